Background: an optimization exercise with open tools, aiming at small area. Do not read the settings as production practice.
Only simulation tests tie the RTL to the original design; equivalence was not proved.
Runs are listed by start time; runs that overlapped did not see each other's results, and the first one shown may already differ from the original design.
Some runs may be left out. An edit can pass the tests and still lose a function that they never use.
No activity file was given, so power comes from the tool's default toggle rates.

`flow/run.sh`:
```
#!/bin/bash
# synth_recipe.tcl (not shown) runs the flow's synth.tcl, then flattens the netlist and writes it again
# the make line also repeats each setting of config.mk as NAME=value (left out here)
make -C /OpenROAD-flow-scripts/flow DESIGN_CONFIG=/design/flow/config.mk WORK_HOME=/design/flow/orfs CLKGATE_MAP_FILE= SYNTH_SCRIPT=/design/flow/synth_recipe.tcl finish
```
`flow/config.mk`:
```
export PLATFORM = sky130hd
export DESIGN_NAME = kavach_top
export DESIGN_NICKNAME = kavach_top
export VERILOG_FILES = /design/flow/design.v
export SDC_FILE = /design/flow/constraint.sdc
export NUM_CORES = 4
export LEC_CHECK = 0
export CAP_MARGIN = 20
export CORE_MARGIN = 2
export CORE_UTILIZATION = 40
export SLEW_MARGIN = 20
```
`flow/constraint.sdc`:
```
create_clock -name core_clock -period 8.0 [get_ports {clk}]
set_input_delay 1.6000 -clock core_clock [delete_from_list [all_inputs] [get_ports {clk}]]
set_output_delay 1.6000 -clock core_clock [all_outputs]
set_load 0.01 [all_outputs]
```
`flow/design.v`:
```
`timescale 1ns/1ps
package kavach_pkg;
    localparam int TIMESTAMP_WIDTH = 16;
    typedef logic [11:0] adc_sample_t;
    typedef enum logic [1:0] {
        SEV_NONE   = 2'd0,
        SEV_MINOR  = 2'd1,
        SEV_MAJOR  = 2'd2,
        SEV_SEVERE = 2'd3
    } severity_e;
    typedef enum logic [2:0] {
        LVL_NONE     = 3'd0,
        LVL_LOW      = 3'd1,
        LVL_MEDIUM   = 3'd2,
        LVL_HIGH     = 3'd3,
        LVL_CRITICAL = 3'd4
    } threat_level_e;
    typedef enum logic [3:0] {
        ATK_NONE         = 4'd0,
        ATK_POWER_GLITCH = 4'd1,
        ATK_THERMAL      = 4'd2,
        ATK_COMBINED     = 4'd3
    } attack_type_e;
    typedef struct packed {
        logic      volt_anomaly;
        logic      curr_anomaly;
        severity_e severity;
    } power_flags_t;
    typedef struct packed {
        logic      temp_hi;
        logic      temp_lo;
        logic      sustained;
        severity_e severity;
    } temp_flags_t;
    typedef struct packed {
        threat_level_e level;
        attack_type_e  attack_type;
        logic [7:0]    score;
    } threat_t;
    typedef struct packed {
        logic alert_irq;
        logic clk_throttle_en;
        logic bus_isolate;
        logic sys_lockdown;
        logic crypto_zeroize;
    } response_t;
    typedef struct packed {
        logic [TIMESTAMP_WIDTH-1:0] timestamp;
        threat_t                    threat;
        adc_sample_t                snap_vdd;
        adc_sample_t                snap_temp;
    } forensic_entry_t;
endpackage
`timescale 1ns/1ps
module kavach_power_monitor #(
    parameter int unsigned             EWMA_SHIFT  = 4,
    parameter kavach_pkg::adc_sample_t VOLT_THRESH = 12'd200,
    parameter kavach_pkg::adc_sample_t CURR_THRESH = 12'd150
) (
    input  logic                     clk,
    input  logic                     reset,
    input  kavach_pkg::adc_sample_t  vdd_sample,
    input  kavach_pkg::adc_sample_t  idd_sample,
    input  logic                     sample_valid,
    output kavach_pkg::power_flags_t power_flags,
    output logic                     flags_valid
);
    function automatic logic [1:0] grade(input logic [11:0] delta, input logic [11:0] thresh);
        logic [13:0] d;
        logic [13:0] t;
        d = {2'b00, delta};
        t = {2'b00, thresh};
        if (d <= t)
            grade = kavach_pkg::SEV_NONE;
        else if (d <= (t << 1))
            grade = kavach_pkg::SEV_MINOR;
        else if (d <= (t << 2))
            grade = kavach_pkg::SEV_MAJOR;
        else
            grade = kavach_pkg::SEV_SEVERE;
    endfunction
    kavach_pkg::adc_sample_t        volt_base;
    kavach_pkg::adc_sample_t        curr_base;
    logic               primed;
    logic signed [12:0] volt_diff;
    logic signed [12:0] curr_diff;
    kavach_pkg::adc_sample_t        volt_delta;
    kavach_pkg::adc_sample_t        curr_delta;
    kavach_pkg::severity_e          volt_sev;
    kavach_pkg::severity_e          curr_sev;
    kavach_pkg::power_flags_t       flags_next;
    assign volt_diff  = $signed({1'b0, vdd_sample}) - $signed({1'b0, volt_base});
    assign curr_diff  = $signed({1'b0, idd_sample}) - $signed({1'b0, curr_base});
    assign volt_delta = volt_diff[12] ? kavach_pkg::adc_sample_t'(-volt_diff) : kavach_pkg::adc_sample_t'(volt_diff);
    assign curr_delta = curr_diff[12] ? kavach_pkg::adc_sample_t'(-curr_diff) : kavach_pkg::adc_sample_t'(curr_diff);
    assign volt_sev   = kavach_pkg::severity_e'(grade(volt_delta, VOLT_THRESH));
    assign curr_sev   = kavach_pkg::severity_e'(grade(curr_delta, CURR_THRESH));
    assign flags_next.volt_anomaly = (volt_sev != kavach_pkg::SEV_NONE);
    assign flags_next.curr_anomaly = (curr_sev != kavach_pkg::SEV_NONE);
    assign flags_next.severity     = (volt_sev > curr_sev) ? volt_sev : curr_sev;
    always_ff @(posedge clk) begin
        if (reset) begin
            primed      <= 1'b0;
            volt_base   <= '0;
            curr_base   <= '0;
            power_flags <= '0;
            flags_valid <= 1'b0;
        end else begin
            flags_valid <= sample_valid;
            if (sample_valid) begin
                if (!primed) begin
                    primed      <= 1'b1;
                    volt_base   <= vdd_sample;
                    curr_base   <= idd_sample;
                    power_flags <= '0;
                end else begin
                    power_flags <= flags_next;
                    if (!flags_next.volt_anomaly)
                        volt_base <= volt_base + kavach_pkg::adc_sample_t'(volt_diff >>> EWMA_SHIFT);
                    if (!flags_next.curr_anomaly)
                        curr_base <= curr_base + kavach_pkg::adc_sample_t'(curr_diff >>> EWMA_SHIFT);
                end
            end
        end
    end
endmodule
`timescale 1ns/1ps
module kavach_temp_monitor #(
    parameter kavach_pkg::adc_sample_t TEMP_HI_THRESH  = 12'd150,
    parameter kavach_pkg::adc_sample_t TEMP_LO_THRESH  = 12'd100,
    parameter int unsigned             SUSTAIN_SAMPLES = 3
) (
    input  logic                    clk,
    input  logic                    reset,
    input  kavach_pkg::adc_sample_t temp_sample,
    input  logic                    sample_valid,
    output kavach_pkg::temp_flags_t temp_flags
);
    localparam int CNT_W = $clog2(SUSTAIN_SAMPLES + 1);
    logic [CNT_W-1:0] hi_count;
    logic [CNT_W-1:0] hi_count_next;
    kavach_pkg::temp_flags_t      flags_next;
    always_comb begin
        if (!(temp_sample > TEMP_HI_THRESH))
            hi_count_next = '0;
        else if (hi_count == CNT_W'(SUSTAIN_SAMPLES))
            hi_count_next = hi_count;
        else
            hi_count_next = hi_count + CNT_W'(1);
    end
    always_comb begin
        flags_next.temp_hi   = temp_sample > TEMP_HI_THRESH;
        flags_next.temp_lo   = temp_sample < TEMP_LO_THRESH;
        flags_next.sustained = hi_count_next >= CNT_W'(SUSTAIN_SAMPLES);
        if (flags_next.sustained)
            flags_next.severity = kavach_pkg::SEV_SEVERE;
        else if (flags_next.temp_hi)
            flags_next.severity = kavach_pkg::SEV_MAJOR;
        else if (flags_next.temp_lo)
            flags_next.severity = kavach_pkg::SEV_MINOR;
        else
            flags_next.severity = kavach_pkg::SEV_NONE;
    end
    always_ff @(posedge clk) begin
        if (reset) begin
            hi_count   <= '0;
            temp_flags <= '0;
        end else if (sample_valid) begin
            hi_count   <= hi_count_next;
            temp_flags <= flags_next;
        end
    end
endmodule
`timescale 1ns/1ps
module kavach_threat_classifier #(
    parameter int unsigned CLEAR_SAMPLES = 2
) (
    input  logic                     clk,
    input  logic                     reset,
    input  kavach_pkg::power_flags_t power_flags,
    input  kavach_pkg::temp_flags_t  temp_flags,
    input  logic                     flags_valid,
    output kavach_pkg::threat_t      threat,
    output logic                     threat_valid
);
    localparam int CNT_W = $clog2(CLEAR_SAMPLES + 1);
    kavach_pkg::severity_e        power_sev;
    kavach_pkg::severity_e        temp_sev;
    kavach_pkg::severity_e        peak_sev;
    logic             both_active;
    kavach_pkg::threat_t          candidate;
    logic [CNT_W-1:0] clear_count;
    assign power_sev   = power_flags.severity;
    assign temp_sev    = temp_flags.severity;
    assign both_active = (power_sev != kavach_pkg::SEV_NONE) && (temp_sev != kavach_pkg::SEV_NONE);
    assign peak_sev    = (power_sev > temp_sev) ? power_sev : temp_sev;
    always_comb begin
        candidate.level = kavach_pkg::threat_level_e'({1'b0, peak_sev} + {2'b00, both_active});
        if (both_active)
            candidate.attack_type = kavach_pkg::ATK_COMBINED;
        else if (power_sev != kavach_pkg::SEV_NONE)
            candidate.attack_type = kavach_pkg::ATK_POWER_GLITCH;
        else if (temp_sev != kavach_pkg::SEV_NONE)
            candidate.attack_type = kavach_pkg::ATK_THERMAL;
        else
            candidate.attack_type = kavach_pkg::ATK_NONE;
        candidate.score = (8'(power_sev) + 8'(temp_sev)) << 5;
    end
    always_ff @(posedge clk) begin
        if (reset) begin
            threat       <= '0;
            threat_valid <= 1'b0;
            clear_count  <= '0;
        end else begin
            threat_valid <= flags_valid;
            if (flags_valid) begin
                if (candidate.level != kavach_pkg::LVL_NONE)
                    clear_count <= '0;
                else if (clear_count < CNT_W'(CLEAR_SAMPLES))
                    clear_count <= clear_count + CNT_W'(1);
                if (candidate.level >= threat.level)
                    threat <= candidate;
                else if (candidate.level == kavach_pkg::LVL_NONE &&
                         clear_count >= CNT_W'(CLEAR_SAMPLES - 1))
                    threat <= '0;
            end
        end
    end
endmodule
`timescale 1ns/1ps
module kavach_response_controller (
    input  logic                  clk,
    input  logic                  reset,
    input  kavach_pkg::threat_t   threat,
    input  logic                  threat_valid,
    output kavach_pkg::response_t response,
    output logic                  capture_trigger
);
    kavach_pkg::threat_level_e prev_level;
    kavach_pkg::response_t     response_next;
    logic          is_critical;
    assign is_critical = (threat.level == kavach_pkg::LVL_CRITICAL);
    always_comb begin
        response_next.alert_irq       = threat.level >= kavach_pkg::LVL_LOW;
        response_next.clk_throttle_en = threat.level >= kavach_pkg::LVL_MEDIUM;
        response_next.bus_isolate     = threat.level >= kavach_pkg::LVL_HIGH;
        response_next.sys_lockdown    = response.sys_lockdown || is_critical;
        response_next.crypto_zeroize  = response.crypto_zeroize || is_critical;
    end
    always_ff @(posedge clk) begin
        if (reset) begin
            response        <= '0;
            capture_trigger <= 1'b0;
            prev_level      <= kavach_pkg::LVL_NONE;
        end else begin
            capture_trigger <= threat_valid && (threat.level > prev_level) &&
                               (threat.level >= kavach_pkg::LVL_MEDIUM);
            if (threat_valid) begin
                response   <= response_next;
                prev_level <= threat.level;
            end
        end
    end
endmodule
`timescale 1ns/1ps
module kavach_forensic_log #(
    parameter int unsigned LOG_DEPTH = 8,
    localparam int         SLOT_W    = $clog2(LOG_DEPTH),
    localparam int         COUNT_W   = $clog2(LOG_DEPTH + 1)
) (
    input  logic                        clk,
    input  logic                        reset,
    input  logic                        capture_trigger,
    input  kavach_pkg::threat_t         threat,
    input  kavach_pkg::adc_sample_t     vdd_sample,
    input  kavach_pkg::adc_sample_t     temp_sample,
    input  logic                        sample_valid,
    input  logic [SLOT_W-1:0]           read_slot,
    input  logic                        read_req,
    input  logic                        read_ack,
    output kavach_pkg::forensic_entry_t entry,
    output logic                        read_valid,
    output logic [COUNT_W-1:0]          count
);
    localparam int ENTRY_W = kavach_pkg::TIMESTAMP_WIDTH + 3 + 4 + 8 + 12 + 12;
    logic [ENTRY_W-1:0]                     log_mem [0:LOG_DEPTH-1];
    logic [SLOT_W-1:0]                      wr_ptr;
    logic [kavach_pkg::TIMESTAMP_WIDTH-1:0] cycle_count;
    kavach_pkg::adc_sample_t                snap_vdd;
    kavach_pkg::adc_sample_t                snap_temp;
    kavach_pkg::forensic_entry_t            new_entry;
    assign new_entry = {cycle_count, threat, snap_vdd, snap_temp};
    always_ff @(posedge clk) begin
        if (sample_valid) begin
            snap_vdd  <= vdd_sample;
            snap_temp <= temp_sample;
        end
    end
    always_ff @(posedge clk) begin
        if (capture_trigger)
            log_mem[wr_ptr] <= new_entry;
        if (read_req && !read_valid)
            entry <= log_mem[read_slot];
    end
    always_ff @(posedge clk) begin
        if (reset) begin
            cycle_count <= '0;
            wr_ptr      <= '0;
            count       <= '0;
            read_valid  <= 1'b0;
        end else begin
            cycle_count <= cycle_count + 1'b1;
            if (capture_trigger) begin
                wr_ptr <= (wr_ptr == SLOT_W'(LOG_DEPTH - 1)) ? '0 : wr_ptr + SLOT_W'(1);
                if (count != COUNT_W'(LOG_DEPTH))
                    count <= count + COUNT_W'(1);
            end
            if (read_valid) begin
                if (read_ack)
                    read_valid <= 1'b0;
            end else if (read_req) begin
                read_valid <= 1'b1;
            end
        end
    end
endmodule
`timescale 1ns/1ps
module kavach_top #(
    parameter int unsigned             EWMA_SHIFT      = 4,
    parameter kavach_pkg::adc_sample_t VOLT_THRESH     = 12'd200,
    parameter kavach_pkg::adc_sample_t CURR_THRESH     = 12'd150,
    parameter kavach_pkg::adc_sample_t TEMP_HI_THRESH  = 12'd150,
    parameter kavach_pkg::adc_sample_t TEMP_LO_THRESH  = 12'd100,
    parameter int unsigned             SUSTAIN_SAMPLES = 3,
    parameter int unsigned             CLEAR_SAMPLES   = 2,
    parameter int unsigned             LOG_DEPTH       = 8,
    localparam int                     SLOT_W          = $clog2(LOG_DEPTH),
    localparam int                     COUNT_W         = $clog2(LOG_DEPTH + 1)
) (
    input  logic                        clk,
    input  logic                        reset,
    input  kavach_pkg::adc_sample_t     vdd_sample,
    input  kavach_pkg::adc_sample_t     idd_sample,
    input  kavach_pkg::adc_sample_t     temp_sample,
    input  logic                        sample_valid,
    input  logic [SLOT_W-1:0]           forensic_read_slot,
    input  logic                        forensic_read_req,
    input  logic                        forensic_read_ack,
    output kavach_pkg::threat_t         threat,
    output kavach_pkg::response_t       response,
    output kavach_pkg::forensic_entry_t forensic_entry,
    output logic                        forensic_read_valid,
    output logic [COUNT_W-1:0]          forensic_count
);
    kavach_pkg::power_flags_t power_flags;
    kavach_pkg::temp_flags_t  temp_flags;
    logic         flags_valid;
    logic         threat_valid;
    logic         capture_trigger;
    kavach_power_monitor #(
        .EWMA_SHIFT  (EWMA_SHIFT),
        .VOLT_THRESH (VOLT_THRESH),
        .CURR_THRESH (CURR_THRESH)
    ) u_power_monitor (
        .clk          (clk),
        .reset        (reset),
        .vdd_sample   (vdd_sample),
        .idd_sample   (idd_sample),
        .sample_valid (sample_valid),
        .power_flags  (power_flags),
        .flags_valid  (flags_valid)
    );
    kavach_temp_monitor #(
        .TEMP_HI_THRESH  (TEMP_HI_THRESH),
        .TEMP_LO_THRESH  (TEMP_LO_THRESH),
        .SUSTAIN_SAMPLES (SUSTAIN_SAMPLES)
    ) u_temp_monitor (
        .clk          (clk),
        .reset        (reset),
        .temp_sample  (temp_sample),
        .sample_valid (sample_valid),
        .temp_flags   (temp_flags)
    );
    kavach_threat_classifier #(
        .CLEAR_SAMPLES (CLEAR_SAMPLES)
    ) u_threat_classifier (
        .clk          (clk),
        .reset        (reset),
        .power_flags  (power_flags),
        .temp_flags   (temp_flags),
        .flags_valid  (flags_valid),
        .threat       (threat),
        .threat_valid (threat_valid)
    );
    kavach_response_controller u_response_controller (
        .clk             (clk),
        .reset           (reset),
        .threat          (threat),
        .threat_valid    (threat_valid),
        .response        (response),
        .capture_trigger (capture_trigger)
    );
    kavach_forensic_log #(
        .LOG_DEPTH (LOG_DEPTH)
    ) u_forensic_log (
        .clk             (clk),
        .reset           (reset),
        .capture_trigger (capture_trigger),
        .threat          (threat),
        .vdd_sample      (vdd_sample),
        .temp_sample     (temp_sample),
        .sample_valid    (sample_valid),
        .read_slot       (forensic_read_slot),
        .read_req        (forensic_read_req),
        .read_ack        (forensic_read_ack),
        .entry           (forensic_entry),
        .read_valid      (forensic_read_valid),
        .count           (forensic_count)
    );
endmodule
```
==> impl_metrics.toml, run 1 <==
[power]
p_per_area_nw_per_um2 = 240.8
p_leak_nw = 9.125
peakVddDrop_mv = 0.1962

[sta]
finalSetupViolCount = 0
fmax_mhz = 166.5
max_slew_margin_pct = 28.48
min_period_ns = 6.005
rsz0062_at_grt = "false"
worst_slew_pin_slew_ns = 1.065
finalCritPeriodShare_pct = 75.07
fin_skew_ns = 0.02193
final-hold-violation-count = 0
slew_violations = 0
fin_setup_tns_ns = 0
whs_ns = 0.4735

[detailed_routing]
drc = 0
wl_per_cell_um = 19.97
drt_wl_total_um = 49710
drtAntennaViolNets = 0
drt_iter0_drc = 817
vias = 13322
drtPass1Iterations = 7
via_per_inst = 5.350

[placed_design]
dp_hpwl_um = 28980
dp.cells = 2392
portBuffers = 109
gp_congestion = 0.8264

[run_status]
run_status = "complete, no violations"

[cts]
cts_setup_buffers = 0
cts.sinks = 532
htree_levels = 2
path_clk_slew_ns = 0.07
clockBufferDepth = 3
cts_buffers = 53
clk-insertion-delay-late_ns = 0.58
cts-resized-gates = 0
cts_tree = "done"
postCtsHoldBufs = 0
cts_root_buf = "clkbuf_16"

[cells_and_area]
drive_gt1_share_pct = 16.25
multi_input_area_um2 = 7874
antenna_cells = 0
fillCellCount = 5069
final_cells = 2490
final_common_cell = "edfxtp_1"
layout_common_cells = "edfxtp_1, clkdlybuf4s50_1, mux4_2, nor2_1, dfxtp_1"
syn_to_final_growth_pct = 14.95
fin_nets = 1792
layout.area.seq_um2 = 15210

[floorplanning]
core_area_um2 = 58800
die_area_um2 = 61250
fp.dieW_um = 247.5
die_h_um = 247.5
initial_core_util_pct = 40.33
row_count = 89
io_pins = 124

[yosys]
syn_inst = 1566
synth_cell_types = 82
yosys_warnings = 5
synthesis.area_um2 = 23710
synth_flop_cell = "edfxtp_1"
ys_top_cells_by_area = "edfxtp_1, mux4_2, dfxtp_1"
ys_ff_latch = 532
ys_seq_area_share_pct = 64.16
synth_largest_area_cell = "edfxtp_1"
synth-edff-count = 456
postSynthAreaPerCell_um2 = 15.14
async_flop_share_pct = 0
synth_top_cell_area_share_pct = 57.75

[setup_path]
crit_type = "primary input to flop"
worstPathMaxFanout = 12
cp-end-kind = "flop"
arrival_ns = 6.50
crit_path_start_kind = "primary input"
cp.required_ns = 8.50

[grt]
grt_pass1_wl_um = 77340
first_global_vias = 13610
grt_max_degree = 80
antenna_found_initial = 1
grt-ovfl-total = 0
track_usage_pct = 16.37

[flow_run]
maxCapViolCount = 0

[worst_hold_path]
worstHoldPathType = "flop to flop"
[report_power, final]
part	leakage, nW	switching (mW)	internal [mW]
Combinational	3.47	0.566	0.430
Sequential	4.81	0.0556	3.06
Clock	0.844	1.02	1.43
[critical path, stage by stage]
cell and delay, ns:
clkdlybuf4s50_1 0.45, inv_1 0.08, ha_1 0.16, inv_1 0.05, fa_1 0.42, a21o_1 0.22, a221oi_2 0.34, xnor2_1 0.51
ha_1 0.41, a21oi_1 0.20, o21ai_0 0.12, a21oi_1 0.22, o21a_1 0.15, o21ai_0 0.14, o41a_1 0.34, xnor2_1 0.13
or4_4 0.43, or3_1 0.36, a31oi_1 0.16
[cell usage after synthesis (all sizes together) (8+ instances only)]
| cell type | count |
|---|---|
| and2 | 10 |
| a21boi | 8 |
| nand3 | 25 |
| xor2 | 22 |
| buf | 43 |
| nand2b | 15 |
| edfxtp | 456 |
| mux2i | 21 |
| a21o | 13 |
| clkbuf | 42 |
| o21ai | 47 |
| inv | 73 |
| dfxtp | 76 |
| xnor2 | 26 |
| nand2 | 54 |
| a21oi | 66 |
| o31ai | 12 |
| or4 | 10 |
| a211oi | 24 |
| mux4 | 96 |
| nor2b | 13 |
| nand3b | 8 |
| nor3 | 28 |
| mux2 | 52 |
| or2 | 12 |
| or3 | 17 |
| o211ai | 12 |
| ha | 69 |
| o21a | 15 |
| nor2 | 99 |
[final timing paths]
| check | start | slack [ns] | endpoint | cells after the start |
|---|---|---|---|---|
| min | u_response_controller.response[1]$_SDFFE_PP0P_ | 0.47 | u_response_controller.response[1]$_SDFFE_PP0P_ | 2 |
| max reg2reg | u_power_monitor.volt_base[0]$_SDFFE_PP0P_ | 3.17 | u_power_monitor.volt_base[11]$_SDFFE_PP0P_ | 17 |
| max | vdd_sample[0] | 1.99 | u_power_monitor.volt_base[11]$_SDFFE_PP0P_ | 19 |
| min reg2reg | u_response_controller.response[1]$_SDFFE_PP0P_ | 0.47 | u_response_controller.response[1]$_SDFFE_PP0P_ | 2 |
[cell type report]
class,instances,area share [%]
Sequential cell,532,55.82
Multi-Input combinational cell,887,28.89
Clock buffer,67,5.247
Timing Repair Buffer,125,4.393
Tap cell,773,3.548
Clock inverter,31,1.065
Inverter,75,1.042
[per-layer routing]
layer / vias to the layer above / wire length [µm] / track usage, %
met4: 0 / 847 / 3.822
met2: 277 / 24060 / 27.47
met5: - / 0 / 0
li1: 6259 / - / -
met1: 6725 / 22620 / 22.27
met3: 61 / 2189 / 2.811
[sequential cells by signal, indices dropped and copies added, names as in the netlist, 3 cells and up]
signal,flops
u_threat_classifier.threat,8
u_power_monitor.curr_base,12
u_forensic_log.log_mem,384
u_power_monitor.volt_base,12
u_forensic_log.cycle_count,16
u_forensic_log.count,4
u_forensic_log.entry,48
u_forensic_log.snap_temp,12
u_forensic_log.wr_ptr,3
u_response_controller.prev_level,3
u_forensic_log.snap_vdd,12
u_response_controller.response,5
[logic make-up (layout without fill, tap and decap cells)]
group           count (synthesis)  in the layout  share of synthesized area (%)
simple gates                  319            319                          6.860
xor+xnor                       48             48                          1.805
other cells                     1             14                        0.01581
compound gates                263            263                          7.519
mux                           169            169                          12.47
fa+ha+maj                      74             74                          4.063
buf+inv                       160            298                          3.103
flops                         532            532                          64.16
[metrics by stage]
stage	power (mW)	util [%]	setup WS, ns	instance area (µm²)
after floorplan	3.913	-	2.283	23760
after global placement	4.150	43.43	1.542	25540
after detailed placement	4.173	43.43	1.420	25540
after CTS	6.630	46.36	2.027	27260
after global routing	6.862	46.36	1.592	27260
final	6.565	46.36	1.995	27260
==> run 2: changes to the inputs <==
==> flow/design.v (replaced) <==
`timescale 1ns/1ps
package kavach_pkg;
    localparam int TIMESTAMP_WIDTH = 16;
    typedef logic [11:0] adc_sample_t;
    typedef enum logic [1:0] {
        SEV_NONE   = 2'd0,
        SEV_MINOR  = 2'd1,
        SEV_MAJOR  = 2'd2,
        SEV_SEVERE = 2'd3
    } severity_e;
    typedef enum logic [2:0] {
        LVL_NONE     = 3'd0,
        LVL_LOW      = 3'd1,
        LVL_MEDIUM   = 3'd2,
        LVL_HIGH     = 3'd3,
        LVL_CRITICAL = 3'd4
    } threat_level_e;
    typedef enum logic [3:0] {
        ATK_NONE         = 4'd0,
        ATK_POWER_GLITCH = 4'd1,
        ATK_THERMAL      = 4'd2,
        ATK_COMBINED     = 4'd3
    } attack_type_e;
    typedef struct packed {
        logic      volt_anomaly;
        logic      curr_anomaly;
        severity_e severity;
    } power_flags_t;
    typedef struct packed {
        logic      temp_hi;
        logic      temp_lo;
        logic      sustained;
        severity_e severity;
    } temp_flags_t;
    typedef struct packed {
        threat_level_e level;
        attack_type_e  attack_type;
        logic [7:0]    score;
    } threat_t;
    typedef struct packed {
        logic alert_irq;
        logic clk_throttle_en;
        logic bus_isolate;
        logic sys_lockdown;
        logic crypto_zeroize;
    } response_t;
    typedef struct packed {
        logic [TIMESTAMP_WIDTH-1:0] timestamp;
        threat_t                    threat;
        adc_sample_t                snap_vdd;
        adc_sample_t                snap_temp;
    } forensic_entry_t;
endpackage
`timescale 1ns/1ps
module kavach_top (
    input  logic        clk,
    input  logic        reset,
    input  logic [11:0] vdd_sample,
    input  logic [11:0] idd_sample,
    input  logic [11:0] temp_sample,
    input  logic        sample_valid,
    input  logic [2:0]  forensic_read_slot,
    input  logic        forensic_read_req,
    input  logic        forensic_read_ack,
    output logic [14:0] threat,
    output logic [4:0]  response,
    output logic [54:0] forensic_entry,
    output logic        forensic_read_valid,
    output logic [3:0]  forensic_count
);
    function automatic logic gt_c(input logic [11:0] x, input logic [11:0] c);
        logic gt, eq;
        gt = 1'b0;
        eq = 1'b1;
        for (int i = 11; i >= 0; i--) begin
            gt = gt | (eq & x[i] & !c[i]);
            eq = eq & (x[i] == c[i]);
        end
        gt_c = gt;
    endfunction
    function automatic logic lt_c(input logic [11:0] x, input logic [11:0] c);
        logic lt, eq;
        lt = 1'b0;
        eq = 1'b1;
        for (int i = 11; i >= 0; i--) begin
            lt = lt | (eq & !x[i] & c[i]);
            eq = eq & (x[i] == c[i]);
        end
        lt_c = lt;
    endfunction
    function automatic logic [12:0] sub12(input logic [11:0] a, input logic [11:0] b);
        logic [12:0] r;
        logic c;
        c = 1'b1;
        for (int i = 0; i < 12; i++) begin
            r[i] = a[i] ^ !b[i] ^ c;
            c    = (a[i] & !b[i]) | (a[i] & c) | (!b[i] & c);
        end
        r[12] = !c;
        sub12 = r;
    endfunction
    function automatic logic [11:0] add12_s5(input logic [11:0] a, input logic [4:0] b);
        logic [11:0] r;
        logic [11:0] bx;
        logic c;
        bx = {{7{b[4]}}, b};
        c  = 1'b0;
        for (int i = 0; i < 12; i++) begin
            r[i] = a[i] ^ bx[i] ^ c;
            c    = (a[i] & bx[i]) | (a[i] & c) | (bx[i] & c);
        end
        add12_s5 = r;
    endfunction
    function automatic logic [1:0] grade(input logic [12:0] d, input logic [11:0] t);
        logic o1, o2, o4;
        if (!d[12]) begin
            o1 = gt_c(d[11:0], t);
            o2 = gt_c(d[11:0], t << 1);
            o4 = gt_c(d[11:0], t << 2);
        end else begin
            o1 = lt_c(d[11:0], 12'(4096 - 32'(t)));
            o2 = lt_c(d[11:0], 12'(4096 - 2 * 32'(t)));
            o4 = lt_c(d[11:0], 12'(4096 - 4 * 32'(t)));
        end
        grade = o4 ? 2'd3 : o2 ? 2'd2 : o1 ? 2'd1 : 2'd0;
    endfunction
    function automatic logic [2:0] level_of(input logic [1:0] p, input logic [1:0] t);
        level_of = ((p > t) ? {1'b0, p} : {1'b0, t}) + {2'b00, (p != 2'd0) && (t != 2'd0)};
    endfunction
    function automatic logic [14:0] threat_of(input logic [1:0] p, input logic [1:0] t);
        logic [1:0] atk;
        logic [2:0] sum;
        atk = {t != 2'd0, p != 2'd0};
        sum = {1'b0, p} + {1'b0, t};
        threat_of = {level_of(p, t), 2'b00, atk, sum, 5'b00000};
    endfunction
    logic        primed;
    logic [11:0] volt_base, curr_base;
    logic [12:0] volt_diff, curr_diff;
    logic [1:0]  volt_sev, curr_sev, psev_next;
    logic [1:0]  psev;               
    assign volt_diff  = sub12(vdd_sample, volt_base);
    assign curr_diff  = sub12(idd_sample, curr_base);
    assign volt_sev   = grade(volt_diff, 12'd200);
    assign curr_sev   = grade(curr_diff, 12'd150);
    assign psev_next  = (volt_sev > curr_sev) ? volt_sev : curr_sev;
    always_ff @(posedge clk) begin
        if (reset) begin
            primed    <= 1'b0;
            volt_base <= '0;
            curr_base <= '0;
        end else if (sample_valid) begin
            primed <= 1'b1;
            if (!primed) begin
                volt_base <= vdd_sample;
                curr_base <= idd_sample;
            end else begin
                if (volt_sev == 2'd0)
                    volt_base <= add12_s5(volt_base, volt_diff[8:4]);
                if (curr_sev == 2'd0)
                    curr_base <= add12_s5(curr_base, curr_diff[8:4]);
            end
        end
    end
    always_ff @(posedge clk) begin
        if (reset || !primed)
            psev <= 2'd0;
        else
            psev <= psev_next;
    end
    logic [1:0] hi_count;
    logic       cold;
    logic       hot_now;
    logic [1:0] tsev;
    assign hot_now = gt_c(temp_sample, 12'd150);
    always_ff @(posedge clk) begin
        if (reset)
            hi_count <= '0;
        else if (sample_valid)
            hi_count <= !hot_now ? 2'd0 : (hi_count == 2'd3) ? 2'd3 : hi_count + 2'd1;
    end
    always_ff @(posedge clk) begin
        if (reset)
            cold <= 1'b0;
        else
            cold <= lt_c(temp_sample, 12'd100);
    end
    assign tsev = (hi_count == 2'd3) ? 2'd3 : (hi_count != 2'd0) ? 2'd2 : {1'b0, cold};
    logic       flags_valid, threat_valid;
    logic       quiet;                   
    logic [1:0] thr_p, thr_t;            
    logic [2:0] cand_level, thr_level;
    assign cand_level = level_of(psev, tsev);
    assign thr_level  = level_of(thr_p, thr_t);
    always_ff @(posedge clk) begin
        if (reset) begin
            flags_valid  <= 1'b0;
            threat_valid <= 1'b0;
            quiet        <= 1'b0;
            thr_p        <= '0;
            thr_t        <= '0;
        end else begin
            flags_valid  <= sample_valid;
            threat_valid <= flags_valid;
            if (flags_valid) begin
                quiet <= (cand_level == 3'd0);
                if (cand_level >= thr_level) begin
                    thr_p <= psev;
                    thr_t <= tsev;
                end else if (cand_level == 3'd0 && quiet) begin
                    thr_p <= '0;
                    thr_t <= '0;
                end
            end
        end
    end
    assign threat = threat_of(thr_p, thr_t);
    logic [2:0] prev_level;
    logic       lockdown;
    logic       capture;
    always_ff @(posedge clk) begin
        if (reset) begin
            prev_level <= '0;
            lockdown   <= 1'b0;
            capture    <= 1'b0;
        end else begin
            capture <= threat_valid && (thr_level > prev_level) && (thr_level >= 3'd2);
            if (threat_valid) begin
                prev_level <= thr_level;
                if (thr_level == 3'd4)
                    lockdown <= 1'b1;
            end
        end
    end
    assign response = {prev_level != 3'd0, prev_level >= 3'd2, prev_level >= 3'd3,
                       lockdown, lockdown};
    localparam int EW = 44;
    logic [15:0]   cycle_count;
    logic [11:0]   snap_vdd, snap_temp;
    logic [2:0]    wr_ptr;
    logic          full;
    logic          read_valid;
    logic [EW-1:0] log_mem [0:7];
    logic [EW-1:0] entry;
    logic [EW-1:0] new_entry;
    logic [15:0] cycle_next;
    always_comb begin
        logic c;
        c = 1'b1;
        for (int i = 0; i < 16; i++) begin
            cycle_next[i] = cycle_count[i] ^ c;
            c             = c & cycle_count[i];
        end
    end
    assign new_entry = {cycle_count, thr_p, thr_t, snap_vdd, snap_temp};
    always_ff @(posedge clk) begin
        if (sample_valid) begin
            snap_vdd  <= vdd_sample;
            snap_temp <= temp_sample;
        end
    end
    logic [7:0] row_we;
    logic       rd_take;
    logic [7:0] rd_sel;
    assign rd_take = forensic_read_req && !read_valid;
    always_comb begin
        for (int k = 0; k < 8; k++) begin
            row_we[k] = capture && (wr_ptr == 3'(k));
            rd_sel[k] = rd_take && (forensic_read_slot == 3'(k));
        end
    end
    always_ff @(posedge clk) begin
        for (int k = 0; k < 8; k++)
            log_mem[k] <= (new_entry & {EW{row_we[k]}}) | (log_mem[k] & {EW{!row_we[k]}});
    end
    logic [EW-1:0] entry_next;
    always_comb begin
        entry_next = entry & {EW{!rd_take}};
        for (int k = 0; k < 8; k++)
            entry_next = entry_next | (log_mem[k] & {EW{rd_sel[k]}});
    end
    always_ff @(posedge clk)
        entry <= entry_next;
    always_ff @(posedge clk) begin
        if (reset) begin
            cycle_count <= '0;
            wr_ptr      <= '0;
            full        <= 1'b0;
            read_valid  <= 1'b0;
        end else begin
            cycle_count <= cycle_next;
            if (capture) begin
                wr_ptr <= wr_ptr + 3'd1;
                if (wr_ptr == 3'd7)
                    full <= 1'b1;
            end
            if (read_valid) begin
                if (forensic_read_ack)
                    read_valid <= 1'b0;
            end else if (forensic_read_req) begin
                read_valid <= 1'b1;
            end
        end
    end
    assign forensic_entry      = {entry[43:28], threat_of(entry[27:26], entry[25:24]), entry[23:0]};
    assign forensic_read_valid = read_valid;
    assign forensic_count      = full ? 4'd8 : {1'b0, wr_ptr};
endmodule
--- a/flow/config.mk
+++ b/flow/config.mk
@@ -9,3 +9,4 @@
 export CORE_MARGIN = 2
 export CORE_UTILIZATION = 40
+export CTS_BUF_LIST = sky130_fd_sc_hd__clkbuf_4
 export SLEW_MARGIN = 20
==> impl_metrics.toml, run 2 <==
[detailed_routing]
drc = 0
drtAntennaViolNets = 0
via_per_inst = 5.376
drtPass1Iterations = 6
wl_per_cell_um = 20.72
vias = 11753
drt_iter0_drc = 1002
drt_wl_total_um = 45290

[sta]
final-hold-violation-count = 0
rsz0062_at_grt = "false"
min_period_ns = 7.825
finalCritPeriodShare_pct = 97.81
slew_violations = 0
fin_skew_ns = 0.05838
worst_slew_pin_slew_ns = 0.8848
fmax_mhz = 127.8
finalSetupViolCount = 0
max_slew_margin_pct = 41.01

[cells_and_area]
design_area_um2 = 22870
fin_util_pct = 47.70
final_common_cell = "edfxtp_1"
drive_gt1_share_pct = 19.91
fin_nets = 1599
fillCellCount = 4171
syn_to_final_growth_pct = 17.33
layout_common_cells = "edfxtp_1, clkbuf_4, dfxtp_1, clkdlybuf4s50_1, inv_1"

[yosys]
ys_top_cells_by_area = "edfxtp_1, dfxtp_1, fa_1"
ys_seq_area_share_pct = 68.92
muxShareOfSynthArea_pct = 0.6805
synth_largest_area_cell = "edfxtp_1"
synth.most_common_cell = "edfxtp_1"
synthesis.area_um2 = 19490
synth_cell_types = 66
synthTopCellsByCount = "edfxtp_1, dfxtp_1, inv_1, buf_4"
synthAdderAreaFrac_pct = 7.794
synth_xor_area_share_pct = 0.1798
synthSimpleGateAreaFrac_pct = 5.489
syn_inst = 1286
postSynthAreaPerCell_um2 = 15.16
ys_ff_latch = 483
async_flop_share_pct = 0
synth-edff-count = 376
yosys_warnings = 2
synth_flop_cell = "edfxtp_1"
synth_comb_area_leader = "compound AO/OA/AOI/OAI gates"
synth_compound_area_share_pct = 11.91
synth_top_cell_area_share_pct = 57.93

[setup_path]
arrival_ns = 8.54
worstPathMaxFanout = 2
critPathLaunch = "vdd_sample[0]"
crit_path_start_kind = "primary input"
cp.required_ns = 8.72
r2r_setup_slack_ns = 0.87
reg2reg_from = "curr_base[0]$_SDFFE_PP0P_"
cp-end-kind = "flop"
crit_type = "primary input to flop"

[cts]
cts.sinks = 483
postCtsHoldBufs = 0
clockBufferDepth = 3
cts_tree = "done"
cts_buffers = 120
htree_levels = 3
clk-insertion-delay-late_ns = 0.84
cts_root_buf = "clkbuf_4"
path_clk_slew_ns = 0.06

[run_status]
run_status = "complete, no violations"

[floorplanning]
core_area_um2 = 47950
initial_core_util_pct = 40.65
fp.dieW_um = 224.7
die_h_um = 224.7
io_pins = 124
row_count = 80
die_area_um2 = 50510

[grt]
antenna_found_initial = 2
first_global_vias = 12103
grt_pass1_wl_um = 69810
grt-ovfl-total = 0
grt_max_degree = 54
track_usage_pct = 18.23

[power]
p_per_area_nw_per_um2 = 247.3
p_total_mw = 5.654
peakVddDrop_mv = 0.1033
p_leak_nw = 8.121

[placed_design]
dp_hpwl_um = 24230
gp_congestion = 0.8443
portBuffers = 109
placed_area_um2 = 21240

[flow_run]
maxCapViolCount = 0

[worst_hold_path]
worstHoldPathType = "flop to flop"
==> run 2: critical path: stages <==
cell and delay (ns):
clkdlybuf4s50_1 0.46, inv_1 0.09, ha_1 0.16, fa_1 0.18
fa_1 0.16, inv_1 0.05, fa_2 0.34, fa_2 0.40
fa_2 0.40, fa_2 0.41, fa_2 0.41, fa_2 0.61
inv_4 0.04, fa_2 0.33, fa_2 0.34, fa_2 0.35
fa_2 0.38, fa_2 0.36, fa_2 0.37, fa_2 0.37
xor2_1 0.16, or4_1 0.47, o211ai_1 0.09
==> run 2: through the flow <==
step	hold slack (ns)	std cells	setup TNS, ns	worst slack, ns
floorplan	0.4418	1299	-0.4320	-0.3660
global placement	0.4494	1952	-2.536	-0.8741
detailed placement	0.4529	1952	-3.145	-0.9738
CTS	0.4234	2182	0	0.08253
global route	0.4370	2185	0	0.05368
finish	0.4282	2186	0	0.1750
==> run 2: worst paths after layout <==
path	endpoint	depth (start not counted)
worst max-delay path	volt_base[11]$_SDFFE_PP0P_	23
worst min-delay path	entry[14]$_DFF_P_	2
worst max register to register	curr_base[11]$_SDFFE_PP0P_	21
worst min register to register	entry[14]$_DFF_P_	2
==> run 2: per-layer routing <==
metal / up-vias / part of all wire (%) / wire (µm) / track usage (%)
met5: - / 0 / 0 / 0
met4: 0 / 1.4 / 631 / 6.153
met3: 61 / 5.7 / 2589 / 4.024
met2: 344 / 48 / 21950 / 30.01
met1: 5919 / 44 / 20130 / 23.96
li1: 5429 / - / - / -
==> run 2: kinds of logic after synthesis <==
logic type	count (synthesis)
AOI/OAI and AO/OA	291
xor gates and xnor gates	4
adders and majority gates	95
buffers and inverters	199
DFF	483
muxes	13
other	1
and+or+nand+nor	200
==> run 2: power by group <==
| group | internal [mW] | switching, mW | total (mW) |
|---|---|---|---|
| Clock | 1.10 | 0.971 | 2.07 |
| Sequential | 2.77 | 0.0729 | 2.84 |
| Combinational | 0.365 | 0.380 | 0.745 |
==> run 2: what timing repair did <==
| item | CTS | global route |
|---|---|---|
| hold endpoints to repair | 0 | 0 |
| setup buffers | 1 | 0 |
| pin swaps | 15 | 11 |
| endpoints found under the setup margin | 1 | 1 |
| gates resized for setup | 2 | 0 |
==> run 2: area by class of cell <==
type	instances	area [µm²]	area share, %
Clock buffer	186	1396	6.106
Sequential cell	483	13430	58.74
Clock inverter	43	209.0	0.9137
Inverter	78	297.8	1.302
Tap cell	615	769.5	3.365
Multi-Input combinational cell	617	5290	23.13
Timing Repair Buffer	160	1463	6.396
Antenna cell	4	10.01	0.04377
==> run 3: changes to the inputs <==
--- a/flow/design.v
+++ b/flow/design.v
@@ -101,14 +101,26 @@
     endfunction
     function automatic logic [11:0] add12_s5(input logic [11:0] a, input logic [4:0] b);
-        logic [11:0] r;
-        logic [11:0] bx;
-        logic c;
-        bx = {{7{b[4]}}, b};
-        c  = 1'b0;
-        for (int i = 0; i < 12; i++) begin
-            r[i] = a[i] ^ bx[i] ^ c;
-            c    = (a[i] & bx[i]) | (a[i] & c) | (bx[i] & c);
+        logic [4:0] lo;
+        logic [6:0] inc, dec;
+        logic c, ci, bi;
+        c = 1'b0;
+        for (int i = 0; i < 5; i++) begin
+            lo[i] = a[i] ^ b[i] ^ c;
+            c     = (a[i] & b[i]) | (a[i] & c) | (b[i] & c);
         end
-        add12_s5 = r;
+        ci = 1'b1;
+        bi = 1'b1;
+        for (int i = 0; i < 7; i++) begin
+            inc[i] = a[i+5] ^ ci;
+            ci     = ci & a[i+5];
+            dec[i] = a[i+5] ^ bi;
+            bi     = bi & !a[i+5];
+        end
+        if (b[4] == c)
+            add12_s5 = {a[11:5], lo};
+        else if (c)
+            add12_s5 = {inc, lo};
+        else
+            add12_s5 = {dec, lo};
     endfunction
     function automatic logic [1:0] grade(input logic [12:0] d, input logic [11:0] t);
--- a/flow/config.mk
+++ b/flow/config.mk
@@ -9,4 +9,5 @@
 export CORE_MARGIN = 2
 export CORE_UTILIZATION = 40
-export CTS_BUF_LIST = sky130_fd_sc_hd__clkbuf_4
+export CTS_CLUSTER_DIAMETER = 100
+export CTS_CLUSTER_SIZE = 30
 export SLEW_MARGIN = 20
==> impl_metrics.toml, run 3 <==
[cells_and_area]
final_common_cell = "edfxtp_1"
design_area_um2 = 21660
syn_to_final_growth_pct = 10.85
fin_nets = 1487
layout_common_cells = "edfxtp_1, dfxtp_1, clkdlybuf4s50_1, a22oi_1, inv_1"
antenna_cells = 0
fin_util_pct = 45.18
drive_gt1_share_pct = 6.633

[grt]
grt-ovfl-total = 0
grt_max_degree = 58
first_global_vias = 10922
track_usage_pct = 17.68
grt_pass1_wl_um = 67990
antenna_found_initial = 0

[cts]
postCtsHoldBufs = 0
path_clk_slew_ns = 0.12
htree_levels = 1
cts_root_buf = "clkbuf_16"
cts_buffers = 21
clockBufferDepth = 3
cts.sinks = 483
clk-insertion-delay-late_ns = 0.57
cts_tree = "done"

[yosys]
synthesis.area_um2 = 19540
synth-edff-count = 376
syn_inst = 1309
async_flop_share_pct = 0
yosys_warnings = 2
synth_cell_types = 78
ys_top_cells_by_area = "edfxtp_1, dfxtp_1, a22oi_1"
ys_ff_latch = 483
ys_seq_area_share_pct = 68.74
synth_top_cell_area_share_pct = 57.78
synth.most_common_cell = "edfxtp_1"
synth_flop_cell = "edfxtp_1"
postSynthAreaPerCell_um2 = 14.93
synthTopCellsByCount = "edfxtp_1, dfxtp_1, a22oi_1, inv_1, buf_4"
synth_largest_area_cell = "edfxtp_1"

[setup_path]
worstPathMaxFanout = 4
critPathLaunch = "idd_sample[0]"
r2r-end = "psev[0]$_SDFF_PP0_"
r2r_setup_slack_ns = 1.52
worst_path_dominant_cell_family = "adder cells"
critPathCapture = "psev[0]$_SDFF_PP0_"
cpMostUsedCell = "fa_1"
crit_path_start_kind = "primary input"
cpMaxStageDelayCell = "fa_1"
worstSetupPathDepth = 28
cpPeakStageDelay_ns = 0.43
path_buf_inv = 6
arrival_ns = 8.09
rr_worst_depth = 26
cp.required_ns = 8.47
crit_type = "primary input to flop"
reg2reg_from = "curr_base[0]$_SDFFE_PP0P_"
cp-end-kind = "flop"

[detailed_routing]
top_layer_used = "met4"
wl_met1_um = 20150
drc = 0
vias = 11167
drt_iter0_drc = 1033
wl_met2_um = 21070
dr_wl_met3_um = 3055
via_per_inst = 5.620
drtPass1Iterations = 6
wl_per_cell_um = 22.62
drt_wl_total_um = 44940
drtAntennaViolNets = 0

[floorplanning]
initial_core_util_pct = 40.76
fp.dieW_um = 225.0
core_area_um2 = 47950
io_pins = 124
die_area_um2 = 50640
row_count = 80
die_h_um = 225.0

[power]
p_per_area_nw_per_um2 = 218.3
p_leak_nw = 7.469
p_total_mw = 4.729
peakVddDrop_mv = 0.1518

[placed_design]
dp_hpwl_um = 24690
gp_congestion = 0.8552
portBuffers = 109
dp_slack_ns = -0.2800
placed_area_um2 = 21000

[run_status]
run_status = "complete, no violations"

[sta]
finalCritPeriodShare_pct = 95.22
min_period_ns = 7.618
worst_slack_ns = 0.3823
worst_slew_pin_slew_ns = 0.8866
fin_skew_ns = 0.02622
final-hold-violation-count = 0
fmax_mhz = 131.3
max_slew_margin_pct = 40.90
finalSetupViolCount = 0
slew_violations = 0
rsz0062_at_grt = "false"

[worst_hold_path]
worstHoldPathType = "flop to flop"

[flow_run]
maxCapViolCount = 0
[run 3: kinds of logic (layout without fill, tap and decap cells)]
group / count (synthesis) / after routing / share of synthesized area (%)
compound gates: 290 / 290 / 12.11
xor+xnor: 7 / 7 / 0.3137
fa+ha+maj: 83 / 83 / 6.543
buf+inv: 189 / 239 / 4.911
flops: 483 / 483 / 68.74
mux: 13 / 13 / 0.6787
other cells: 1 / 14 / 0.01919
simple gates: 243 / 243 / 6.684
[run 3: area by class of cell]
cell class	count	area [µm²]
Clock inverter	6	77.57
Timing Repair Buffer	129	1231
Tap cell	615	769.5
Multi-Input combinational cell	650	5314
Clock buffer	29	555.5
Sequential cell	483	13430
Fill cell	4180	26280
Inverter	75	281.5
[run 3: worst min-delay path by stage]
stage	start	end	slack [ns]	cells after the start
2_1_floorplan	flop	entry[14]$_DFF_P_	0.44	2
3_3_place_gp	flop	entry[30]$_DFF_P_	0.45	2
3_5_place_dp	flop	entry[5]$_DFF_P_	0.45	2
4_1_cts	flop	entry[30]$_DFF_P_	0.47	2
5_1_grt	flop	entry[8]$_DFF_P_	0.49	2
6_report	flop	entry[30]$_DFF_P_	0.47	2
[run 3: per-stage QoR]
stage	hold WS (ns)	std cells	TNS [ns]
2_1_floorplan	0.4390	1322	0
3_3_place_gp	0.4458	1952	-0.2425
3_5_place_dp	0.4515	1952	-1.589
4_1_cts	0.4746	1987	0
5_1_grt	0.4921	1987	0
6_report	0.4662	1987	0
[run 3: tightest hold or removal path: stages (launching register included)]
cell,delay (ns)
edfxtp_1,0.33
a22oi_1,0.06
nand2_1,0.06
[run 3: repair_timing]
action	4_1_cts	5_1_grt
setup buffers	0	0
hold endpoints to repair	0	0
gates resized for setup	0	7
setup endpoints to repair	0	1
[run 3: per-layer routing]
metal  vias to the layer above  global-route usage, %
met1                      5686                  25.53
li1                       5106                      -
met3                        39                  2.816
met4                         0                  3.546
met2                       336                  28.41
met5                         -                      0
[run 3: where the power goes]
part	switching [mW]	total (mW)	leakage (nW)	internal, mW
sequential	0.0716	2.83	4.48	2.76
clock	0.776	1.29	0.304	0.513
combinational	0.321	0.608	2.69	0.287
total	1.17	4.73	7.47	3.56
==> run 4: changes to the inputs <==
==> flow/flow/run.sh (new file) <==
#!/bin/bash
# Standard ORFS layout with two changes: ports are buffered with the
# smallest buffer, and clock tree synthesis adds no dummy loads.
set -euo pipefail
export BUFFER_PORTS_ARGS="-buffer_cell sky130_fd_sc_hd__buf_1"
export CTS_ARGS="-sink_clustering_enable -repair_clock_nets -sink_clustering_size 30 -sink_clustering_max_diameter 100 -dont_use_dummy_load"
bash standard.sh > standard.log 2>&1
==> flow/standard.sh (new file) <==
#!/bin/bash
# synth_recipe.tcl (not shown) runs the flow's synth.tcl, then flattens the netlist and writes it again
# the make line also repeats each setting of config.mk as NAME=value (left out here)
make -C /OpenROAD-flow-scripts/flow DESIGN_CONFIG=/design/flow/config.mk WORK_HOME=/design/flow/orfs CLKGATE_MAP_FILE= SYNTH_SCRIPT=/design/flow/synth_recipe.tcl "${@:-finish}"
removed: flow/run.sh
==> impl_metrics.toml, run 4 <==
[yosys]
synthesis.area_um2 = 19540
yosys_warnings = 2
synth_xor_area_share_pct = 0.3137
postSynthAreaPerCell_um2 = 14.93
synthAdderAreaFrac_pct = 6.543
synthTopCellsByCount = "edfxtp_1, dfxtp_1, a22oi_1, inv_1, buf_4"
synth_comb_area_leader = "compound AO/OA/AOI/OAI gates"
synth_largest_area_cell = "edfxtp_1"
synth.most_common_cell = "edfxtp_1"
muxShareOfSynthArea_pct = 0.6787
synth_flop_cell = "edfxtp_1"
synth_compound_area_share_pct = 12.11
synth-edff-count = 376
async_flop_share_pct = 0
synth_cell_types = 78
ys_ff_latch = 483
syn_inst = 1309
synthSimpleGateAreaFrac_pct = 6.684
synth_top_cell_area_share_pct = 57.78
ys_seq_area_share_pct = 68.74
ys_top_cells_by_area = "edfxtp_1, dfxtp_1, a22oi_1"

[power]
p_per_area_nw_per_um2 = 218.2
peakVddDrop_mv = 0.1461
p_leak_nw = 7.112

[worst_hold_path]
min_to = "entry[7]$_DFF_P_"
min_path_cells = 1
worstHoldPathType = "flop to flop"

[cts]
cts.sinks = 483
cts_setup_buffers = 0
clk-insertion-delay-late_ns = 0.55
postCtsHoldBufs = 0
cts_tree = "done"
htree_levels = 1
path_clk_slew_ns = 0.11
cts_root_buf = "clkbuf_16"
clockBufferDepth = 3
cts_buffers = 21
cts-resized-gates = 0

[run_status]
run_status = "complete, no violations"

[setup_path]
r2r_setup_slack_ns = 1.44
cp.required_ns = 8.44
worstPathMaxFanout = 4
reg2reg_from = "curr_base[0]$_SDFFE_PP0P_"
cp-end-kind = "flop"
crit_type = "primary input to flop"
rr_worst_depth = 24
r2r-end = "psev[0]$_SDFF_PP0_"
crit_path_start_kind = "primary input"
arrival_ns = 7.84

[sta]
whs_ns = 0.4006
fin_skew_ns = 0.06128
min_period_ns = 7.393
final-hold-violation-count = 0
rsz0062_at_grt = "false"
finalSetupViolCount = 0
worst_slew_pin_slew_ns = 0.8974
finalCritPeriodShare_pct = 92.41
slew_violations = 0
fmax_mhz = 135.3
fin_setup_tns_ns = 0
max_slew_margin_pct = 40.17

[floorplanning]
die_area_um2 = 50640
io_pins = 124
core_area_um2 = 47950
die_h_um = 225.0
fp.dieW_um = 225.0
row_count = 80
initial_core_util_pct = 40.76

[grt]
grt_pass1_wl_um = 67440
first_global_vias = 11036
grt_max_degree = 58
antenna_found_initial = 1
grt-ovfl-total = 0
track_usage_pct = 17.51

[placed_design]
gp_congestion = 0.8313
portBuffers = 109
placed_area_um2 = 20270
dp_hpwl_um = 24650

[detailed_routing]
drt_wl_total_um = 44820
via_per_inst = 5.632
drtPass1Iterations = 5
drtAntennaViolNets = 0
drc = 0
drt_iter0_drc = 1006
vias = 11066
wl_per_cell_um = 22.81

[cells_and_area]
drive_gt1_share_pct = 5.185
syn_to_final_growth_pct = 6.428
fin_nets = 1479
design_area_um2 = 20800
antenna_cells = 0
layout_common_cells = "edfxtp_1, dfxtp_1, buf_1, a22oi_1, inv_1"
fillCellCount = 4227
final_common_cell = "edfxtp_1"
multi_input_area_um2 = 5288
fin_util_pct = 43.38
layout.area.seq_um2 = 13430

[flow_run]
maxCapViolCount = 0
-- run 4: worst max-delay path by stage --
stage	depth (start not counted)	end	startpoint
6_report	26	psev[0]$_SDFF_PP0_	idd_sample[0]
5_1_grt	25	curr_base[1]$_SDFFE_PP0P_	idd_sample[0]
4_1_cts	26	psev[0]$_SDFF_PP0_	idd_sample[0]
3_3_place_gp	28	psev[0]$_SDFF_PP0_	idd_sample[0]
2_1_floorplan	27	psev[0]$_SDFF_PP0_	idd_sample[0]
3_5_place_dp	28	psev[0]$_SDFF_PP0_	idd_sample[0]
-- run 4: cell type report --
class / count / share of cell area [%]
Timing Repair Buffer: 121 / 2.412
Sequential cell: 483 / 64.59
Inverter: 75 / 1.354
Tap cell: 615 / 3.700
Clock buffer: 21 / 2.527
Multi-Input combinational cell: 650 / 25.42
-- run 4: metal layers --
metal  vias up  share of wire [%]  wire [µm]  track usage, %
li1       5082                  -          -               -
met1      5647                 45      20260           24.28
met2       291                 48      21510           29.81
met3        44                5.5       2458           2.334
met4         2                1.3        574           3.098
met5         -              0.029         13               0
-- run 4: where the power goes --
part / internal [mW] / leakage, nW / switching (mW) / total, mW
combinational: 0.205 / 2.38 / 0.316 / 0.521
clock: 0.474 / 0.259 / 0.712 / 1.19
sequential: 2.76 / 4.48 / 0.0719 / 2.83
-- run 4: cell families (layout without fill, tap and decap cells) --
kind of cell             Yosys count  count (layout)
adder cells (fa/ha/maj)           83              83
AO/OA/AOI/OAI                    290             290
flip-flops                       483             483
other                              1              14
AND/OR/NAND/NOR                  243             243
XOR/XNOR                           7               7
buffers and inverters            189             217
multiplexers                      13              13
-- run 4: worst max-delay path, cell delays in order --
cell and delay, ns:
buf_1 0.08, inv_1 0.06, ha_1 0.13, inv_1 0.05
fa_1 0.38, fa_1 0.39, fa_1 0.39, fa_1 0.40
fa_1 0.39, fa_1 0.39, fa_1 0.39, fa_1 0.36
inv_1 0.08, fa_1 0.16, inv_1 0.05, fa_1 0.35
inv_1 0.07, fa_1 0.45, and4bb_1 0.37, o2111ai_1 0.14
a32o_1 0.25, a31oi_1 0.21, ha_1 0.28, a21oi_1 0.17
nor2_1 0.06, a211oi_1 0.19
-- run 4: stage by stage --
step           setup WS, ns  total power [mW]  cells
4_1_cts              0.6330             4.570   1965
3_5_place_dp        0.08326             3.411   1944
5_1_grt              0.3459             4.719   1965
2_1_floorplan        0.4718             3.277   1322
6_report             0.6075             4.538   1965
3_3_place_gp         0.2257             3.397   1944
==> run 5: changes to the inputs <==
--- a/flow/design.v
+++ b/flow/design.v
@@ -192,10 +192,6 @@
             hi_count <= !hot_now ? 2'd0 : (hi_count == 2'd3) ? 2'd3 : hi_count + 2'd1;
     end
-    always_ff @(posedge clk) begin
-        if (reset)
-            cold <= 1'b0;
-        else
-            cold <= lt_c(temp_sample, 12'd100);
-    end
+    always_ff @(posedge clk)
+        cold <= lt_c(temp_sample, 12'd100);
     assign tsev = (hi_count == 2'd3) ? 2'd3 : (hi_count != 2'd0) ? 2'd2 : {1'b0, cold};
     logic       flags_valid, threat_valid;
==> impl_metrics.toml, run 5 <==
[cells_and_area]
antenna_cells = 0
syn_to_final_growth_pct = 6.576
drive_gt1_share_pct = 5.848
fin_util_pct = 43.05
final_cells = 2032
final_common_cell = "edfxtp_1"
layout_common_cells = "edfxtp_1, dfxtp_1, buf_1, inv_1, nand3_1"
fin_nets = 1497

[cts]
cts_setup_buffers = 0
cts_tree = "done"
cts_buffers = 21
clk-insertion-delay-late_ns = 0.57
htree_levels = 1
clockBufferDepth = 3
path_clk_slew_ns = 0.11
cts_root_buf = "clkbuf_16"
cts-resized-gates = 0
cts.sinks = 483
postCtsHoldBufs = 0

[power]
power_frac_clock_pct = 25.7
p_leak_nw = 7.072
p_int_mw = 3.477
switching_share_pct = 24.80
seq_power_share_pct = 61.3
power_frac_comb_pct = 12.9
p_sw_mw = 1.147
p_per_area_nw_per_um2 = 219.9
peakVddDrop_mv = 0.1363

[sta]
min_period_ns = 7.577
whs_ns = 0.4502
finalSetupViolCount = 0
final-hold-violation-count = 0
fin_setup_tns_ns = 0
max_slew_margin_pct = 40.98
finalCritPeriodShare_pct = 94.71
fin_skew_ns = 0.05431
slew_violations = 0
worst_slew_pin_slew_ns = 0.8853
fmax_mhz = 132.0
rsz0062_at_grt = "false"

[detailed_routing]
top_layer_used = "met5"
drtPass1Iterations = 6
drtAntennaViolNets = 0
drt_iter0_drc = 965
wl_per_cell_um = 22.42
drt_wl_total_um = 45560
wl_met1_um = 20350
wl_met2_um = 21990
vias = 11343
dr_wl_met3_um = 2424
drc = 0
via_per_inst = 5.582

[floorplanning]
fp.dieW_um = 226.1
die_area_um2 = 51120
initial_core_util_pct = 40.39
core_area_um2 = 48850
io_pins = 124
die_h_um = 226.1
row_count = 81

[grt]
grt_max_degree = 66
track_usage_pct = 17.91
grt-ovfl-total = 0
first_global_vias = 11329
grt_pass1_wl_um = 69420
antenna_found_initial = 6

[placed_design]
dp.cells = 2011
gp_congestion = 0.8416
portBuffers = 109
dp_hpwl_um = 25630

[setup_path]
critPathLaunch = "idd_sample[0]"
arrival_ns = 7.99
cpMostUsedCell = "fa_1"
cp.required_ns = 8.41
r2r_setup_slack_ns = 1.28
cpPeakStageDelay_ns = 0.44
r2r-end = "psev[0]$_SDFF_PP0_"
worstPathMaxFanout = 4
crit_path_start_kind = "primary input"
reg2reg_from = "curr_base[0]$_SDFFE_PP0P_"
cp-end-kind = "flop"
crit_type = "primary input to flop"
rr_worst_depth = 27
cpMaxStageDelayCell = "fa_1"

[yosys]
async_flop_share_pct = 0
ys_top_cells_by_area = "edfxtp_1, dfxtp_1, fa_1"
synthTopCellsByCount = "edfxtp_1, dfxtp_1, inv_1, buf_4, nand3_1"
synth-edff-count = 376
synth.most_common_cell = "edfxtp_1"
syn_inst = 1327
synth_top_cell_area_share_pct = 57.23
synthesis.area_um2 = 19730
postSynthAreaPerCell_um2 = 14.87
ys_seq_area_share_pct = 68.08
ys_ff_latch = 483
synth_cell_types = 78
synth_flop_cell = "edfxtp_1"
yosys_warnings = 2
synth_largest_area_cell = "edfxtp_1"

[flow_run]
maxCapViolCount = 0

[worst_hold_path]
worstHoldPathType = "flop to flop"
min_path_cells = 2
min_to = "entry[27]$_DFF_P_"

[run_status]
run_status = "complete, no violations"
## run 5: cell type report
| cell class | instances | area, µm² |
|---|---|---|
| fill | 4474 | 27820 |
| sequential | 483 | 13430 |
| multi-input combinational | 655 | 5369 |
| tap | 664 | 830.8 |
| timing repair buffer | 131 | 576.8 |
| clock buffer | 21 | 525.5 |
| inverter | 78 | 292.8 |
## run 5: cell families (layout without fill, tap and decap cells)
family,after synthesis,count (layout),share of synthesized area [%]
multiplexers,13,13,0.6786
XOR/XNOR,10,10,0.4439
adder cells (fa/ha/maj),83,83,6.481
other,1,14,0.01901
buffers and inverters,202,230,5.257
AND/OR/NAND/NOR,214,214,5.980
flip-flops,483,483,68.08
AO/OA/AOI/OAI,321,321,13.06
## run 5: power groups by stage
stage	Sequential [mW]	Combinational [mW]	Clock [mW]
final	2.84	0.597	1.19
after global routing	2.85	0.672	1.30
after CTS	2.84	0.598	1.22
after detailed placement	2.90	0.595	0
after global placement	2.89	0.583	0
after floorplan	2.87	0.479	0
## run 5: worst max-delay path by stage
stage | cells after the start | to | slack (ns)
finish | 29 | psev[0]$_SDFF_PP0_ | 0.42
global route | 29 | psev[0]$_SDFF_PP0_ | 0.03
detailed placement | 29 | psev[0]$_SDFF_PP0_ | -0.11
floorplan | 28 | psev[0]$_SDFF_PP0_ | 0.34
global placement | 29 | psev[0]$_SDFF_PP0_ | 0.02
CTS | 29 | psev[0]$_SDFF_PP0_ | 0.45
## run 5: through the flow
stage          worst slack (ns)  instance area, µm²  total power, mW
5_1_grt                 0.02807               21030            4.827
3_5_place_dp            -0.1075               20500            3.490
4_1_cts                  0.4516               21020            4.661
3_3_place_gp            0.02137               20500            3.475
2_1_floorplan            0.3414               19780            3.346
6_report                 0.4230               21030            4.624
## run 5: per-layer routing
layer,up-vias,global-route usage (%)
li1,5185,-
met1,5785,24.75
met2,306,30.11
met3,55,2.940
met4,12,3.289
met5,-,0
## run 5: worst max-delay path: cells and delay by family
family	cells	cell delay, ns
adder cells (fa/ha/maj)	13	4.39
AO/OA/AOI/OAI	7	1.12
buffers and inverters	8	0.50
AND/OR/NAND/NOR	1	0.37
==> run 6: changes to the inputs <==
==> flow/flow/run.sh (replaced) <==
#!/bin/bash
# Standard ORFS layout with two changes: ports are buffered with the
# smallest buffer, and clock tree synthesis adds no dummy loads.
set -euo pipefail
export BUFFER_PORTS_ARGS="-buffer_cell sky130_fd_sc_hd__buf_1"
export CTS_ARGS="-sink_clustering_enable -repair_clock_nets -sink_clustering_size 20 -sink_clustering_max_diameter 100 -dont_use_dummy_load -buf_list sky130_fd_sc_hd__clkbuf_8"
bash standard.sh > standard.log 2>&1
==> impl_metrics.toml, run 6 <==
[yosys]
synth_top_cell_area_share_pct = 57.23
synth-edff-count = 376
postSynthAreaPerCell_um2 = 14.87
ys_top_cells_by_area = "edfxtp_1, dfxtp_1, fa_1"
ys_seq_area_share_pct = 68.08
synth_cell_types = 78
yosys_warnings = 2
synth_flop_cell = "edfxtp_1"
syn_inst = 1327
ys_ff_latch = 483
synthTopCellsByCount = "edfxtp_1, dfxtp_1, inv_1, buf_4, nand3_1"
synthesis.area_um2 = 19730
synth.most_common_cell = "edfxtp_1"
synth_largest_area_cell = "edfxtp_1"
async_flop_share_pct = 0

[detailed_routing]
drt_wl_total_um = 45900
via_per_inst = 5.615
vias = 11448
drt_iter0_drc = 906
wl_per_cell_um = 22.51
drc = 0
drtPass1Iterations = 5
drtAntennaViolNets = 0

[cts]
htree_levels = 1
path_clk_slew_ns = 0.12
postCtsHoldBufs = 0
cts_tree = "done"
cts.sinks = 483
cts-resized-gates = 0
clk-insertion-delay-late_ns = 0.66
clockBufferDepth = 3
cts_setup_buffers = 0
cts_buffers = 28
cts_root_buf = "clkbuf_8"

[placed_design]
placed_area_um2 = 20500
portBuffers = 109
dp_slack_ns = -0.1075
gp_congestion = 0.8416
dp_hpwl_um = 25630

[cells_and_area]
layout_common_cells = "edfxtp_1, dfxtp_1, buf_1, inv_1, nand3_1"
drive_gt1_share_pct = 6.255
final_common_cell = "edfxtp_1"
fin_util_pct = 42.75
design_area_um2 = 20880
syn_to_final_growth_pct = 5.840
antenna_cells = 0
fin_nets = 1504

[sta]
fmax_mhz = 133.1
max_slew_margin_pct = 41.31
min_period_ns = 7.510
worst_slack_ns = 0.4896
fin_skew_ns = 0.07425
final-hold-violation-count = 0
worst_slew_pin_slew_ns = 0.8804
finalCritPeriodShare_pct = 93.88
rsz0062_at_grt = "false"
whs_ns = 0.4160
finalSetupViolCount = 0
slew_violations = 0

[setup_path]
cp-end-kind = "flop"
arrival_ns = 7.98
cpMostUsedCell = "fa_1"
cpMaxStageDelayCell = "fa_1"
worstPathMaxFanout = 4
cp.required_ns = 8.47
crit_type = "primary input to flop"
cpPeakStageDelay_ns = 0.44
crit_path_start_kind = "primary input"

[floorplanning]
row_count = 81
fp.dieW_um = 226.1
die_area_um2 = 51120
io_pins = 124
die_h_um = 226.1
core_area_um2 = 48850
initial_core_util_pct = 40.39

[power]
peakVddDrop_mv = 0.1047
p_per_area_nw_per_um2 = 213.3
p_leak_nw = 7.012
p_total_mw = 4.455

[grt]
track_usage_pct = 17.96
antenna_found_initial = 6
grt_max_degree = 66
grtUsageMet2_pct = 30.28
grt_use_met3_pct = 3.279
busiest_layer = "met2"
first_global_vias = 11377
met1_usage_pct = 24.56
grt-ovfl-total = 0
grt_pass1_wl_um = 69580

[worst_hold_path]
worstHoldPathType = "flop to flop"

[run_status]
run_status = "complete, no violations"

[flow_run]
maxCapViolCount = 0
-- run 6: cell counts after synthesis --
Identical to the previous run, type by type.
-- run 6: worst paths after layout --
check	startpoint	endpoint	slack, ns	cells after the start
min reg2reg	flop	entry[27]$_DFF_P_	0.42	2
min	flop	entry[27]$_DFF_P_	0.42	2
max	idd_sample[0]	psev[0]$_SDFF_PP0_	0.49	29
max reg2reg	curr_base[0]$_SDFFE_PP0P_	psev[0]$_SDFF_PP0_	1.24	27
-- run 6: cells by family (layout without fill, tap and decap cells) --
kind of cell               after synthesis  count (layout)  share of synthesized area [%]
DFF                                    483             483                          68.08
AOI/OAI and AO/OA                      321             321                          13.06
and+or+nand+nor                        214             214                          5.980
muxes                                   13              13                         0.6786
xor gates and xnor gates                10              10                         0.4439
other                                    1              14                        0.01901
buffers and inverters                  202             237                          5.257
adders and majority gates               83              83                          6.481
-- run 6: critical path, delay by kind of cell --
kind            cells  cell delay (ns)
fa+ha+maj          13             4.39
simple gates        1             0.37
buf+inv             8             0.51
compound gates      7             1.12
-- run 6: cell type report --
cell class              instances  area [µm²]
inverters                      78       292.8
multi-input cells             655        5364
well taps                     664       830.8
fillers                      4495       27970
clock buffers                  28       385.4
flip-flops and latches        483       13430
repair buffers                131       576.8
-- run 6: per-stage QoR --
stage / instances / TNS [ns]
2_1_floorplan: 1340 / 0
3_3_place_gp: 2011 / 0
3_5_place_dp: 2011 / -0.1075
4_1_cts: 2039 / 0
5_1_grt: 2039 / 0
6_report: 2039 / 0
-- run 6: report_power, final --
group	internal (mW)	switching [mW]	total, mW
sequential	2.76	0.0724	2.84
clock	0.315	0.706	1.02
combinational	0.238	0.357	0.596
total	3.32	1.14	4.45
-- run 6: routing by layer --
layer	routed length, µm	vias up
met1	20150	5845
met4	722	12
met2	22120	336
met3	2817	63
met5	89	-
li1	-	5192
==> run 7: changes to the inputs <==
--- a/flow/design.v
+++ b/flow/design.v
@@ -192,6 +192,10 @@
             hi_count <= !hot_now ? 2'd0 : (hi_count == 2'd3) ? 2'd3 : hi_count + 2'd1;
     end
-    always_ff @(posedge clk)
-        cold <= lt_c(temp_sample, 12'd100);
+    always_ff @(posedge clk) begin
+        if (reset)
+            cold <= 1'b0;
+        else
+            cold <= lt_c(temp_sample, 12'd100);
+    end
     assign tsev = (hi_count == 2'd3) ? 2'd3 : (hi_count != 2'd0) ? 2'd2 : {1'b0, cold};
     logic       flags_valid, threat_valid;
==> flow/flow/run.sh (replaced) <==
#!/bin/bash
# Layout flow: the standard synthesis, then the combinational logic is
# mapped again by ABC for area (every flip-flop, its name, its cell and the
# nets around it are kept), then the standard ORFS layout from floorplan on.
# Ports are buffered with the smallest buffer, and clock tree synthesis
# adds no dummy loads. Each tool writes its full output to a log here.
set -euo pipefail
HERE=$(pwd)
R=$HERE/orfs/results/$FLOW_PLATFORM/kavach_top/base
LIB=$FLOW_HOME/platforms/sky130hd/lib/sky130_fd_sc_hd__tt_025C_1v80.lib

export BUFFER_PORTS_ARGS="-buffer_cell sky130_fd_sc_hd__buf_1"
export CTS_ARGS="-sink_clustering_enable -repair_clock_nets -sink_clustering_size 30 -sink_clustering_max_diameter 100 -dont_use_dummy_load"

# 1. standard synthesis
bash standard.sh synth > synth.log 2>&1

# 2. area re-mapping of the combinational logic
cp "$R/1_2_yosys.v" "$HERE/standard_synth.v"
printf 'set_driving_cell sky130_fd_sc_hd__buf_1\nset_load 5\n' > "$HERE/abc.constr"
cat > "$HERE/remap.ys" <<EOY
read_liberty -ignore_miss_func $LIB
blackbox sky130_fd_sc_hd__dfxtp_1 sky130_fd_sc_hd__edfxtp_1 sky130_fd_sc_hd__conb_1
read_verilog $HERE/standard_synth.v
hierarchy -top $FLOW_TOP
flatten
rename -hide w:*.*
opt_clean -purge
abc -liberty $LIB -dont_use *probe* -dont_use *lpflow* -dont_use *clkdly* -script $HERE/flow/remap.abc -constr $HERE/abc.constr -D 8000
opt_clean -purge
stat -liberty $LIB
write_verilog -noattr -nohex -nodec $HERE/remapped.v
EOY
yosys -l "$HERE/remap.log" "$HERE/remap.ys" > /dev/null 2>&1
cp "$HERE/remapped.v" "$R/1_2_yosys.v"
rm -f "$R/1_synth.odb" "$R/1_synth.sdc"

# 3. standard layout from the re-mapped netlist
bash standard.sh > layout.log 2>&1
==> flow/flow/remap.abc (new file) <==
strash
dc2
dch -f
amap
strash
dc2
dch -f
amap
strash
dch -f
amap
topo
--- a/flow/config.mk
+++ b/flow/config.mk
@@ -9,5 +9,3 @@
 export CORE_MARGIN = 2
 export CORE_UTILIZATION = 40
-export CTS_CLUSTER_DIAMETER = 100
-export CTS_CLUSTER_SIZE = 30
 export SLEW_MARGIN = 20
==> impl_metrics.toml, run 7 <==
[run_status]
run_status = "complete, no violations"

[power]
p_leak_nw = 6.255
switching_share_pct = 23.94
p_sw_mw = 1.060
seq_power_share_pct = 64.1
p_total_mw = 4.428
p_per_area_nw_per_um2 = 222.1
peakVddDrop_mv = 0.1341
p_int_mw = 3.368
power_frac_comb_pct = 10.0
power_frac_clock_pct = 26.0

[setup_path]
r2r_setup_slack_ns = 3.07
r2r-end = "curr_base[8]$_SDFFE_PP0P_"
crit_type = "primary input to flop"
rr_worst_depth = 30
cpPeakStageDelay_ns = 0.35
cp.required_ns = 8.41
arrival_ns = 6.18
worstPathMaxFanout = 4
reg2reg_from = "curr_base[0]$_SDFFE_PP0P_"
crit_path_start_kind = "primary input"
cpMaxStageDelayCell = "o32a_1"
cp-end-kind = "flop"
cpMostUsedCell = "nor2_1"

[worst_hold_path]
min_to = "entry[6]$_DFF_P_"
worstHoldPathType = "flop to flop"
min_path_cells = 2

[floorplanning]
die_area_um2 = 46620
initial_core_util_pct = 40.53
die_h_um = 215.9
io_pins = 124
row_count = 77
fp.dieW_um = 215.9
core_area_um2 = 44320

[cells_and_area]
syn_to_final_growth_pct = 10.98
antenna_cells = 0
drive_gt1_share_pct = 4.318
multi_input_area_um2 = 4304
layout_common_cells = "edfxtp_1, nor2_1, a222oi_1, dfxtp_1, buf_1"
final_common_cell = "edfxtp_1"
fillCellCount = 4038
design_area_um2 = 19930
fin_nets = 1482
layout.area.seq_um2 = 13430

[placed_design]
dp_slack_ns = 1.739
portBuffers = 109
gp_congestion = 0.8804
placed_area_um2 = 19430
dp_hpwl_um = 25080

[detailed_routing]
via_per_inst = 5.858
drtPass1Iterations = 6
drtAntennaViolNets = 0
drt_iter0_drc = 1415
vias = 11881
wl_per_cell_um = 22.22
drc = 0
drt_wl_total_um = 45070

[grt]
grt-ovfl-total = 0
grt_max_degree = 50
antenna_found_initial = 0
track_usage_pct = 18.93
grt_pass1_wl_um = 68170
first_global_vias = 11315

[cts]
cts.sinks = 483
cts_setup_buffers = 0
postCtsHoldBufs = 0
cts_root_buf = "clkbuf_16"
cts_tree = "done"
clockBufferDepth = 3
htree_levels = 1
cts_buffers = 20
path_clk_slew_ns = 0.11
clk-insertion-delay-late_ns = 0.56
cts-resized-gates = 0

[sta]
fin_skew_ns = 0.06084
slew_violations = 0
max_slew_margin_pct = 42.32
rsz0062_at_grt = "false"
finalSetupViolCount = 0
whs_ns = 0.4384
min_period_ns = 5.777
fmax_mhz = 173.1
worst_slack_ns = 2.223
final-hold-violation-count = 0
finalCritPeriodShare_pct = 72.22
worst_slew_pin_slew_ns = 0.8641
fin_setup_tns_ns = 0

[yosys]
syn_inst = 1271
postSynthAreaPerCell_um2 = 14.13
synthesis.area_um2 = 17960
yosys_warnings = 2

[flow_run]
maxCapViolCount = 0
run 7: cell count changes in the layout (fill, tap and decap cells not counted), moves of 28 or more:
cell      delta
clkinv_1    +99
a221oi_1    -42
fa_1        -32
ha_1        -51
nor2_1     +126
inv_1       -77
a222oi_1    +88
a22oi_1     -35
clkbuf_8    -28
a22o_1      -45
o21ai_0     +29
run 7: worst max path at each step:
stage                                       to  cells past startpoint              start  slack (ns)
floorplan                    entry[43]$_DFF_P_                      4  forensic_read_req        1.57
global placement     curr_base[6]$_SDFFE_PP0P_                     31      idd_sample[1]        1.89
detailed placement   curr_base[8]$_SDFFE_PP0P_                     30      idd_sample[1]        1.74
CTS                 volt_base[11]$_SDFFE_PP0P_                     28      vdd_sample[1]        2.26
global route         curr_base[8]$_SDFFE_PP0P_                     30      idd_sample[1]        1.49
finish               curr_base[8]$_SDFFE_PP0P_                     30      idd_sample[1]        2.22
run 7: final cells by class:
| type | instances | share of cell area, % |
|---|---|---|
| flip-flops and latches | 483 | 67.39 |
| multi-input cells | 702 | 21.59 |
| well taps | 592 | 3.716 |
| repair buffers | 132 | 2.931 |
| clock buffers | 20 | 2.511 |
| inverters | 99 | 1.864 |
run 7: stage by stage:
stage	util [%]	cells
finish	44.98	2028
CTS	44.98	2028
detailed placement	43.85	2008
floorplan	-	1284
global route	44.98	2028
global placement	43.85	2008
run 7: power groups by stage:
stage / combinational, mW / clock (mW) / sequential, mW
3_5_place_dp: 0.440 / 0 / 2.89
5_1_grt: 0.494 / 1.26 / 2.85
4_1_cts: 0.442 / 1.18 / 2.84
3_3_place_gp: 0.434 / 0 / 2.89
6_report: 0.441 / 1.15 / 2.84
2_1_floorplan: 0.274 / 0 / 2.89
run 7: worst max-delay path, delay by kind of cell:
kind / cells / cell delay (ns)
buffers and inverters: 6 / 0.67
AND/OR/NAND/NOR: 9 / 1.22
AO/OA/AOI/OAI: 15 / 2.72
run 7: per-layer routing:
layer	up-vias	share of wire [%]	GRT usage (%)
met5	-	0	0
met3	45	6.9	2.452
li1	5470	-	-
met4	0	1.5	2.900
met1	5981	44	27.19
met2	385	47	31.49
==> run 8: changes to the inputs <==
--- a/flow/design.v
+++ b/flow/design.v
@@ -192,10 +192,6 @@
             hi_count <= !hot_now ? 2'd0 : (hi_count == 2'd3) ? 2'd3 : hi_count + 2'd1;
     end
-    always_ff @(posedge clk) begin
-        if (reset)
-            cold <= 1'b0;
-        else
-            cold <= lt_c(temp_sample, 12'd100);
-    end
+    always_ff @(posedge clk)
+        cold <= lt_c(temp_sample, 12'd100);
     assign tsev = (hi_count == 2'd3) ? 2'd3 : (hi_count != 2'd0) ? 2'd2 : {1'b0, cold};
     logic       flags_valid, threat_valid;
@@ -279,5 +275,5 @@
         for (int k = 0; k < 8; k++) begin
             row_we[k] = capture && (wr_ptr == 3'(k));
-            rd_sel[k] = rd_take && (forensic_read_slot == 3'(k));
+            rd_sel[k] = !read_valid && (forensic_read_slot == 3'(k));
         end
     end
@@ -288,5 +284,5 @@
     logic [EW-1:0] entry_next;
     always_comb begin
-        entry_next = entry & {EW{!rd_take}};
+        entry_next = entry & {EW{read_valid}};
         for (int k = 0; k < 8; k++)
             entry_next = entry_next | (log_mem[k] & {EW{rd_sel[k]}});
==> flow/flow/remap.abc (replaced) <==
strash
&get -n
&deepsyn -T 60
&put
dch -f
amap
topo
==> impl_metrics.toml, run 8 <==
[cts]
clk-insertion-delay-late_ns = 0.56
htree_levels = 1
cts_buffers = 21
cts-resized-gates = 0
cts.sinks = 483
cts_root_buf = "clkbuf_16"
cts_tree = "done"
clockBufferDepth = 3
cts_setup_buffers = 0
path_clk_slew_ns = 0.11
postCtsHoldBufs = 0

[setup_path]
critPathCapture = "volt_base[9]$_SDFFE_PP0P_"
cpPeakStageDelay_ns = 0.54
path_buf_inv = 3
worstPathMaxFanout = 6
r2r_setup_slack_ns = 2.70
worst_path_dominant_cell_family = "compound AO/OA/AOI/OAI gates"
critPathLaunch = "vdd_sample[2]"
rr_worst_depth = 28
arrival_ns = 6.37
cpMaxStageDelayCell = "o21ai_0"
worstSetupPathDepth = 28
cp.required_ns = 8.36
crit_type = "primary input to flop"
crit_path_start_kind = "primary input"
cp-end-kind = "flop"
cpMostUsedCell = "o21ai_0"
reg2reg_from = "volt_base[2]$_SDFFE_PP0P_"
r2r-end = "volt_base[9]$_SDFFE_PP0P_"

[worst_hold_path]
worstHoldPathType = "flop to flop"

[sta]
worst_slew_pin_slew_ns = 0.9863
fin_skew_ns = 0.09056
fin_setup_tns_ns = 0
fmax_mhz = 166.2
min_period_ns = 6.015
finalSetupViolCount = 0
slew_violations = 0
rsz0062_at_grt = "false"
final-hold-violation-count = 0
max_slew_margin_pct = 34.01
finalCritPeriodShare_pct = 75.19

[cells_and_area]
fin_nets = 1388
final_cells = 1927
antenna_cells = 0
drive_gt1_share_pct = 4.396
layout_common_cells = "edfxtp_1, a222oi_1, buf_1, dfxtp_1, nor2_1"
fillCellCount = 3902
syn_to_final_growth_pct = 11.26
final_common_cell = "edfxtp_1"

[detailed_routing]
wl_per_cell_um = 22.60
via_per_inst = 5.799
drc = 0
drtPass1Iterations = 6
drtAntennaViolNets = 0
drt_iter0_drc = 1361
vias = 11174
drt_wl_total_um = 43560

[placed_design]
dp_hpwl_um = 23640
portBuffers = 109
gp_congestion = 0.9209
dp.cells = 1906

[floorplanning]
die_h_um = 213.3
row_count = 76
die_area_um2 = 45510
core_area_um2 = 43170
fp.dieW_um = 213.3
initial_core_util_pct = 40.60
io_pins = 124

[run_status]
run_status = "complete, no violations"

[grt]
grt-ovfl-total = 0
grt_pass1_wl_um = 65090
track_usage_pct = 19.03
first_global_vias = 10590
antenna_found_initial = 1
grt_max_degree = 45

[yosys]
yosys_warnings = 2
synthesis.area_um2 = 17530
syn_inst = 1179
postSynthAreaPerCell_um2 = 14.87

[flow_run]
maxCapViolCount = 0

[power]
p_per_area_nw_per_um2 = 224.9
p_leak_nw = 6.075
peakVddDrop_mv = 0.1179
## run 8: routing by layer
layer / part of all wire, % / routed length, µm / GRT usage (%)
met2: 48 / 20970 / 32.19
met1: 43 / 18520 / 26.42
met3: 8.2 / 3568 / 3.090
met5: 0 / 0 / 0
met4: 1.1 / 499 / 3.161
## run 8: layout make-up
type	count	area, µm²	area share [%]
tap	585	732.0	3.753
clock buffer	21	525.5	2.695
timing repair buffer	129	560.5	2.874
sequential	483	13430	68.88
inverter	96	360.3	1.848
multi-input combinational	613	3890	19.95
## run 8: per-stage QoR
step / setup slack, ns / power [mW] / utilization [%] / hold WS [ns] / cell area (µm²)
after floorplan: 2.495 / 3.099 / - / 0.4147 / 17580
after CTS: 2.079 / 4.418 / 45.17 / 0.4544 / 19500
after detailed placement: 1.556 / 3.259 / 43.96 / 0.4355 / 18980
after global routing: 1.334 / 4.555 / 45.17 / 0.4711 / 19500
final: 1.985 / 4.386 / 45.17 / 0.4510 / 19500
after global placement: 1.790 / 3.253 / 43.96 / 0.4366 / 18980
## run 8: report_power, final
| part | internal, mW | switching (mW) |
|---|---|---|
| registers | 2.76 | 0.0628 |
| clock network | 0.474 | 0.710 |
| logic | 0.127 | 0.253 |
| total | 3.36 | 1.03 |
## run 8: how the worst min path moves through the flow
stage                               start                  to  slack, ns  depth (start not counted)
2_1_floorplan  prev_level[2]$_SDFFE_PP0P_  capture$_SDFF_PP0_       0.41                          1
3_3_place_gp   prev_level[2]$_SDFFE_PP0P_  capture$_SDFF_PP0_       0.44                          1
3_5_place_dp   prev_level[2]$_SDFFE_PP0P_  capture$_SDFF_PP0_       0.44                          1
4_1_cts        prev_level[2]$_SDFFE_PP0P_  capture$_SDFF_PP0_       0.45                          1
5_1_grt        prev_level[2]$_SDFFE_PP0P_  capture$_SDFF_PP0_       0.47                          1
6_report       prev_level[2]$_SDFFE_PP0P_  capture$_SDFF_PP0_       0.45                          1
==> run 9: changes to the inputs <==
--- a/flow/config.mk
+++ b/flow/config.mk
@@ -6,6 +6,8 @@
 export NUM_CORES = 4
 export LEC_CHECK = 0
-export CAP_MARGIN = 20
+export CAP_MARGIN = 5
 export CORE_MARGIN = 2
 export CORE_UTILIZATION = 40
-export SLEW_MARGIN = 20
+export CTS_CLUSTER_DIAMETER = 100
+export CTS_CLUSTER_SIZE = 30
+export SLEW_MARGIN = 5
==> impl_metrics.toml, run 9 <==
[detailed_routing]
drc = 0
wl_per_cell_um = 22.60
via_per_inst = 5.799
drt_wl_total_um = 43560
vias = 11174
drtPass1Iterations = 6
drt_iter0_drc = 1361
drtAntennaViolNets = 0

[placed_design]
gp_congestion = 0.9209
portBuffers = 109
dp_hpwl_um = 23640
placed_area_um2 = 18980

[power]
power_frac_comb_pct = 8.7
switching_share_pct = 23.40
p_sw_mw = 1.026
seq_power_share_pct = 64.3
p_int_mw = 3.360
peakVddDrop_mv = 0.1179
p_per_area_nw_per_um2 = 224.9
power_frac_clock_pct = 27.0
p_leak_nw = 6.075

[cts]
cts_setup_buffers = 0
clk-insertion-delay-late_ns = 0.56
htree_levels = 1
path_clk_slew_ns = 0.11
clockBufferDepth = 3
cts_buffers = 21
postCtsHoldBufs = 0
cts_tree = "done"
cts.sinks = 483
cts-resized-gates = 0
cts_root_buf = "clkbuf_16"

[cells_and_area]
syn_to_final_growth_pct = 11.26
multi_input_area_um2 = 3890
fillCellCount = 3902
fin_nets = 1388
design_area_um2 = 19500
layout_common_cells = "edfxtp_1, a222oi_1, buf_1, dfxtp_1, nor2_1"
drive_gt1_share_pct = 4.396
layout.area.seq_um2 = 13430
antenna_cells = 0
final_common_cell = "edfxtp_1"

[sta]
fin_skew_ns = 0.09056
rsz0062_at_grt = "false"
fin_setup_tns_ns = 0
finalSetupViolCount = 0
max_slew_margin_pct = 34.01
fmax_mhz = 166.2
final-hold-violation-count = 0
slew_violations = 0
worst_slew_pin_slew_ns = 0.9863
min_period_ns = 6.015
finalCritPeriodShare_pct = 75.19

[yosys]
postSynthAreaPerCell_um2 = 14.87
yosys_warnings = 2
syn_inst = 1179
synthesis.area_um2 = 17530

[setup_path]
r2r_setup_slack_ns = 2.70
crit_path_start_kind = "primary input"
arrival_ns = 6.37
cpMostUsedCell = "o21ai_0"
rr_worst_depth = 28
cp-end-kind = "flop"
crit_type = "primary input to flop"
worstPathMaxFanout = 6
reg2reg_from = "volt_base[2]$_SDFFE_PP0P_"
r2r-end = "volt_base[9]$_SDFFE_PP0P_"
cp.required_ns = 8.36
cpPeakStageDelay_ns = 0.54
cpMaxStageDelayCell = "o21ai_0"
critPathCapture = "volt_base[9]$_SDFFE_PP0P_"
critPathLaunch = "vdd_sample[2]"

[worst_hold_path]
min_path_cells = 1
worstHoldPathType = "flop to flop"

[floorplanning]
core_area_um2 = 43170
fp.dieW_um = 213.3
die_area_um2 = 45510
initial_core_util_pct = 40.60
io_pins = 124
row_count = 76
die_h_um = 213.3

[grt]
antenna_found_initial = 1
first_global_vias = 10590
grt-ovfl-total = 0
grt_max_degree = 45
track_usage_pct = 19.03
grt_pass1_wl_um = 65090

[flow_run]
maxCapViolCount = 0

[run_status]
run_status = "complete, no violations"
==> run 9: worst min-delay path by stage <==
stage | to | slack, ns | start
after global routing | capture$_SDFF_PP0_ | 0.47 | prev_level[2]$_SDFFE_PP0P_
after CTS | capture$_SDFF_PP0_ | 0.45 | prev_level[2]$_SDFFE_PP0P_
after detailed placement | capture$_SDFF_PP0_ | 0.44 | prev_level[2]$_SDFFE_PP0P_
after global placement | capture$_SDFF_PP0_ | 0.44 | prev_level[2]$_SDFFE_PP0P_
after floorplan | capture$_SDFF_PP0_ | 0.41 | prev_level[2]$_SDFFE_PP0P_
final | capture$_SDFF_PP0_ | 0.45 | prev_level[2]$_SDFFE_PP0P_
==> run 9: metal layers <==
metal	GRT usage (%)	share of wire, %
met1	26.42	43
met2	32.19	48
met3	3.090	8.2
met4	3.161	1.1
met5	0	0
==> run 9: area by class of cell <==
| cell class | count | area share, % |
|---|---|---|
| sequential | 483 | 68.88 |
| clock buffer | 21 | 2.695 |
| tap | 585 | 3.753 |
| inverter | 96 | 1.848 |
| timing repair buffer | 129 | 2.874 |
| multi-input combinational | 613 | 19.95 |
==> run 9: power by group through the flow <==
stage	Clock, mW	Sequential (mW)	Combinational (mW)
floorplan	0	2.87	0.227
global placement	0	2.88	0.377
detailed placement	0	2.88	0.381
CTS	1.21	2.82	0.382
global route	1.30	2.83	0.425
finish	1.18	2.82	0.380
==> run 9: critical path, delay by kind of cell <==
kind | cells | cell delay (ns)
AO/OA/AOI/OAI | 15 | 3.13
buffers and inverters | 3 | 0.42
AND/OR/NAND/NOR | 10 | 1.21
==> run 9: through the flow <==
step           setup WS, ns  hold slack (ns)  util, %  total power [mW]  cells
5_1_grt               1.334           0.4711    45.17             4.555   1927
3_5_place_dp          1.556           0.4355    43.96             3.259   1906
3_3_place_gp          1.790           0.4366    43.96             3.253   1906
4_1_cts               2.079           0.4544    45.17             4.418   1927
2_1_floorplan         2.495           0.4147        -             3.099   1192
6_report              1.985           0.4510    45.17             4.386   1927
==> run 10: changes to the inputs <==
--- a/flow/flow/run.sh
+++ b/flow/flow/run.sh
@@ -11,5 +11,5 @@
 
 export BUFFER_PORTS_ARGS="-buffer_cell sky130_fd_sc_hd__buf_1"
-export CTS_ARGS="-sink_clustering_enable -repair_clock_nets -sink_clustering_size 30 -sink_clustering_max_diameter 100 -dont_use_dummy_load"
+export CTS_ARGS="-sink_clustering_enable -repair_clock_nets -sink_clustering_size 50 -sink_clustering_max_diameter 60 -dont_use_dummy_load"
 
 # 1. standard synthesis
--- a/flow/config.mk
+++ b/flow/config.mk
@@ -6,8 +6,6 @@
 export NUM_CORES = 4
 export LEC_CHECK = 0
-export CAP_MARGIN = 5
+export CAP_MARGIN = 20
 export CORE_MARGIN = 2
 export CORE_UTILIZATION = 40
-export CTS_CLUSTER_DIAMETER = 100
-export CTS_CLUSTER_SIZE = 30
-export SLEW_MARGIN = 5
+export SLEW_MARGIN = 20
==> impl_metrics.toml, run 10 <==
[power]
p_total_mw = 4.598
peakVddDrop_mv = 0.1288
switching_share_pct = 22.66
p_int_mw = 3.556
p_per_area_nw_per_um2 = 233.0
seq_power_share_pct = 61.2
power_frac_comb_pct = 7.8
power_frac_clock_pct = 31.0
p_leak_nw = 6.257
p_sw_mw = 1.042

[cts]
clockBufferDepth = 3
clk-insertion-delay-late_ns = 0.63
postCtsHoldBufs = 0
cts.sinks = 483
htree_levels = 1
cts_buffers = 31
cts-resized-gates = 0
path_clk_slew_ns = 0.08
cts_setup_buffers = 0
cts_root_buf = "clkbuf_16"
cts_tree = "done"

[floorplanning]
core_area_um2 = 43170
initial_core_util_pct = 40.59
die_h_um = 213.3
fp.dieW_um = 213.3
row_count = 76
io_pins = 124
die_area_um2 = 45500

[cells_and_area]
drive_gt1_share_pct = 5.111
design_area_um2 = 19730
layout_common_cells = "edfxtp_1, a222oi_1, nor2_1, buf_1, dfxtp_1"
syn_to_final_growth_pct = 12.59
fin_util_pct = 45.70
fin_nets = 1396
final_common_cell = "edfxtp_1"

[sta]
finalCritPeriodShare_pct = 71.73
slew_violations = 0
worst_slew_pin_slew_ns = 0.9631
final-hold-violation-count = 0
min_period_ns = 5.738
max_slew_margin_pct = 35.80
rsz0062_at_grt = "false"
fmax_mhz = 174.3
finalSetupViolCount = 0
fin_setup_tns_ns = 0
fin_skew_ns = 0.1074

[setup_path]
arrival_ns = 6.18
crit_type = "primary input to flop"
cpMostUsedCell = "o21ai_0"
cp.required_ns = 8.45
worst_path_dominant_cell_family = "compound AO/OA/AOI/OAI gates"
cp-end-kind = "flop"
r2r_setup_slack_ns = 2.95
worstPathMaxFanout = 5
cpPeakStageDelay_ns = 0.57
cpMaxStageDelayCell = "o21ai_0"
crit_path_start_kind = "primary input"
path_buf_inv = 1

[yosys]
syn_inst = 1178
synthesis.area_um2 = 17520
postSynthAreaPerCell_um2 = 14.88
yosys_warnings = 2

[placed_design]
gp_congestion = 0.8549
placed_area_um2 = 18950
dp_hpwl_um = 23310
portBuffers = 109

[flow_run]
maxCapViolCount = 0

[detailed_routing]
via_per_inst = 5.765
drt_wl_total_um = 42980
drt_iter0_drc = 1349
vias = 11167
drtAntennaViolNets = 0
wl_per_cell_um = 22.19
drtPass1Iterations = 6
drc = 0

[grt]
first_global_vias = 10585
grt_pass1_wl_um = 63900
grt_max_degree = 50
track_usage_pct = 18.78
grt-ovfl-total = 0
antenna_found_initial = 3

[run_status]
run_status = "complete, no violations"

[worst_hold_path]
worstHoldPathType = "flop to flop"
==> run 10: final timing paths <==
check | from | cells after the start | end
worst min register to register | flop | 2 | entry[17]$_DFF_P_
worst max register to register | curr_base[2]$_SDFFE_PP0P_ | 28 | curr_base[8]$_SDFFE_PP0P_
worst min-delay path | flop | 2 | entry[17]$_DFF_P_
worst max-delay path | idd_sample[2] | 28 | curr_base[8]$_SDFFE_PP0P_
==> run 10: per-stage QoR <==
| stage | std cells | hold slack (ns) | worst slack [ns] |
|---|---|---|---|
| after floorplan | 1191 | 0.4374 | 2.617 |
| after global placement | 1904 | 0.4515 | 1.859 |
| after detailed placement | 1904 | 0.4533 | 1.702 |
| after CTS | 1935 | 0.4264 | 2.255 |
| after global routing | 1936 | 0.4517 | 1.451 |
| final | 1937 | 0.4287 | 2.262 |
==> run 10: layer usage <==
metal  part of all wire [%]  up-vias  track usage, %  routed length, µm
met5                  0.030        -               0                 13
met4                    2.0        2           4.215                849
met3                    7.4       54           3.265               3176
met2                     48      413           31.18              20440
met1                     43     5531           25.94              18500
li1                       -     5167               -                  -
==> run 10: cell type report <==
type	instances	area [µm²]
fill	3849	23440
sequential	483	13430
multi-input combinational	621	3904
clock buffer	31	775.7
tap	585	732.0
timing repair buffer	128	554.3
inverter	87	326.6
antenna	2	5.005
==> run 10: worst register-to-register path: cells and delay by family, from the launching register on <==
kind                   cells  cell delay, ns
and+or+nand+nor           12            1.70
AOI/OAI and AO/OA         15            2.83
DFF                        1            0.30
buffers and inverters      1            0.15
==> run 10: power groups by stage <==
stage | combinational [mW] | sequential [mW] | clock, mW
2_1_floorplan | 0.211 | 2.87 | 0
3_3_place_gp | 0.354 | 2.87 | 0
3_5_place_dp | 0.359 | 2.87 | 0
4_1_cts | 0.360 | 2.82 | 1.46
5_1_grt | 0.400 | 2.83 | 1.54
6_report | 0.358 | 2.82 | 1.42
==> run 11: changes to the inputs <==
--- a/flow/flow/run.sh
+++ b/flow/flow/run.sh
@@ -11,5 +11,5 @@
 
 export BUFFER_PORTS_ARGS="-buffer_cell sky130_fd_sc_hd__buf_1"
-export CTS_ARGS="-sink_clustering_enable -repair_clock_nets -sink_clustering_size 50 -sink_clustering_max_diameter 60 -dont_use_dummy_load"
+export CTS_ARGS="-sink_clustering_enable -repair_clock_nets -sink_clustering_size 24 -sink_clustering_max_diameter 100 -dont_use_dummy_load -buf_list {sky130_fd_sc_hd__clkbuf_8 sky130_fd_sc_hd__clkbuf_16}"
 
 # 1. standard synthesis
==> impl_metrics.toml, run 11 <==
[run_status]
run_status = "complete, no violations"

[setup_path]
cp-end-kind = "flop"
worst_path_dominant_cell_family = "compound AO/OA/AOI/OAI gates"
crit_type = "primary input to flop"
cpPeakStageDelay_ns = 0.46
cp.required_ns = 8.45
r2r_setup_slack_ns = 2.95
crit_path_start_kind = "primary input"
path_buf_inv = 2
cpMostUsedCell = "o21ai_0"
cpMaxStageDelayCell = "o21ai_0"
worstPathMaxFanout = 5
arrival_ns = 6.18

[placed_design]
gp_congestion = 0.8549
dp_slack_ns = 1.702
dp_hpwl_um = 23310
portBuffers = 109

[detailed_routing]
via_per_inst = 5.760
vias = 11116
drt_wl_total_um = 42660
drtAntennaViolNets = 0
wl_per_cell_um = 22.11
drtPass1Iterations = 9
drc = 0
drt_iter0_drc = 1279

[cts]
postCtsHoldBufs = 0
cts_buffers = 24
cts_root_buf = "clkbuf_16"
clk-insertion-delay-late_ns = 0.56
path_clk_slew_ns = 0.09
cts-resized-gates = 0
htree_levels = 1
cts.sinks = 483
clockBufferDepth = 3
cts_setup_buffers = 0
cts_tree = "done"

[sta]
finalSetupViolCount = 0
fmax_mhz = 174.5
slew_violations = 0
finalCritPeriodShare_pct = 71.62
worst_slack_ns = 2.270
rsz0062_at_grt = "false"
whs_ns = 0.4377
fin_setup_tns_ns = 0
max_slew_margin_pct = 36.86
min_period_ns = 5.730
final-hold-violation-count = 0
fin_skew_ns = 0.03863
worst_slew_pin_slew_ns = 0.9471

[grt]
grt_pass1_wl_um = 63420
grt_max_degree = 50
track_usage_pct = 18.58
antenna_found_initial = 3
first_global_vias = 10488
grt-ovfl-total = 0

[yosys]
postSynthAreaPerCell_um2 = 14.88
synthesis.area_um2 = 17520
syn_inst = 1178
yosys_warnings = 2

[floorplanning]
io_pins = 124
fp.dieW_um = 213.3
row_count = 76
core_area_um2 = 43170
die_area_um2 = 45500
die_h_um = 213.3
initial_core_util_pct = 40.59

[flow_run]
maxCapViolCount = 0

[cells_and_area]
multi_input_area_um2 = 3904
layout_common_cells = "edfxtp_1, a222oi_1, nor2_1, buf_1, dfxtp_1"
final_common_cell = "edfxtp_1"
layout.area.seq_um2 = 13430
drive_gt1_share_pct = 4.617
fillCellCount = 3865
fin_nets = 1389
syn_to_final_growth_pct = 11.60

[power]
p_leak_nw = 6.171
p_per_area_nw_per_um2 = 225.9
peakVddDrop_mv = 0.1049

[worst_hold_path]
worstHoldPathType = "flop to flop"
-- run 11: layout make-up --
type                       instances  area share [%]
antenna                            2         0.02559
clock buffer                      24           3.071
inverter                          87           1.670
multi-input combinational        621           19.96
sequential                       483           68.69
tap                              585           3.743
timing repair buffer             128           2.834
-- run 11: per-stage QoR --
step	cell area (µm²)	total power [mW]	util (%)	std cells
after global routing	19550	4.580	45.29	1929
after CTS	19550	4.448	45.29	1928
after detailed placement	18950	3.232	43.90	1904
after global placement	18950	3.223	43.90	1904
after floorplan	17570	3.080	-	1191
final	19560	4.418	45.30	1930
-- run 11: path summary, 6_finish.rpt --
| check | start | endpoint | cells after the start |
|---|---|---|---|
| setup / recovery | vdd_sample[2] | volt_base[8]$_SDFFE_PP0P_ | 29 |
| hold / removal | flop | entry[25]$_DFF_P_ | 2 |
| setup reg to reg | curr_base[2]$_SDFFE_PP0P_ | curr_base[9]$_SDFFE_PP0P_ | 28 |
| hold reg to reg | flop | entry[25]$_DFF_P_ | 2 |
-- run 11: per-layer routing --
layer | part of all wire [%] | global-route usage (%) | vias up
li1 | - | - | 5139
met5 | 0.030 | 0 | -
met1 | 43 | 26.05 | 5515
met3 | 7.6 | 2.809 | 40
met2 | 48 | 30.86 | 420
met4 | 1.6 | 3.903 | 2
-- run 11: worst reg2reg max path, delay by kind of cell, from the launching register on --
family	cells	cell delay (ns)
AOI/OAI and AO/OA	15	2.83
and+or+nand+nor	12	1.70
buffers and inverters	1	0.15
DFF	1	0.32
-- run 11: power breakdown --
group,switching (mW),internal [mW]
clock,0.710,0.536
sequential,0.0572,2.76
combinational,0.240,0.118
total,1.01,3.41
==> run 12: changes to the inputs <==
--- a/flow/flow/run.sh
+++ b/flow/flow/run.sh
@@ -11,5 +11,5 @@
 
 export BUFFER_PORTS_ARGS="-buffer_cell sky130_fd_sc_hd__buf_1"
-export CTS_ARGS="-sink_clustering_enable -repair_clock_nets -sink_clustering_size 24 -sink_clustering_max_diameter 100 -dont_use_dummy_load -buf_list {sky130_fd_sc_hd__clkbuf_8 sky130_fd_sc_hd__clkbuf_16}"
+export CTS_ARGS="-sink_clustering_enable -repair_clock_nets -sink_clustering_size 16 -sink_clustering_max_diameter 80 -dont_use_dummy_load -buf_list sky130_fd_sc_hd__clkbuf_8"
 
 # 1. standard synthesis
==> impl_metrics.toml, run 12 <==
[sta]
whs_ns = 0.4383
fin_skew_ns = 0.04787
worst_slew_pin_slew_ns = 0.9579
max_slew_margin_pct = 36.14
finalCritPeriodShare_pct = 71.49
rsz0062_at_grt = "false"
final-hold-violation-count = 0
slew_violations = 0
finalSetupViolCount = 0
fin_setup_tns_ns = 0
worst_slack_ns = 2.281
min_period_ns = 5.719
fmax_mhz = 174.9

[cts]
clk-insertion-delay-late_ns = 0.57
cts_tree = "done"
clockBufferDepth = 3
htree_levels = 2
postCtsHoldBufs = 0
cts_buffers = 36
path_clk_slew_ns = 0.10
cts_root_buf = "clkbuf_8"
cts.sinks = 483
cts_setup_buffers = 0
cts-resized-gates = 0

[floorplanning]
die_h_um = 213.3
core_area_um2 = 43170
fp.dieW_um = 213.3
io_pins = 124
die_area_um2 = 45500
row_count = 76
initial_core_util_pct = 40.59

[detailed_routing]
drt_iter0_drc = 1411
drc = 0
drtPass1Iterations = 9
vias = 11198
wl_per_cell_um = 22.18
drtAntennaViolNets = 0
via_per_inst = 5.766
drt_wl_total_um = 43070

[setup_path]
r2r-end = "curr_base[9]$_SDFFE_PP0P_"
arrival_ns = 6.17
cp-end-kind = "flop"
crit_path_start_kind = "primary input"
critPathLaunch = "idd_sample[2]"
worstPathMaxFanout = 5
rr_worst_depth = 28
critPathCapture = "curr_base[9]$_SDFFE_PP0P_"
crit_type = "primary input to flop"
cp.required_ns = 8.46
reg2reg_from = "curr_base[2]$_SDFFE_PP0P_"
r2r_setup_slack_ns = 2.93

[yosys]
synthesis.area_um2 = 17520
syn_inst = 1178
yosys_warnings = 2
postSynthAreaPerCell_um2 = 14.88

[cells_and_area]
final_common_cell = "edfxtp_1"
design_area_um2 = 19450
layout_common_cells = "edfxtp_1, a222oi_1, nor2_1, buf_1, dfxtp_1"
drive_gt1_share_pct = 5.461
fin_nets = 1401
syn_to_final_growth_pct = 11.00
fillCellCount = 3894
final_cells = 1942
fin_util_pct = 45.06

[power]
seq_power_share_pct = 65.5
switching_share_pct = 23.57
peakVddDrop_mv = 0.1140
p_int_mw = 3.282
p_per_area_nw_per_um2 = 220.7
power_frac_comb_pct = 8.3
p_leak_nw = 6.134
power_frac_clock_pct = 26.1
p_total_mw = 4.294
p_sw_mw = 1.012

[grt]
grt_max_degree = 50
track_usage_pct = 18.82
grt-ovfl-total = 0
first_global_vias = 10638
antenna_found_initial = 3
grt_pass1_wl_um = 64000

[placed_design]
portBuffers = 109
dp_slack_ns = 1.702
dp_hpwl_um = 23310
dp.cells = 1904
gp_congestion = 0.8549
placed_area_um2 = 18950

[run_status]
run_status = "complete, no violations"

[flow_run]
maxCapViolCount = 0

[worst_hold_path]
worstHoldPathType = "flop to flop"
-- run 12: cell type report --
| cell class | count | area [µm²] | share of cell area [%] |
|---|---|---|---|
| inverter | 87 | 326.6 | 1.679 |
| antenna | 2 | 5.005 | 0.02573 |
| multi-input combinational | 621 | 3904 | 20.07 |
| sequential | 483 | 13430 | 69.07 |
| clock buffer | 36 | 495.5 | 2.547 |
| timing repair buffer | 128 | 554.3 | 2.850 |
| tap | 585 | 732.0 | 3.763 |
-- run 12: worst max-delay path: stages --
cell and delay (ns):
buf_1 0.11, o21ai_0 0.35, or2_0 0.23, o21ai_0 0.12
nand2_1 0.08, o21ai_0 0.11, nand2_1 0.10, o21ai_0 0.09
nand2_1 0.08, o21ai_0 0.10, nand2_1 0.08, o21ai_0 0.10
nand2_1 0.09, o21ai_0 0.11, nand2_1 0.09, o21ai_0 0.12
a22oi_1 0.31, o21ai_0 0.19, a211oi_1 0.20, a31oi_1 0.09
or2_0 0.26, nor3_1 0.23, nand2_1 0.11, nor3_1 0.13
o21ai_0 0.13, o21ai_0 0.59, nand2_1 0.22, o22ai_1 0.15
-- run 12: worst min path at each step --
| stage | to | slack, ns | start | cells after the start |
|---|---|---|---|---|
| floorplan | threat_valid$_SDFF_PP0_ | 0.44 | flags_valid$_SDFF_PP0_ | 2 |
| global placement | entry[33]$_DFF_P_ | 0.45 | flop | 2 |
| detailed placement | entry[10]$_DFF_P_ | 0.45 | flop | 2 |
| CTS | entry[13]$_DFF_P_ | 0.44 | flop | 2 |
| global route | entry[13]$_DFF_P_ | 0.45 | flop | 2 |
| finish | entry[13]$_DFF_P_ | 0.44 | flop | 2 |
-- run 12: power groups by stage --
stage,clock [mW],combinational [mW],sequential (mW)
after floorplan,0,0.211,2.87
after global placement,0,0.354,2.87
after detailed placement,0,0.359,2.87
after CTS,1.15,0.360,2.82
after global routing,1.24,0.400,2.82
final,1.12,0.358,2.81
-- run 12: per-layer routing --
| layer | track usage (%) | share of wire (%) | vias up |
|---|---|---|---|
| met2 | 31.05 | 48 | 428 |
| li1 | - | - | 5159 |
| met5 | 0 | 0.030 | - |
| met1 | 26.13 | 43 | 5560 |
| met4 | 4.478 | 1.6 | 2 |
| met3 | 3.192 | 7.7 | 49 |
==> run 13: changes to the inputs <==
--- a/flow/config.mk
+++ b/flow/config.mk
@@ -8,4 +8,5 @@
 export CAP_MARGIN = 20
 export CORE_MARGIN = 2
-export CORE_UTILIZATION = 40
+export CORE_UTILIZATION = 60
+export PLACE_DENSITY = 0.75
 export SLEW_MARGIN = 20
==> impl_metrics.toml, run 13 <==
[run_status]
run_status = "complete, no violations"

[detailed_routing]
drtPass1Iterations = 6
wl_met1_um = 15800
via_per_inst = 6.499
drc = 0
wl_per_cell_um = 22.97
drt_wl_total_um = 40040
dr_wl_met3_um = 3902
wl_met2_um = 19590
drt_iter0_drc = 1644
top_layer_used = "met4"
vias = 11328
drtAntennaViolNets = 0

[floorplanning]
initial_core_util_pct = 61.07
row_count = 62
die_h_um = 174.9
core_area_um2 = 28700
die_area_um2 = 30600
io_pins = 124
fp.dieW_um = 174.9

[sta]
max_slew_margin_pct = 36.44
finalCritPeriodShare_pct = 75.90
slew_violations = 0
min_period_ns = 6.072
final-hold-violation-count = 0
fin_setup_tns_ns = 0
fin_skew_ns = 0.06465
finalSetupViolCount = 0
fmax_mhz = 164.7
worst_slew_pin_slew_ns = 0.9499
rsz0062_at_grt = "false"

[setup_path]
worstPathMaxFanout = 6
crit_path_start_kind = "primary input"
cpPeakStageDelay_ns = 0.56
cp.required_ns = 8.41
cp-end-kind = "flop"
arrival_ns = 6.48
cpMostUsedCell = "o21ai_0"
crit_type = "primary input to flop"
cpMaxStageDelayCell = "o21ai_0"

[cts]
cts_buffers = 36
cts_tree = "done"
path_clk_slew_ns = 0.10
clockBufferDepth = 3
cts_root_buf = "clkbuf_8"
clk-insertion-delay-late_ns = 0.57
cts-resized-gates = 0
cts_setup_buffers = 0
htree_levels = 2
cts.sinks = 483
postCtsHoldBufs = 0

[cells_and_area]
fillCellCount = 2016
antenna_cells = 0
design_area_um2 = 19240
layout_common_cells = "edfxtp_1, a222oi_1, buf_1, dfxtp_1, nor2_1"
drive_gt1_share_pct = 5.592
layout.area.seq_um2 = 13430
fin_nets = 1405
multi_input_area_um2 = 3890
syn_to_final_growth_pct = 9.736
final_common_cell = "edfxtp_1"

[power]
switching_share_pct = 23.45
p_sw_mw = 1.009
peakVddDrop_mv = 0.1019
p_int_mw = 3.293
power_frac_clock_pct = 25.6
power_frac_comb_pct = 8.7
seq_power_share_pct = 65.6
p_leak_nw = 6.086
p_per_area_nw_per_um2 = 223.6

[grt]
first_global_vias = 10971
grt-ovfl-total = 0
antenna_found_initial = 0
grt_pass1_wl_um = 61160
grt_max_degree = 45
track_usage_pct = 26.16

[yosys]
yosys_warnings = 2
synthesis.area_um2 = 17530
postSynthAreaPerCell_um2 = 14.87
syn_inst = 1179

[placed_design]
portBuffers = 109
dp_hpwl_um = 22150
placed_area_um2 = 18740
gp_congestion = 0.9476

[flow_run]
maxCapViolCount = 0

[worst_hold_path]
worstHoldPathType = "flop to flop"
## run 13: area by class of cell
type,count,area share [%]
tap,384,2.498
timing repair buffer,131,2.992
sequential,483,69.84
clock buffer,36,2.576
inverter,96,1.873
multi-input combinational,613,20.22
## run 13: metal layers
layer,GRT usage [%],vias up
li1,-,5172
met1,36.45,5495
met2,44.10,601
met3,3.525,60
met4,6.806,0
met5,0,-
## run 13: stage by stage
stage	power, mW	utilization (%)	setup WS (ns)	hold WS, ns	cells
after floorplan	3.099	-	2.495	0.4147	1192
after global placement	3.239	65.29	1.830	0.4386	1707
after detailed placement	3.250	65.29	1.591	0.4478	1707
after CTS	4.316	67.02	2.098	0.4533	1743
after global routing	4.457	67.02	1.282	0.4716	1743
final	4.301	67.02	1.928	0.4379	1743
## run 13: final timing paths
kind / from / endpoint / slack (ns) / depth (start not counted)
setup / recovery: vdd_sample[2] / volt_base[8]$_SDFFE_PP0P_ / 1.93 / 28
hold / removal: flop / entry[28]$_DFF_P_ / 0.44 / 2
setup reg to reg: volt_base[2]$_SDFFE_PP0P_ / volt_base[8]$_SDFFE_PP0P_ / 2.60 / 28
hold reg to reg: flop / entry[28]$_DFF_P_ / 0.44 / 2
## run 13: critical path, delay by kind of cell
family,cells,cell delay [ns]
compound gates,15,3.21
buf+inv,3,0.42
simple gates,10,1.25
## run 13: power by group through the flow
stage	registers, mW	clock network, mW	logic (mW)
after floorplan	2.87	0	0.227
after CTS	2.82	1.12	0.373
after global placement	2.87	0	0.364
after detailed placement	2.88	0	0.371
after global routing	2.83	1.21	0.416
final	2.82	1.10	0.376
==> run 14: changes to the inputs <==
--- a/flow/flow/run.sh
+++ b/flow/flow/run.sh
@@ -4,5 +4,5 @@
 # nets around it are kept), then the standard ORFS layout from floorplan on.
 # Ports are buffered with the smallest buffer, and clock tree synthesis
-# adds no dummy loads. Each tool writes its full output to a log here.
+
 set -euo pipefail
 HERE=$(pwd)
--- a/flow/config.mk
+++ b/flow/config.mk
@@ -8,5 +8,4 @@
 export CAP_MARGIN = 20
 export CORE_MARGIN = 2
-export CORE_UTILIZATION = 60
-export PLACE_DENSITY = 0.75
+export CORE_UTILIZATION = 40
 export SLEW_MARGIN = 20
==> impl_metrics.toml, run 14 <==
[cts]
cts_setup_buffers = 0
clockBufferDepth = 3
cts-resized-gates = 0
postCtsHoldBufs = 0
cts_root_buf = "clkbuf_8"
cts_buffers = 36
cts.sinks = 483
path_clk_slew_ns = 0.11
cts_tree = "done"
clk-insertion-delay-late_ns = 0.61
htree_levels = 2

[grt]
first_global_vias = 10739
antenna_found_initial = 1
track_usage_pct = 19.40
grt_max_degree = 45
grt-ovfl-total = 0
grt_pass1_wl_um = 65830

[placed_design]
portBuffers = 109
gp_congestion = 0.9209
dp_hpwl_um = 23640

[yosys]
synthesis.area_um2 = 17530
syn_inst = 1179
yosys_warnings = 2
postSynthAreaPerCell_um2 = 14.87

[detailed_routing]
drt_wl_total_um = 44120
wl_per_cell_um = 22.72
drtPass1Iterations = 6
drc = 0
via_per_inst = 5.777
drtAntennaViolNets = 0
drt_iter0_drc = 1373
vias = 11218

[setup_path]
cp.required_ns = 8.45
cpPeakStageDelay_ns = 0.54
cp-end-kind = "flop"
crit_type = "primary input to flop"
worstSetupPathDepth = 28
arrival_ns = 6.38
worst_path_dominant_cell_family = "compound AO/OA/AOI/OAI gates"
crit_path_start_kind = "primary input"
worstPathMaxFanout = 6
cpMostUsedCell = "o21ai_0"
path_buf_inv = 3
cpMaxStageDelayCell = "o21ai_0"
rr_worst_depth = 28

[cells_and_area]
final_common_cell = "edfxtp_1"
antenna_cells = 0
drive_gt1_share_pct = 5.453
fillCellCount = 3916
layout.area.seq_um2 = 13430
fin_nets = 1403
multi_input_area_um2 = 3890
syn_to_final_growth_pct = 11.08
layout_common_cells = "edfxtp_1, a222oi_1, buf_1, dfxtp_1, nor2_1"
fin_util_pct = 45.10

[sta]
max_slew_margin_pct = 31.95
finalSetupViolCount = 0
whs_ns = 0.4276
fmax_mhz = 168.7
rsz0062_at_grt = "false"
slew_violations = 0
final-hold-violation-count = 0
fin_skew_ns = 0.09323
min_period_ns = 5.929
worst_slew_pin_slew_ns = 1.017
fin_setup_tns_ns = 0
finalCritPeriodShare_pct = 74.11

[power]
seq_power_share_pct = 65.0
switching_share_pct = 24.16
p_total_mw = 4.340
p_leak_nw = 6.076
peakVddDrop_mv = 0.09255
p_int_mw = 3.291
power_frac_comb_pct = 8.8
power_frac_clock_pct = 26.2
p_sw_mw = 1.048
p_per_area_nw_per_um2 = 222.9

[worst_hold_path]
min_path_cells = 2
worstHoldPathType = "flop to flop"

[floorplanning]
row_count = 76
initial_core_util_pct = 40.60
core_area_um2 = 43170
die_h_um = 213.3
fp.dieW_um = 213.3
io_pins = 124
die_area_um2 = 45510

[run_status]
run_status = "complete, no violations"

[flow_run]
maxCapViolCount = 0
## run 14: tightest hold or removal path, stage by stage, from the launching register on
cell and delay (ns):
edfxtp_1 0.33, a222oi_1 0.06, nand3_1 0.07
## run 14: power by group through the flow
stage	clock network, mW	registers [mW]	logic (mW)
final	1.14	2.82	0.381
after global routing	1.26	2.83	0.425
after CTS	1.17	2.82	0.382
after detailed placement	0	2.88	0.381
after global placement	0	2.88	0.377
after floorplan	0	2.87	0.227
## run 14: metrics by stage
step           setup WS, ns  std cells  cell area [µm²]
2_1_floorplan         2.495       1192            17580
3_3_place_gp          1.790       1906            18980
3_5_place_dp          1.556       1906            18980
4_1_cts               2.163       1942            19470
5_1_grt               1.420       1942            19470
6_report              2.071       1942            19470
## run 14: final cells by class
class,count,area share [%]
clock buffers,36,2.544
inverters,96,1.851
multi-input cells,613,19.98
flip-flops and latches,483,68.99
well taps,585,3.759
repair buffers,129,2.879
## run 14: path summary, 6_finish.rpt
kind / start / end / slack (ns)
worst max-delay path: vdd_sample[2] / volt_base[8]$_SDFFE_PP0P_ / 2.07
worst min register to register: flop / entry[15]$_DFF_P_ / 0.43
worst min-delay path: flop / entry[15]$_DFF_P_ / 0.43
worst max register to register: volt_base[2]$_SDFFE_PP0P_ / volt_base[8]$_SDFFE_PP0P_ / 2.72
## run 14: layer usage
metal  vias to the layer above  part of all wire, %  track usage (%)
met5                         -                    0                0
met4                         0                  1.4            4.334
met3                        49                  8.9            3.852
met2                       445                   48            32.33
met1                      5575                   42            26.42
li1                       5149                    -                -
==> run 15: changes to the inputs <==
--- a/flow/flow/run.sh
+++ b/flow/flow/run.sh
@@ -10,4 +10,5 @@
 LIB=$FLOW_HOME/platforms/sky130hd/lib/sky130_fd_sc_hd__tt_025C_1v80.lib
 
+export SKIP_REPAIR_TIE_FANOUT=1
 export BUFFER_PORTS_ARGS="-buffer_cell sky130_fd_sc_hd__buf_1"
 export CTS_ARGS="-sink_clustering_enable -repair_clock_nets -sink_clustering_size 16 -sink_clustering_max_diameter 80 -dont_use_dummy_load -buf_list sky130_fd_sc_hd__clkbuf_8"
==> impl_metrics.toml, run 15 <==
[detailed_routing]
drt_iter0_drc = 1239
wl_per_cell_um = 22.48
vias = 11155
drt_wl_total_um = 43370
drtPass1Iterations = 6
drtAntennaViolNets = 0
drc = 0
via_per_inst = 5.783

[sta]
min_period_ns = 6.035
finalCritPeriodShare_pct = 75.44
worst_slack_ns = 1.965
fin_skew_ns = 0.07610
slew_violations = 0
whs_ns = 0.4161
worst_slew_pin_slew_ns = 0.9364
fmax_mhz = 165.7
max_slew_margin_pct = 37.34
finalSetupViolCount = 0
fin_setup_tns_ns = 0
final-hold-violation-count = 0
rsz0062_at_grt = "false"

[setup_path]
worstPathMaxFanout = 6
cp-end-kind = "flop"
cpMaxStageDelayCell = "o21ai_0"
crit_type = "primary input to flop"
cp.required_ns = 8.41
cpMostUsedCell = "o21ai_0"
crit_path_start_kind = "primary input"
cpPeakStageDelay_ns = 0.50
arrival_ns = 6.45

[cts]
clockBufferDepth = 3
cts_setup_buffers = 0
cts-resized-gates = 0
cts_tree = "done"
path_clk_slew_ns = 0.09
cts_buffers = 36
htree_levels = 2
cts.sinks = 483
cts_root_buf = "clkbuf_8"
postCtsHoldBufs = 0
clk-insertion-delay-late_ns = 0.58

[yosys]
syn_inst = 1179
yosys_warnings = 2
postSynthAreaPerCell_um2 = 14.87
synthesis.area_um2 = 17530

[floorplanning]
core_area_um2 = 43170
die_area_um2 = 45510
initial_core_util_pct = 40.60
fp.dieW_um = 213.3
io_pins = 124
row_count = 76
die_h_um = 213.3

[flow_run]
maxCapViolCount = 0

[grt]
grt_max_degree = 49
grt_pass1_wl_um = 65290
grt-ovfl-total = 0
antenna_found_initial = 1
track_usage_pct = 19.05
first_global_vias = 10856

[cells_and_area]
drive_gt1_share_pct = 5.506
fillCellCount = 3929
layout_common_cells = "edfxtp_1, a222oi_1, buf_1, dfxtp_1, nor2_1"
layout.area.seq_um2 = 13430
final_common_cell = "edfxtp_1"
syn_to_final_growth_pct = 10.81
multi_input_area_um2 = 3841
design_area_um2 = 19420
antenna_cells = 0
fin_nets = 1390

[power]
p_per_area_nw_per_um2 = 222.6
p_leak_nw = 6.033
peakVddDrop_mv = 0.09477
p_total_mw = 4.324

[placed_design]
gp_congestion = 0.8551
dp_slack_ns = 1.559
placed_area_um2 = 18930
portBuffers = 109
dp_hpwl_um = 23360

[worst_hold_path]
worstHoldPathType = "flop to flop"

[run_status]
run_status = "complete, no violations"
## run 15: metal layers
metal	global-route usage, %	routed length, µm	vias up
li1	-	-	5146
met1	25.90	18550	5586
met2	32.53	21110	376
met3	3.046	2993	47
met4	3.975	721	0
met5	0	0	-
## run 15: path summary, 6_finish.rpt
kind,depth (start not counted),end,slack [ns],from
worst max-delay path,29,volt_base[10]$_SDFFE_PP0P_,1.97,vdd_sample[2]
worst min-delay path,2,entry[23]$_DFF_P_,0.42,flop
worst max register to register,29,volt_base[10]$_SDFFE_PP0P_,2.60,volt_base[2]$_SDFFE_PP0P_
worst min register to register,2,entry[23]$_DFF_P_,0.42,flop
## run 15: layout make-up
cell class / instances / share of cell area [%]
flip-flops and latches: 483 / 69.16
multi-input cells: 600 / 19.78
well taps: 585 / 3.768
repair buffers: 129 / 2.886
clock buffers: 36 / 2.551
inverters: 96 / 1.855
## run 15: critical path: cells and delay by family
family                 cells  cell delay (ns)
buffers and inverters      3             0.39
and+or+nand+nor           11             1.55
AOI/OAI and AO/OA         15             2.90
## run 15: report_power, final
part	internal (mW)	total, mW	leakage, nW	switching, mW
registers	2.76	2.82	4.31	0.0616
clock network	0.407	1.13	0.259	0.719
logic	0.127	0.379	1.47	0.252
## run 15: stage by stage
step / std cells / util, %
floorplan: 1179 / -
global placement: 1893 / 43.84
finish: 1929 / 44.99
global route: 1929 / 44.99
detailed placement: 1893 / 43.84
CTS: 1929 / 44.99
==> run 16: changes to the inputs <==
--- a/flow/flow/run.sh
+++ b/flow/flow/run.sh
@@ -3,6 +3,8 @@
 # mapped again by ABC for area (every flip-flop, its name, its cell and the
 # nets around it are kept), then the standard ORFS layout from floorplan on.
-# Ports are buffered with the smallest buffer, and clock tree synthesis
-
+# Changes to the standard layout: ports are buffered with the smallest
+# buffer, the one tie cell of synthesis drives all constant outputs, and
+# clock tree synthesis uses clkbuf_8 leaves and adds no dummy loads.
+# Each tool writes its full output to a log file in this folder.
 set -euo pipefail
 HERE=$(pwd)
==> impl_metrics.toml, run 16 <==
[run_status]
run_status = "complete, no violations"

[placed_design]
placed_area_um2 = 18930
dp_hpwl_um = 23360
portBuffers = 109
gp_congestion = 0.8551

[floorplanning]
row_count = 76
initial_core_util_pct = 40.60
die_area_um2 = 45510
die_h_um = 213.3
fp.dieW_um = 213.3
io_pins = 124
core_area_um2 = 43170

[setup_path]
worstPathMaxFanout = 6
critPathLaunch = "vdd_sample[2]"
cpMaxStageDelayCell = "o21ai_0"
arrival_ns = 6.45
crit_path_start_kind = "primary input"
cp.required_ns = 8.41
cp-end-kind = "flop"
reg2reg_from = "volt_base[2]$_SDFFE_PP0P_"
cpMostUsedCell = "o21ai_0"
crit_type = "primary input to flop"
cpPeakStageDelay_ns = 0.50

[sta]
worst_slew_pin_slew_ns = 0.9364
min_period_ns = 6.035
fin_setup_tns_ns = 0
finalCritPeriodShare_pct = 75.44
final-hold-violation-count = 0
max_slew_margin_pct = 37.34
fin_skew_ns = 0.07610
fmax_mhz = 165.7
slew_violations = 0
rsz0062_at_grt = "false"
finalSetupViolCount = 0

[detailed_routing]
vias = 11155
wl_met2_um = 21110
via_per_inst = 5.783
drtAntennaViolNets = 0
drt_iter0_drc = 1239
drc = 0
wl_per_cell_um = 22.48
dr_wl_met3_um = 2993
wl_met1_um = 18550
drt_wl_total_um = 43370
drtPass1Iterations = 6
top_layer_used = "met4"

[yosys]
syn_inst = 1179
postSynthAreaPerCell_um2 = 14.87
synthesis.area_um2 = 17530
yosys_warnings = 2

[power]
power_frac_comb_pct = 8.8
peakVddDrop_mv = 0.09477
p_sw_mw = 1.032
p_per_area_nw_per_um2 = 222.6
power_frac_clock_pct = 26.0
p_int_mw = 3.292
p_leak_nw = 6.033
seq_power_share_pct = 65.2
switching_share_pct = 23.87

[cts]
cts_root_buf = "clkbuf_8"
path_clk_slew_ns = 0.09
clockBufferDepth = 3
cts_buffers = 36
cts-resized-gates = 0
clk-insertion-delay-late_ns = 0.58
htree_levels = 2
cts.sinks = 483
cts_setup_buffers = 0
cts_tree = "done"
postCtsHoldBufs = 0

[grt]
antenna_found_initial = 1
grt_pass1_wl_um = 65290
grt-ovfl-total = 0
track_usage_pct = 19.05
first_global_vias = 10856
grt_max_degree = 49

[cells_and_area]
final_common_cell = "edfxtp_1"
fin_util_pct = 44.99
design_area_um2 = 19420
drive_gt1_share_pct = 5.506
fin_nets = 1390
layout_common_cells = "edfxtp_1, a222oi_1, buf_1, dfxtp_1, nor2_1"
antenna_cells = 0
syn_to_final_growth_pct = 10.81

[worst_hold_path]
worstHoldPathType = "flop to flop"

[flow_run]
maxCapViolCount = 0
[run 16: cell counts in the layout (fill, tap and decap cells not counted)]
Identical to the previous run, type by type.
[run 16: worst paths after layout]
| path | end | slack, ns | cells after the start |
|---|---|---|---|
| min reg2reg | entry[23]$_DFF_P_ | 0.42 | 2 |
| max | volt_base[10]$_SDFFE_PP0P_ | 1.97 | 29 |
| max reg2reg | volt_base[10]$_SDFFE_PP0P_ | 2.60 | 29 |
| min | entry[23]$_DFF_P_ | 0.42 | 2 |
[run 16: per-stage QoR]
stage          total power [mW]  hold slack, ns  instances  worst slack, ns
2_1_floorplan             3.099          0.4147       1179            2.495
3_3_place_gp              3.252          0.4334       1893            1.818
3_5_place_dp              3.259          0.4416       1893            1.559
4_1_cts                   4.361          0.4116       1929            2.088
5_1_grt                   4.499          0.4452       1929            1.288
6_report                  4.324          0.4161       1929            1.965
[run 16: layer usage]
metal	up-vias	GRT usage, %
met2	376	32.53
met3	47	3.046
li1	5146	-
met4	0	3.975
met5	-	0
met1	5586	25.90
[run 16: final cells by class]
class,instances,area [µm²]
fill,3929,23750
sequential,483,13430
multi-input combinational,600,3841
tap,585,732.0
timing repair buffer,129,560.5
clock buffer,36,495.5
inverter,96,360.3
[run 16: worst max-delay path, delay by kind of cell]
| family | cells | cell delay, ns |
|---|---|---|
| compound gates | 15 | 2.90 |
| buf+inv | 3 | 0.39 |
| simple gates | 11 | 1.55 |
[run 16: power by group through the flow]
stage                     registers (mW)  clock network [mW]  logic, mW
after global placement              2.88                   0      0.376
after CTS                           2.82                1.16      0.381
final                               2.82                1.13      0.379
after detailed placement            2.88                   0      0.380
after floorplan                     2.87                   0      0.227
after global routing                2.83                1.25      0.423
==> run 17: changes to the inputs <==
--- a/flow/flow/run.sh
+++ b/flow/flow/run.sh
@@ -14,5 +14,5 @@
 export SKIP_REPAIR_TIE_FANOUT=1
 export BUFFER_PORTS_ARGS="-buffer_cell sky130_fd_sc_hd__buf_1"
-export CTS_ARGS="-sink_clustering_enable -repair_clock_nets -sink_clustering_size 16 -sink_clustering_max_diameter 80 -dont_use_dummy_load -buf_list sky130_fd_sc_hd__clkbuf_8"
+export CTS_ARGS="-sink_clustering_enable -repair_clock_nets -sink_clustering_size 10 -sink_clustering_max_diameter 60 -dont_use_dummy_load -buf_list sky130_fd_sc_hd__clkbuf_4"
 
 # 1. standard synthesis
==> impl_metrics.toml, run 17 <==
[power]
peakVddDrop_mv = 0.08809
power_frac_comb_pct = 8.5
power_frac_clock_pct = 24.8
p_sw_mw = 1.029
p_leak_nw = 6.093
seq_power_share_pct = 66.7
p_int_mw = 3.190
switching_share_pct = 24.39
p_per_area_nw_per_um2 = 218.2

[grt]
grt_max_degree = 50
antenna_found_initial = 2
track_usage_pct = 18.94
first_global_vias = 10762
grt_pass1_wl_um = 64560
grt-ovfl-total = 0

[setup_path]
r2r-end = "curr_base[8]$_SDFFE_PP0P_"
r2r_setup_slack_ns = 2.87
crit_type = "primary input to flop"
cpMostUsedCell = "o21ai_0"
cpPeakStageDelay_ns = 0.51
crit_path_start_kind = "primary input"
cp.required_ns = 8.60
critPathLaunch = "vdd_sample[2]"
arrival_ns = 6.29
critPathCapture = "volt_base[8]$_SDFFE_PP0P_"
rr_worst_depth = 28
reg2reg_from = "curr_base[2]$_SDFFE_PP0P_"
cp-end-kind = "flop"
cpMaxStageDelayCell = "o21ai_0"
worstPathMaxFanout = 5

[cts]
clockBufferDepth = 3
htree_levels = 2
cts_tree = "done"
clk-insertion-delay-late_ns = 0.83
cts-resized-gates = 0
cts_setup_buffers = 0
cts_buffers = 55
cts_root_buf = "clkbuf_4"
cts.sinks = 483
postCtsHoldBufs = 0
path_clk_slew_ns = 0.11

[detailed_routing]
drt_iter0_drc = 1279
via_per_inst = 5.826
drc = 0
wl_per_cell_um = 22.26
drt_wl_total_um = 43380
drtAntennaViolNets = 0
vias = 11355
drtPass1Iterations = 7

[cells_and_area]
syn_to_final_growth_pct = 10.32
fillCellCount = 3899
layout_common_cells = "edfxtp_1, a222oi_1, nor2_1, buf_1, dfxtp_1"
final_common_cell = "edfxtp_1"
drive_gt1_share_pct = 6.902
fin_nets = 1408

[sta]
max_slew_margin_pct = 38.13
finalCritPeriodShare_pct = 71.08
final-hold-violation-count = 0
fmax_mhz = 175.9
worst_slack_ns = 2.314
rsz0062_at_grt = "false"
min_period_ns = 5.686
fin_setup_tns_ns = 0
worst_slew_pin_slew_ns = 0.9258
slew_violations = 0
finalSetupViolCount = 0
fin_skew_ns = 0.1197

[flow_run]
maxCapViolCount = 0

[placed_design]
dp_hpwl_um = 23350
portBuffers = 109
dp_slack_ns = 1.694
gp_congestion = 0.8658

[run_status]
run_status = "complete, no violations"

[floorplanning]
initial_core_util_pct = 40.59
fp.dieW_um = 213.3
core_area_um2 = 43170
die_h_um = 213.3
die_area_um2 = 45500
io_pins = 124
row_count = 76

[yosys]
postSynthAreaPerCell_um2 = 14.88
yosys_warnings = 2
synthesis.area_um2 = 17520
syn_inst = 1178

[worst_hold_path]
worstHoldPathType = "flop to flop"
## run 17: how the worst min path moves through the flow
| stage | cells after the start | slack (ns) | endpoint | startpoint |
|---|---|---|---|---|
| after floorplan | 2 | 0.44 | threat_valid$_SDFF_PP0_ | flags_valid$_SDFF_PP0_ |
| after global placement | 2 | 0.45 | entry[10]$_DFF_P_ | flop |
| after detailed placement | 2 | 0.45 | entry[22]$_DFF_P_ | flop |
| after CTS | 2 | 0.37 | entry[21]$_DFF_P_ | flop |
| after global routing | 2 | 0.39 | entry[21]$_DFF_P_ | flop |
| final | 2 | 0.37 | entry[21]$_DFF_P_ | flop |
## run 17: routing by layer
layer	track usage, %	share of wire, %
met5	0	0
met4	4.334	1.4
met3	3.942	8.1
met2	31.19	48
met1	25.92	43
## run 17: cell type report
class	instances	area, µm²	area share (%)
multi-input cells	608	3861	19.97
flip-flops and latches	483	13430	69.49
inverters	87	326.6	1.689
diodes	2	5.005	0.02589
well taps	585	732.0	3.786
repair buffers	129	561.8	2.906
clock buffers	55	412.9	2.136
## run 17: power groups by stage
| stage | Combinational, mW | Clock [mW] | Sequential, mW |
|---|---|---|---|
| 2_1_floorplan | 0.211 | 0 | 2.87 |
| 3_3_place_gp | 0.353 | 0 | 2.87 |
| 3_5_place_dp | 0.358 | 0 | 2.87 |
| 4_1_cts | 0.359 | 1.09 | 2.82 |
| 5_1_grt | 0.401 | 1.18 | 2.83 |
| 6_report | 0.359 | 1.04 | 2.82 |
## run 17: worst max-delay path, delay by kind of cell
family                 cells  cell delay, ns
and+or+nand+nor           11            1.45
buffers and inverters      2            0.28
AOI/OAI and AO/OA         16            2.97
## run 17: metrics by stage
step                hold slack [ns]  power, mW  util (%)  std cells  cell area, µm²
floorplan                    0.4374      3.080         -       1178           17520
global placement             0.4484      3.224     43.80       1892           18910
detailed placement           0.4542      3.232     43.82       1892           18920
CTS                          0.3683      4.267     44.77       1947           19330
global route                 0.3935      4.411     44.78       1948           19330
finish                       0.3697      4.219     44.78       1949           19330
==> run 18: changes to the inputs <==
--- a/flow/flow/run.sh
+++ b/flow/flow/run.sh
@@ -5,5 +5,5 @@
 # Changes to the standard layout: ports are buffered with the smallest
 # buffer, the one tie cell of synthesis drives all constant outputs, and
-# clock tree synthesis uses clkbuf_8 leaves and adds no dummy loads.
+# clock tree synthesis uses clkbuf_4 leaves and adds no dummy loads.
 # Each tool writes its full output to a log file in this folder.
 set -euo pipefail
==> impl_metrics.toml, run 18 <==
[floorplanning]
fp.dieW_um = 213.3
row_count = 76
initial_core_util_pct = 40.60
die_area_um2 = 45510
core_area_um2 = 43170
io_pins = 124
die_h_um = 213.3

[sta]
final-hold-violation-count = 0
fin_skew_ns = 0.1415
min_period_ns = 5.885
slew_violations = 0
max_slew_margin_pct = 37.84
finalSetupViolCount = 0
rsz0062_at_grt = "false"
whs_ns = 0.3685
finalCritPeriodShare_pct = 73.56
fmax_mhz = 169.9
worst_slack_ns = 2.115
fin_setup_tns_ns = 0
worst_slew_pin_slew_ns = 0.9290

[power]
p_leak_nw = 6.023
p_per_area_nw_per_um2 = 219.0
peakVddDrop_mv = 0.09085
p_total_mw = 4.235

[yosys]
syn_inst = 1179
synthesis.area_um2 = 17530
yosys_warnings = 2
postSynthAreaPerCell_um2 = 14.87

[detailed_routing]
vias = 11249
drc = 0
drt_wl_total_um = 43550
drtPass1Iterations = 7
drtAntennaViolNets = 0
drt_iter0_drc = 1336
via_per_inst = 5.775
wl_per_cell_um = 22.35

[grt]
grt_pass1_wl_um = 65790
grt-ovfl-total = 0
first_global_vias = 10992
antenna_found_initial = 2
track_usage_pct = 19.22
grt_max_degree = 49

[placed_design]
dp_slack_ns = 1.559
gp_congestion = 0.8551
portBuffers = 109
dp_hpwl_um = 23360

[cts]
cts_buffers = 54
htree_levels = 2
cts_setup_buffers = 0
clockBufferDepth = 3
cts-resized-gates = 0
path_clk_slew_ns = 0.11
clk-insertion-delay-late_ns = 0.78
cts_tree = "done"
cts.sinks = 483
postCtsHoldBufs = 0
cts_root_buf = "clkbuf_4"

[flow_run]
maxCapViolCount = 0

[worst_hold_path]
worstHoldPathType = "flop to flop"

[cells_and_area]
fin_util_pct = 44.79
syn_to_final_growth_pct = 10.31
final_common_cell = "edfxtp_1"
layout_common_cells = "edfxtp_1, a222oi_1, buf_1, dfxtp_1, nor2_1"
fin_nets = 1408
drive_gt1_share_pct = 6.755

[setup_path]
r2r-end = "volt_base[10]$_SDFFE_PP0P_"
critPathCapture = "volt_base[10]$_SDFFE_PP0P_"
crit_type = "primary input to flop"
arrival_ns = 6.44
cp-end-kind = "flop"
cp.required_ns = 8.55
rr_worst_depth = 28
critPathLaunch = "vdd_sample[2]"
r2r_setup_slack_ns = 2.61
worstPathMaxFanout = 6
reg2reg_from = "volt_base[2]$_SDFFE_PP0P_"
crit_path_start_kind = "primary input"

[run_status]
run_status = "complete, no violations"
[run 18: cell types whose count changed in the layout (fill, tap and decap cells not counted), moves of 4 or more]
cell      before  now
clkinv_1      87   96
or2_0          5    1
nor2_4         4   10
o22ai_1       20   26
nor2_1       107  102
nor3_2        11    6
nand2_1       56   51
[run 18: metal layers]
metal / track usage, % / wire length, µm
met3: 3.559 / 3391
met4: 4.382 / 703
met2: 32.42 / 21230
met1: 26.00 / 18230
met5: 0 / 0
[run 18: worst min-delay path by stage]
stage	startpoint	to	slack [ns]	cells after the start
2_1_floorplan	prev_level[2]$_SDFFE_PP0P_	capture$_SDFF_PP0_	0.41	1
3_3_place_gp	quiet$_SDFFE_PP0P_	quiet$_SDFFE_PP0P_	0.43	2
3_5_place_dp	quiet$_SDFFE_PP0P_	quiet$_SDFFE_PP0P_	0.44	2
4_1_cts	flop	entry[23]$_DFF_P_	0.37	2
5_1_grt	flop	entry[16]$_DFF_P_	0.42	2
6_report	flop	entry[23]$_DFF_P_	0.37	2
[run 18: area by class of cell]
cell class,instances,area (µm²)
Inverter,96,360.3
Multi-Input combinational cell,600,3841
Tap cell,585,732.0
Timing Repair Buffer,129,560.5
Fill cell,3942,23840
Antenna cell,1,2.502
Sequential cell,483,13430
Clock buffer,54,405.4
[run 18: report_power, final]
group	switching (mW)	internal, mW	leakage [nW]
clock network	0.728	0.309	0.248
registers	0.0617	2.76	4.31
logic	0.252	0.127	1.47
total	1.04	3.19	6.02
[run 18: critical path, cell delays in order]
cell      delay, ns
buf_1          0.12
nor2_1         0.14
a221oi_1       0.08
a21oi_1        0.26
o22ai_1        0.14
nand2_1        0.09
o21ai_0        0.10
o21ai_0        0.50
clkinv_1       0.21
a22oi_1        0.24
nand2_1        0.10
o21ai_0        0.11
o21ai_0        0.16
o21ai_0        0.34
nand2_1        0.08
o21ai_0        0.13
nor2_1         0.09
a21oi_1        0.23
nor2_1         0.10
nand2_1        0.14
clkinv_1       0.09
o21ai_0        0.25
nor2_1         0.09
and2_0         0.20
o22ai_1        0.26
o21ai_0        0.28
nand2_1        0.23
o22ai_1        0.10
[run 18: per-stage QoR]
| step | area [µm²] | cells |
|---|---|---|
| detailed placement | 18930 | 1893 |
| CTS | 19330 | 1947 |
| floorplan | 17530 | 1179 |
| finish | 19340 | 1948 |
| global route | 19340 | 1948 |
| global placement | 18930 | 1893 |

==> static timing again, ports no longer ideal <==
Ports are ideal in the flow. The routed layouts listed here were re-timed in OpenROAD. Step 1 assumes that a clkbuf_16 drives the clock port and a buf_2 every other input. Step 2 times the ports against the registers' clock, not the clock port: input delays grow and output delays shrink by t, the midpoint of the rising clock arrivals with the driver on. Three values: ideal, step 1, step 2; two values: the first two.
run	t, ns	slack for setup (ns)	worst slew at a driven data input, ns
run 1	0.629	1.995 / 2.030 / 1.401	0.06
run 2	0.862	0.175 / 0.195 / -0.667	0.04
run 3	0.618	0.382 / 0.417 / -0.201	0.06
run 4	0.576	0.607 / 0.646 / 0.070	0.07
run 5	0.591	0.423 / 0.441 / -0.149	0.08
run 6	0.663	0.490 / 0.502 / -0.161	0.08
run 7	0.581	2.223 / 2.255 / 1.674	0.05
run 8	0.574	1.985 / 2.003 / 1.429	0.06
run 9	0.574	1.985 / 2.003 / 1.429	0.06
run 10	0.631	2.262 / 2.295 / 1.664	0.10
run 11	0.585	2.270 / 2.303 / 1.718	0.10
run 12	0.592	2.281 / 2.312 / 1.720	0.10
run 13	0.580	1.928 / 1.934 / 1.354	0.07
run 14	0.620	2.071 / 2.088 / 1.468	0.06
run 15	0.586	1.965 / 1.993 / 1.407	0.05
run 16	0.586	1.965 / 1.993 / 1.407	0.05
run 17	0.805	2.314 / 2.341 / 1.536	0.07
run 18	0.761	2.115 / 2.146 / 1.385	0.06
With both steps, setup timing fails in run 2, run 3, run 5 and run 6, where it was met with ideal ports. The setup slack of run 2, which loses most, moves by +0.020 ns with the drivers and by -0.842 ns with both steps.
